What follows belongs to an exercise in optimizing a design on an open flow for small area; a production flow would make more cautious choices.
RTL that was checked went through simulation tests only; none was proved equivalent to the original.
Order is by start time. A run may have started before the one above it ended, and the first run may already hold edits.
Not every run is shown, and edits may drop behaviour that the tests do not exercise.
Only the layout flow was run in runs 7 and 10; the RTL was not checked for function there.
Power is estimated from default activity; no workload was simulated.

==> flow/design.v <==
package dnsr_pkg;
    localparam int ID_W    = 16;
    localparam int ADDR_W  = 32;
    localparam int PORT_W  = 16;
    localparam int TIME_W  = 32;
    localparam int AGE_W   = 16;
    localparam int LIMIT_W = 4;
    localparam int REM_W   = 4;
    localparam int unsigned AGE_SCALE_MS = 1000;
    localparam logic [AGE_W-1:0]   AGE_RESET   = 16'd60;
    localparam logic [LIMIT_W-1:0] LIMIT_RESET = 4'd5;
    localparam logic REG_AGE_SECONDS = 1'b0;
    localparam logic REG_KEEP_LIMIT  = 1'b1;
    typedef enum logic [1:0] {
        CMD_ADD   = 2'd0,
        CMD_FIND  = 2'd1,
        CMD_SWEEP = 2'd2
    } cmd_t;
    typedef enum logic [2:0] {
        STAT_ADDED      = 3'd0,
        STAT_RETRANS    = 3'd1,
        STAT_REPLY_HIT  = 3'd2,
        STAT_REPLY_MISS = 3'd3,
        STAT_SWEEP_DONE = 3'd4
    } status_t;
    typedef enum logic [1:0] {
        S_IDLE,
        S_SCAN,
        S_WRITE,
        S_DONE
    } state_t;
    typedef struct packed {
        logic [ID_W-1:0]   local_id;
        logic [ID_W-1:0]   client_id;
        logic [ADDR_W-1:0] addr;
        logic [PORT_W-1:0] port;
        logic [TIME_W-1:0] stamp;
    } entry_t;
endpackage
module dns_relay_query_id_table_unit #(
    parameter int TABLE_DEPTH = 8
) (
    input  logic        aclk,
    input  logic        aresetn,
    input  logic        s_tvalid,
    output logic        s_tready,
    input  logic [95:0] s_tdata,
    input  logic [1:0]  s_tuser,
    output logic        m_tvalid,
    input  logic        m_tready,
    output logic [71:0] m_tdata,
    output logic [2:0]  m_tuser,
    input  logic        cfg_wr_en,
    input  logic        cfg_index,
    input  logic [15:0] cfg_wdata
);
    localparam int ENTRY_W = 96;
    logic [TABLE_DEPTH*ENTRY_W-1:0] ring;
    logic [ENTRY_W-1:0]             tap;
    logic        busy_reg;
    logic        done_reg;
    logic        started_reg;
    logic        mvalid_reg;
    logic [2:0]  rel_reg;
    logic [3:0]  count_reg;
    logic [15:0] next_id_reg;
    logic [15:0] age_reg;
    logic [3:0]  limit_reg;
    logic [31:0] cutoff_reg;
    logic [15:0] o_id_reg;
    logic [47:0] o_ap_reg;
    logic [3:0]  o_rm_reg;
    logic [2:0]  o_st_reg;
    logic        is_add, is_find, is_sweep;
    logic        wrapped;
    logic [3:0]  k;
    logic [3:0]  e;
    logic [15:0] x;
    logic [15:0] sub;
    logic        add_active, add_write, add_hit;
    logic        f_inrange, f_at;
    logic        removable;
    logic        start;
    logic [31:0] age_ms;
    assign tap      = ring[ENTRY_W-1:0];
    assign is_add   = s_tuser == dnsr_pkg::CMD_ADD;
    assign is_find  = s_tuser == dnsr_pkg::CMD_FIND;
    assign is_sweep = s_tuser == dnsr_pkg::CMD_SWEEP;
    assign wrapped = started_reg && (rel_reg == 3'd0);
    assign k       = {wrapped, rel_reg};
    assign e       = count_reg - k;
    always_comb begin
        if (is_find) begin
            x = s_tdata[15:0];
        end else if (done_reg) begin
            x = 16'hffff;
        end else begin
            x = {12'd0, e};
        end
    end
    assign sub = next_id_reg - x;
    assign add_active = started_reg || (rel_reg == 3'd0);
    assign add_write  = k == count_reg;
    assign add_hit    = tap[15:0] == s_tdata[15:0];
    assign f_inrange = (sub[15:4] == 12'd0) && (sub[3:0] != 4'd0) && (sub[3:0] <= count_reg);
    assign f_at      = e == sub[3:0];
    assign removable = (count_reg != 4'd0) &&
                       ((tap[95:64] < cutoff_reg) || (count_reg > limit_reg));
    assign age_ms = {6'd0, age_reg, 10'd0} - {12'd0, age_reg, 4'd0} - {13'd0, age_reg, 3'd0};
    assign start = !busy_reg && !done_reg && s_tvalid && !mvalid_reg;
    logic        fin;
    logic        wr;
    logic        pop;
    logic        evict;
    logic        grow;
    logic        ld_id, ld_ap;
    logic [15:0] id_val;
    logic        rm_inc, rm_set;
    logic        st_ld;
    logic [2:0]  st_val;
    always_comb begin
        fin    = 1'b0;
        wr     = 1'b0;
        pop    = 1'b0;
        evict  = 1'b0;
        grow   = 1'b0;
        ld_id  = 1'b0;
        ld_ap  = 1'b0;
        id_val = sub;
        rm_inc = 1'b0;
        rm_set = 1'b0;
        st_ld  = 1'b0;
        st_val = dnsr_pkg::STAT_ADDED;
        if (busy_reg) begin
            if (is_add) begin
                if (add_active) begin
                    if (add_write) begin
                        fin   = 1'b1;
                        wr    = 1'b1;
                        ld_id = 1'b1;
                        rm_set = count_reg[3];
                        if (count_reg[3]) begin
                            evict = 1'b1;
                        end else begin
                            grow = 1'b1;
                        end
                    end else if (add_hit) begin
                        fin    = 1'b1;
                        ld_id  = 1'b1;
                        st_ld  = 1'b1;
                        st_val = dnsr_pkg::STAT_RETRANS;
                    end
                end
            end else if (is_find) begin
                if (!f_inrange) begin
                    fin    = 1'b1;
                    st_ld  = 1'b1;
                    st_val = dnsr_pkg::STAT_REPLY_MISS;
                end else if (f_at) begin
                    fin    = 1'b1;
                    ld_id  = 1'b1;
                    ld_ap  = 1'b1;
                    id_val = tap[15:0];
                    st_ld  = 1'b1;
                    st_val = dnsr_pkg::STAT_REPLY_HIT;
                end
            end else begin
                if (rel_reg == 3'd0) begin
                    if (removable) begin
                        pop    = 1'b1;
                        rm_inc = 1'b1;
                    end else begin
                        fin    = 1'b1;
                        st_ld  = 1'b1;
                        st_val = dnsr_pkg::STAT_SWEEP_DONE;
                    end
                end
            end
        end
    end
    always_ff @(posedge aclk) begin
        ring <= {(wr ? s_tdata : tap), ring[TABLE_DEPTH*ENTRY_W-1:ENTRY_W]};
        cutoff_reg <= s_tdata[95:64] - age_ms;
    end
    always_ff @(posedge aclk) begin
        if (!aresetn) begin
            busy_reg    <= 1'b0;
            done_reg    <= 1'b0;
            mvalid_reg  <= 1'b0;
            rel_reg     <= 3'd0;
            count_reg   <= 4'd0;
            next_id_reg <= 16'd0;
            age_reg     <= dnsr_pkg::AGE_RESET;
            limit_reg   <= dnsr_pkg::LIMIT_RESET;
        end else begin
            if (mvalid_reg && m_tready) begin
                mvalid_reg <= 1'b0;
            end
            if (start) begin
                if (s_tuser == 2'd3) begin
                    done_reg <= 1'b1;
                end else begin
                    busy_reg <= 1'b1;
                end
            end
            if (fin) begin
                busy_reg <= 1'b0;
                done_reg <= 1'b1;
            end
            if (done_reg) begin
                done_reg   <= 1'b0;
                mvalid_reg <= s_tuser != 2'd3;
                if (is_add && o_st_reg == dnsr_pkg::STAT_ADDED) begin
                    next_id_reg <= sub;
                end
            end
            if (!pop && !evict) begin
                rel_reg <= rel_reg + 3'd1;
            end
            if (pop) begin
                count_reg <= count_reg - 4'd1;
            end
            if (grow) begin
                count_reg <= count_reg + 4'd1;
            end
            if (cfg_wr_en) begin
                if (cfg_index == dnsr_pkg::REG_KEEP_LIMIT) begin
                    limit_reg <= cfg_wdata[3:0];
                end else begin
                    age_reg <= cfg_wdata;
                end
            end
        end
    end
    always_ff @(posedge aclk) begin
        if (start) begin
            started_reg <= 1'b0;
            o_id_reg    <= 16'd0;
            o_ap_reg    <= 48'd0;
            o_rm_reg    <= 4'd0;
            o_st_reg    <= 3'd0;
        end else begin
            if (busy_reg && (rel_reg == 3'd0)) begin
                started_reg <= 1'b1;
            end
            if (ld_id) begin
                o_id_reg <= id_val;
            end
            if (ld_ap) begin
                o_ap_reg <= tap[63:16];
            end
            if (rm_inc) begin
                o_rm_reg <= o_rm_reg + 4'd1;
            end
            if (rm_set) begin
                o_rm_reg <= 4'd1;
            end
            if (st_ld) begin
                o_st_reg <= st_val;
            end
        end
    end
    assign s_tready = done_reg;
    assign m_tvalid = mvalid_reg;
    assign m_tdata  = {4'd0, o_rm_reg, o_ap_reg, o_id_reg};
    assign m_tuser  = o_st_reg;
endmodule
==> flow/run.sh <==
#!/bin/bash
# synth_recipe.tcl (not shown) runs the flow's synth.tcl, then flattens the netlist and writes it again
# the make line also repeats each setting of config.mk as NAME=value (left out here)
make -C /OpenROAD-flow-scripts/flow DESIGN_CONFIG=/design/flow/config.mk WORK_HOME=/design/flow/orfs CLKGATE_MAP_FILE= SYNTH_SCRIPT=/design/flow/synth_recipe.tcl finish
==> flow/config.mk <==
export PLATFORM = sky130hd
export DESIGN_NAME = dns_relay_query_id_table_unit
export DESIGN_NICKNAME = dns_relay_query_id_table_unit
export VERILOG_FILES = /design/flow/design.v
export SDC_FILE = /design/flow/constraint.sdc
export NUM_CORES = 4
export LEC_CHECK = 0
export ABC_AREA = 1
export CAP_MARGIN = 20
export CORE_MARGIN = 2
export CORE_UTILIZATION = 40
export SLEW_MARGIN = 20
==> flow/constraint.sdc <==
create_clock -name core_clock -period 7.5 [get_ports {aclk}]
set_input_delay 1.5000 -clock core_clock [delete_from_list [all_inputs] [get_ports {aclk}]]
set_output_delay 1.5000 -clock core_clock [all_outputs]
set_load 0.01 [all_outputs]
==> flow_metrics.tcl, run 1 <==
set metrics [dict create \
    clockBufferDepth 3 \
    grt-ovfl-total 0 \
    wirelength_um 57800 \
    clkPwrFrac 0.393 \
    grt_max_degree 153 \
    coreArea_um2 67500 \
    cts_tree "built" \
    synth_fa_ha_area_frac 0.0554 \
    synth_compound_area_frac 0.0870 \
    clk_latency_ps 650 \
    cts_made_buffers 89 \
    power_switching_w 0.00304 \
    die-area_um2 70600 \
    ys_seq_area_frac 0.671 \
    fin_worst_skew_ps 62.4 \
    crit_fanout 42 \
    p_int_w 0.00887 \
    yosys.area_share.simple 0.107 \
    critPathBufInv 8 \
    hold_class "register to register" \
    cts.root.buffer_cell "clkbuf_16" \
    critPathRequiredTime_ps 8090 \
    syn-instance-count 2622 \
    layout-drive-gt1-share 0.0706 \
    slowest_delay_ps 530 \
    antenna_found_initial 0 \
    yosysUniqueCellTypes 47 \
    power_frac_comb 0.135 \
    clock.fmax_ghz 0.173 \
    routedWlPerCell_um 15.2 \
    grtUsageTotal 0.163 \
    vias_per_cell 4.57 \
    cp_slowest_cell "clkdlybuf4s50_1" \
    netlist.area_leader.share 0.671 \
    drtPass1Iterations 5 \
    synth_flop_cell "dfxtp_1" \
    final.setup.worst_slack_ps 1730 \
    start_util 0.406 \
    die_h_um 266 \
    die_w_um 266 \
    power_frac_seq 0.471 \
    postCtsSetupRepairBufs 0 \
    drc 0 \
    synth_xor_area_frac 0.0317 \
    ys_ff_latch 918 \
    pre_cts_ws_ps 1080 \
    finalSetupViolCount 0 \
    synth_area_um2 27400 \
    hold_viol 0 \
    maxSlewViolCount 0 \
    ir_worst_vdd_uv 203 \
    holdBufCountCts 0 \
    cts.clk_slew.worst_paths_ps 70 \
    ys_top_cells_by_area "dfxtp_1 (67%), nand2_1 (6.1%), ha_1 (5.2%)" \
    drtIter0Drc 883 \
    nets 3100 \
    tightest_slew_ps 725 \
    syn-mean-instance-area_um2 10.5 \
    synth-edff-count 0 \
    tns_ps 0 \
    clock_sinks 918 \
    synthToLayoutAreaGrowth_pct 22.1 \
    crit_path_end_kind "register" \
    synth-async-reset-ratio 0 \
    rows 95 \
    cpLargestDelayFamily "buffers and inverters" \
    p_total_w 0.0119 \
    grt_pass1_wl_um 91200 \
    fin_util 0.496 \
    rsz0062_at_grt "no" \
    dp_hpwl_um 40200 \
    critPathLaunchType "input port" \
    cts_htree_levels 3 \
    globalplace.congestion 0.887 \
    maxCapViolCount 0 \
    synthMuxAreaShare 0 \
    ant_nets 0 \
    ioPinCount 197 \
    n_antenna_cell 0 \
    vias 17400 \
    synth.most_common_cell "dfxtp_1" \
    leakage_nw 14.9 \
    largest_reg_flops 768 \
    path_class "input port to register" \
    status "no timing/DRC/antenna violations" \
    synth_comb_area_leader "simple AND/OR/NAND/NOR gates" \
    cp_data_arrival_time_ps 6350 \
    period_needed_ps 5770 \
    period_share 0.769 \
    grt_pass1_vias 17400 \
    io_buffers 192 \
    synth_common_cells "dfxtp_1 (918), nand2_1 (446), inv_1 (274), o21ai_0 (182), a21oi_1 (176)" \
    cts_resized 0 \
    swShare 0.255 \
    power.density_nw_per_um2 356 \
    yosys_warnings 1 \
    crit_top_cell "nand2_1" \
    relSlewSlack 0.516 \
    synth_top_area_cell "dfxtp_1" \
]
## layout by cell type (no fill, tap or decap), drive strengths merged, types with 8 or more instances in the layout
cell type      synthesis  layout
a21oi                180     180
buf                   19      10
bufinv                 0      13
clkbuf                37     112
clkdlybuf4s50          0     191
clkinv                 1      30
dfxtp                918     918
ha                   115     115
inv                  279     283
nand2                458     458
nand3                 64      64
nand4                 17      17
nor2                 140     140
nor3                  18      18
o211ai                 8       8
o21ai                222     222
o21bai                11      11
xnor2                 44      44
xor2                  50      50
## power by group through the flow
stage | clock, W | combinational [W] | sequential [W]
floorplan | 0 | 0.00115 | 0.00566
global placement | 0 | 0.00157 | 0.00571
detailed placement | 0 | 0.00160 | 0.00572
CTS | 0.00482 | 0.00161 | 0.00563
global route | 0.00502 | 0.00182 | 0.00567
finish | 0.00469 | 0.00161 | 0.00562
## final timing paths
check / start / end / slack [ps] / depth (start not counted)
max: s_tuser[1] / o_ap_reg[17] / 1730 / 26
min: ring[483] / ring[387] / 290 / 0
max reg2reg: age_reg[10] / cutoff_reg[31] / 2090 / 28
min reg2reg: ring[483] / ring[387] / 290 / 0
## cells by family (layout without fill, tap and decap cells)
logic type,count (synthesis),count (layout)
buffers and inverters,336,644
AND/OR/NAND/NOR,705,705
AO/OA/AOI/OAI,449,449
adder cells (fa/ha/maj),119,119
flip-flops,918,918
XOR/XNOR,94,94
other,1,4
## area by class of cell
| cell class | instances | area (um2) |
|---|---|---|
| fillers | 6042 | 34100 |
| flip-flops and latches | 918 | 18400 |
| multi-input cells | 1371 | 7720 |
| clock buffers | 112 | 2440 |
| repair buffers | 201 | 2020 |
| well taps | 873 | 1090 |
| inverters | 280 | 1050 |
| clock inverters | 51 | 759 |
## per-layer routing
layer / vias to the layer above / wire length (um) / global-route usage
li1: 8860 / - / -
met1: 8085 / 27200 / 0.215
met2: 349 / 25900 / 0.261
met3: 98 / 3000 / 0.0350
met4: 0 / 1690 / 0.0664
met5: - / 0 / 0
## stage by stage
| stage | cells | hold WS [ps] | instance area [um2] |
|---|---|---|---|
| finish | 3806 | 287 | 33500 |
| global route | 3806 | 295 | 33500 |
| CTS | 3806 | 274 | 33500 |
| detailed placement | 3643 | 312 | 30300 |
| global placement | 3643 | 310 | 30300 |
| floorplan | 2625 | 310 | 27400 |
==> inputs of run 2 (changes only) <==
--- a/flow/design.v
+++ b/flow/design.v
@@ -54,101 +54,151 @@
     input  logic        cfg_index,
     input  logic [15:0] cfg_wdata
 );
-    localparam int ENTRY_W = 96;
-    logic [TABLE_DEPTH*ENTRY_W-1:0] ring;
-    logic [ENTRY_W-1:0]             tap;
+    localparam int ENTRY_W = 64;
+    logic [8*ENTRY_W-1:0] ring;
+    logic [ENTRY_W-1:0]   tap;
+    logic [8*32-1:0]      lanes;
     logic        busy_reg;
     logic        done_reg;
-    logic        started_reg;
     logic        mvalid_reg;
-    logic [2:0]  rel_reg;
+    logic        started_reg;
+    logic        scanned_reg;
+    logic        win_reg;
+    logic [3:0]  b_reg;
+    logic [2:0]  oldest_reg;
     logic [3:0]  count_reg;
     logic [15:0] next_id_reg;
     logic [15:0] age_reg;
     logic [3:0]  limit_reg;
-    logic [31:0] cutoff_reg;
+    logic [7:0]  lt_reg;
+    logic [1:0]  cy_reg;
+    logic [3:0]  ed_reg;
+    logic [2:0]  od_reg;
     logic [15:0] o_id_reg;
     logic [47:0] o_ap_reg;
     logic [3:0]  o_rm_reg;
     logic [2:0]  o_st_reg;
-    logic        is_add, is_find, is_sweep;
+    logic        is_add, is_find;
+    logic [2:0]  ph;
+    logic [2:0]  k3;
     logic        wrapped;
     logic [3:0]  k;
     logic [3:0]  e;
+    logic [2:0]  target;
     logic [15:0] x;
     logic [15:0] sub;
-    logic        add_active, add_write, add_hit;
+    logic        add_active, add_end, add_hit;
     logic        f_inrange, f_at;
     logic        removable;
     logic        start;
-    logic [31:0] age_ms;
-    assign tap      = ring[ENTRY_W-1:0];
-    assign is_add   = s_tuser == dnsr_pkg::CMD_ADD;
-    assign is_find  = s_tuser == dnsr_pkg::CMD_FIND;
-    assign is_sweep = s_tuser == dnsr_pkg::CMD_SWEEP;
-    assign wrapped = started_reg && (rel_reg == 3'd0);
-    assign k       = {wrapped, rel_reg};
+    logic        lap_end;
+    assign tap     = ring[ENTRY_W-1:0];
+    assign is_add  = s_tuser == dnsr_pkg::CMD_ADD;
+    assign is_find = s_tuser == dnsr_pkg::CMD_FIND;
+    assign ph      = b_reg[2:0];
+    assign k3      = ph - oldest_reg;
+    assign wrapped = started_reg && (k3 == 3'd0);
+    assign k       = {wrapped, k3};
     assign e       = count_reg - k;
+    assign target  = oldest_reg + count_reg[2:0];
+    assign lap_end = b_reg == 4'd15;
     always_comb begin
         if (is_find) begin
             x = s_tdata[15:0];
         end else if (done_reg) begin
             x = 16'hffff;
+        end else if (scanned_reg) begin
+            x = 16'd0;
         end else begin
             x = {12'd0, e};
         end
     end
     assign sub = next_id_reg - x;
-    assign add_active = started_reg || (rel_reg == 3'd0);
-    assign add_write  = k == count_reg;
+    assign add_active = started_reg || (k3 == 3'd0);
+    assign add_end    = k == count_reg;
     assign add_hit    = tap[15:0] == s_tdata[15:0];
     assign f_inrange = (sub[15:4] == 12'd0) && (sub[3:0] != 4'd0) && (sub[3:0] <= count_reg);
     assign f_at      = e == sub[3:0];
-    assign removable = (count_reg != 4'd0) &&
-                       ((tap[95:64] < cutoff_reg) || (count_reg > limit_reg));
-    assign age_ms = {6'd0, age_reg, 10'd0} - {12'd0, age_reg, 4'd0} - {13'd0, age_reg, 3'd0};
     assign start = !busy_reg && !done_reg && s_tvalid && !mvalid_reg;
+    logic [1:0]  now2;
+    logic        ev, od;
+    logic [2:0]  col0, col1;
+    logic [1:0]  cin;
+    logic [1:0]  cut2;
+    assign now2 = 2'(s_tdata[64 +: 32] >> {b_reg, 1'b0});
+    assign ev   = (b_reg >= 4'd1 && b_reg <= 4'd8) ? age_reg[{b_reg[2:0] - 3'd1, 1'b0}] : 1'b0;
+    assign od   = (b_reg >= 4'd2 && b_reg <= 4'd9) ? age_reg[{b_reg[2:0] - 3'd2, 1'b1}] : 1'b0;
+    assign cin  = (b_reg == 4'd0) ? 2'd1 : cy_reg;
+    assign col0 = 3'(now2[0]) + 3'(ed_reg[0]) + 3'(od) + 3'(!ed_reg[3]) + 3'(cin);
+    assign col1 = 3'(now2[1]) + 3'(od) + 3'(ev) + 3'(!od_reg[2]) + 3'(col0[2:1]);
+    assign cut2 = {col1[0], col0[0]};
+    logic [7:0] lt_next;
+    always_comb begin
+        for (int j = 0; j < 8; j++) begin
+            logic [1:0] s;
+            logic       l;
+            s = lanes[32*j +: 2];
+            l = (b_reg == 4'd0) ? 1'b0 : lt_reg[j];
+            l = (s[0] != cut2[0]) ? cut2[0] : l;
+            l = (s[1] != cut2[1]) ? cut2[1] : l;
+            lt_next[j] = l;
+        end
+    end
+    assign removable = (count_reg != 4'd0) && (lt_reg[oldest_reg] || (count_reg > limit_reg));
     logic        fin;
-    logic        wr;
+    logic        in_lap;
+    logic        scan_done;
+    logic        wr_entry;
+    logic        wr_stamp;
+    logic        pass;
     logic        pop;
-    logic        evict;
     logic        grow;
     logic        ld_id, ld_ap;
     logic [15:0] id_val;
     logic        rm_inc, rm_set;
     logic        st_ld;
     logic [2:0]  st_val;
+    assign in_lap = win_reg || (b_reg == 4'd0);
     always_comb begin
-        fin    = 1'b0;
-        wr     = 1'b0;
-        pop    = 1'b0;
-        evict  = 1'b0;
-        grow   = 1'b0;
-        ld_id  = 1'b0;
-        ld_ap  = 1'b0;
-        id_val = sub;
-        rm_inc = 1'b0;
-        rm_set = 1'b0;
-        st_ld  = 1'b0;
-        st_val = dnsr_pkg::STAT_ADDED;
+        fin       = 1'b0;
+        scan_done = 1'b0;
+        wr_entry  = 1'b0;
+        wr_stamp  = 1'b0;
+        pass      = 1'b0;
+        pop       = 1'b0;
+        grow      = 1'b0;
+        ld_id     = 1'b0;
+        ld_ap     = 1'b0;
+        id_val    = sub;
+        rm_inc    = 1'b0;
+        rm_set    = 1'b0;
+        st_ld     = 1'b0;
+        st_val    = dnsr_pkg::STAT_ADDED;
         if (busy_reg) begin
             if (is_add) begin
-                if (add_active) begin
-                    if (add_write) begin
-                        fin   = 1'b1;
-                        wr    = 1'b1;
-                        ld_id = 1'b1;
+                if (!scanned_reg) begin
+                    if (add_active) begin
+                        if (add_end) begin
+                            scan_done = 1'b1;
+                        end else if (add_hit) begin
+                            fin    = 1'b1;
+                            ld_id  = 1'b1;
+                            st_ld  = 1'b1;
+                            st_val = dnsr_pkg::STAT_RETRANS;
+                        end
+                    end
+                end else if (in_lap) begin
+                    wr_stamp = 1'b1;
+                    wr_entry = ph == target;
+                    if (lap_end) begin
+                        fin    = 1'b1;
+                        ld_id  = 1'b1;
                         rm_set = count_reg[3];
                         if (count_reg[3]) begin
-                            evict = 1'b1;
+                            pop = 1'b1;
                         end else begin
                             grow = 1'b1;
                         end
-                    end else if (add_hit) begin
-                        fin    = 1'b1;
-                        ld_id  = 1'b1;
-                        st_ld  = 1'b1;
-                        st_val = dnsr_pkg::STAT_RETRANS;
                     end
                 end
             end else if (is_find) begin
@@ -165,34 +215,48 @@
                     st_val = dnsr_pkg::STAT_REPLY_HIT;
                 end
             end else begin
-                if (rel_reg == 3'd0) begin
-                    if (removable) begin
-                        pop    = 1'b1;
-                        rm_inc = 1'b1;
-                    end else begin
-                        fin    = 1'b1;
-                        st_ld  = 1'b1;
-                        st_val = dnsr_pkg::STAT_SWEEP_DONE;
+                if (!scanned_reg) begin
+                    if (in_lap) begin
+                        pass      = 1'b1;
+                        scan_done = lap_end;
                     end
+                end else if (removable) begin
+                    pop    = 1'b1;
+                    rm_inc = 1'b1;
+                end else begin
+                    fin    = 1'b1;
+                    st_ld  = 1'b1;
+                    st_val = dnsr_pkg::STAT_SWEEP_DONE;
                 end
             end
         end
     end
     always_ff @(posedge aclk) begin
-        ring <= {(wr ? s_tdata : tap), ring[TABLE_DEPTH*ENTRY_W-1:ENTRY_W]};
-        cutoff_reg <= s_tdata[95:64] - age_ms;
+        ring <= {(wr_entry ? s_tdata[63:0] : tap), ring[8*ENTRY_W-1:ENTRY_W]};
+        for (int j = 0; j < 8; j++) begin
+            lanes[32*j +: 32] <= {((wr_stamp && (target == 3'(j))) ? now2 : lanes[32*j +: 2]),
+                                  lanes[32*j+2 +: 30]};
+        end
+        ed_reg <= {ed_reg[2:0], ev};
+        od_reg <= {od_reg[1:0], od};
+        cy_reg <= col1[2:1];
+        if (pass) begin
+            lt_reg <= lt_next;
+        end
     end
     always_ff @(posedge aclk) begin
         if (!aresetn) begin
             busy_reg    <= 1'b0;
             done_reg    <= 1'b0;
             mvalid_reg  <= 1'b0;
-            rel_reg     <= 3'd0;
+            b_reg       <= 4'd0;
+            oldest_reg  <= 3'd0;
             count_reg   <= 4'd0;
             next_id_reg <= 16'd0;
             age_reg     <= dnsr_pkg::AGE_RESET;
             limit_reg   <= dnsr_pkg::LIMIT_RESET;
         end else begin
+            b_reg <= b_reg + 4'd1;
             if (mvalid_reg && m_tready) begin
                 mvalid_reg <= 1'b0;
             end
@@ -214,11 +278,11 @@
                     next_id_reg <= sub;
                 end
             end
-            if (!pop && !evict) begin
-                rel_reg <= rel_reg + 3'd1;
-            end
             if (pop) begin
-                count_reg <= count_reg - 4'd1;
+                oldest_reg <= oldest_reg + 3'd1;
+                if (!is_add) begin
+                    count_reg <= count_reg - 4'd1;
+                end
             end
             if (grow) begin
                 count_reg <= count_reg + 4'd1;
@@ -235,14 +299,22 @@
     always_ff @(posedge aclk) begin
         if (start) begin
             started_reg <= 1'b0;
+            scanned_reg <= 1'b0;
+            win_reg     <= 1'b0;
             o_id_reg    <= 16'd0;
             o_ap_reg    <= 48'd0;
             o_rm_reg    <= 4'd0;
             o_st_reg    <= 3'd0;
         end else begin
-            if (busy_reg && (rel_reg == 3'd0)) begin
+            if (busy_reg && (k3 == 3'd0)) begin
                 started_reg <= 1'b1;
             end
+            if (scan_done) begin
+                scanned_reg <= 1'b1;
+            end
+            if (pass || wr_stamp) begin
+                win_reg <= !lap_end;
+            end
             if (ld_id) begin
                 o_id_reg <= id_val;
             end
==> flow_metrics.tcl, run 2 <==
set metrics [dict create \
    status "no timing/DRC/antenna violations" \
    drc 0 \
    antenna_found_initial 6 \
    coreArea_um2 61600 \
    path_class "input port to register" \
    synth_compound_area_frac 0.0639 \
    p_total_w 0.0103 \
    fin_worst_skew_ps 34.2 \
    relSlewSlack 0.286 \
    drtPass1Iterations 5 \
    synthMuxAreaShare 0.0217 \
    cts_htree_levels 3 \
    layout-drive-gt1-share 0.0929 \
    cts_tree "built" \
    ys_ff_latch 909 \
    grt_pass1_vias 14700 \
    routedWlPerCell_um 14.8 \
    synth_flop_cell "dfxtp_1" \
    tns_ps 0 \
    holdBufCountCts 0 \
    cts_resized 0 \
    final_cell_mix "dfxtp_1 (900), nand2_1 (285), nor2_1 (227), clkdlybuf4s50_1 (192), inv_1 (173)" \
    synth-edff-count 8 \
    cts_made_buffers 85 \
    power.density_nw_per_um2 335 \
    swShare 0.230 \
    rsz0062_at_grt "no" \
    synth_area_um2 24900 \
    synth_xor_area_frac 0.00599 \
    vias 14900 \
    clk_latency_ps 630 \
    yosysUniqueCellTypes 47 \
    power_switching_w 0.00237 \
    clkPwrFrac 0.443 \
    power_frac_seq 0.479 \
    cp_data_arrival_time_ps 6550 \
    cts.clk_slew.worst_paths_ps 70 \
    grt-ovfl-total 0 \
    hold_class "register to register" \
    synth-async-reset-ratio 0 \
    power_frac_comb 0.078 \
    largest_reg_flops 512 \
    die-area_um2 64200 \
    synth_common_cells "dfxtp_1 (901), nand2_1 (286), nor2_1 (227), inv_1 (174), o21ai_0 (136)" \
    grt_max_degree 73 \
    yosys_warnings 1 \
    hold_viol 0 \
    start_util 0.404 \
    clock.fmax_ghz 0.166 \
    yosys.area_share.simple 0.103 \
    ys_top_cells_by_area "dfxtp_1 (73%), nand2_1 (4.3%), nor2_1 (3.4%)" \
    crit_path_end_kind "register" \
    dp_hpwl_um 32300 \
    cts.root.buffer_cell "clkbuf_16" \
    netlist.area_leader.share 0.725 \
    synth_fa_ha_area_frac 0.0310 \
    crit_fanout 61 \
    synth_comb_area_leader "simple AND/OR/NAND/NOR gates" \
    min-delay-start "lanes[130]" \
    tightest_slew_ps 1070 \
    critPathRequiredTime_ps 8010 \
    synthToLayoutAreaGrowth_pct 23.6 \
    nets 2604 \
    postCtsSetupRepairBufs 0 \
    wirelength_um 49300 \
    rows 91 \
    critical_path.startpoint "s_tuser[1]" \
    clockBufferDepth 3 \
    r2r-start "b_reg[0]" \
    die_h_um 253 \
    ioPinCount 197 \
    synth.most_common_cell "dfxtp_1" \
    syn-mean-instance-area_um2 11.3 \
    drtIter0Drc 777 \
    vias_per_cell 4.46 \
    finalSetupViolCount 0 \
    whs_ps 294 \
    ys_seq_area_frac 0.735 \
    ir_worst_vdd_uv 252 \
    maxSlewViolCount 0 \
    period_needed_ps 6040 \
    leakage_nw 12.9 \
    p_int_w 0.00793 \
    final_common_cell "dfxtp_1" \
    grtUsageTotal 0.154 \
    grt_pass1_wl_um 77700 \
    syn-instance-count 2202 \
    die_w_um 253 \
    critPathLaunchType "input port" \
    period_share 0.805 \
    globalplace.congestion 0.855 \
    maxCapViolCount 0 \
    ant_nets 0 \
    clock_sinks 909 \
    synth_top_area_cell "dfxtp_1" \
    io_buffers 192 \
]
==> run 2: power by group through the flow <==
stage / clock (W) / combinational (W) / sequential (W)
2_1_floorplan: 0 / 0.000528 / 0.00503
3_3_place_gp: 0 / 0.000761 / 0.00504
3_5_place_dp: 0 / 0.000799 / 0.00504
4_1_cts: 0.00469 / 0.000805 / 0.00493
5_1_grt: 0.00489 / 0.000912 / 0.00493
6_report: 0.00457 / 0.000800 / 0.00493
==> run 2: cell type report <==
type                    instances  area (um2)
repair buffers                200        1980
fillers                      5418       30900
well taps                     837        1050
flip-flops and latches        909       18300
inverters                     183         689
clock buffers                 116        2510
multi-input cells            1050        5630
clock inverters                39         599
diodes                          2        5.00
==> run 2: logic make-up (layout without fill, tap and decap cells) <==
family,Yosys count,after routing
AO/OA/AOI/OAI,305,305
adder cells (fa/ha/maj),55,55
AND/OR/NAND/NOR,621,621
XOR/XNOR,17,17
buffers and inverters,246,538
flip-flops,909,909
other,1,6
multiplexers,48,48
==> run 2: final timing paths <==
check / end / slack (ps) / depth (start not counted)
worst max register to register: o_ap_reg[7] / 1740 / 32
worst max-delay path: o_ap_reg[7] / 1460 / 28
worst min-delay path: lanes[128] / 290 / 0
worst min register to register: lanes[128] / 290 / 0
==> run 2: layer usage <==
layer  GRT usage  wire [um]  up-vias
li1            -          -     7487
met1       0.201      23000     6936
met2       0.243      21900      339
met3      0.0380       2650      111
met4      0.0681       1630        8
met5           0         47        -
==> run 2: worst max-delay path, stage by stage <==
cell and delay, ps:
clkdlybuf4s50_1 520, inv_2 60, nand2_1 500, nand2_1 520, o22ai_1 250, inv_1 70, ha_1 210, fa_1 380
inv_1 100, nand2_1 70, nand2_1 140, inv_1 90, ha_1 280, nand2_1 70, inv_1 50, nand2_1 60
nand2_1 50, nand2_1 50, nand3_1 70, nor2_1 90, nand3_1 90, nor2_2 110, nand3_1 110, nor2_4 150
nand2_2 120, buf_4 400, o21ai_0 300, nor2_1 80
==> run 2: stage by stage <==
step | cell area, um2 | cells | util | setup slack, ps
floorplan | 24900 | 2205 | - | 2270
finish | 30700 | 3336 | 0.499 | 1460
detailed placement | 27600 | 3179 | 0.448 | 843
global placement | 27600 | 3179 | 0.448 | 1060
global route | 30700 | 3336 | 0.499 | 945
CTS | 30700 | 3334 | 0.499 | 1460
==> inputs of run 3 (changes only) <==
==> flow/flow/run.sh (new file) <==
#!/bin/bash
# The standard layout (standard.sh, unchanged synthesis, floorplan, power grid and
# tap cells) with two placement/CTS options changed:
#  - port buffers use the smallest buffer cell (every port still gets its buffer)
#  - clock tree: small clock buffers and no dummy loads
# make's full output goes to flow_make.log here; each ORFS step keeps its own log under orfs/logs.
set -euo pipefail
bash standard.sh \
  BUFFER_PORTS_ARGS="-buffer_cell sky130_fd_sc_hd__buf_1" \
  CTS_ARGS="-sink_clustering_enable -repair_clock_nets -dont_use_dummy_load -buf_list sky130_fd_sc_hd__clkbuf_4" \
  finish > flow_make.log 2>&1
==> flow/standard.sh (new file) <==
#!/bin/bash
# synth_recipe.tcl (not shown) runs the flow's synth.tcl, then flattens the netlist and writes it again
# the make line also repeats each setting of config.mk as NAME=value (left out here)
make -C /OpenROAD-flow-scripts/flow DESIGN_CONFIG=/design/flow/config.mk WORK_HOME=/design/flow/orfs CLKGATE_MAP_FILE= SYNTH_SCRIPT=/design/flow/synth_recipe.tcl "${@:-finish}"
removed: flow/run.sh
==> flow_metrics.tcl, run 3 <==
set metrics [dict create \
    hold_class "register to register" \
    ioPinCount 197 \
    dp.cells 3180 \
    synthToLayoutAreaGrowth_pct 12.6 \
    postCtsSetupRepairBufs 0 \
    wirelength_um 48100 \
    tightest_slew_ps 941 \
    hold_viol 0 \
    cts_made_buffers 207 \
    start_util 0.404 \
    synth_top_area_cell "dfxtp_1" \
    fin_worst_skew_ps 100 \
    die_h_um 253 \
    synth-async-reset-ratio 0 \
    routedWlPerCell_um 14.2 \
    final_cell_mix "dfxtp_1 (900), nand2_1 (285), nor2_1 (227), clkbuf_4 (207), buf_1 (191)" \
    top_layer "met5" \
    die-area_um2 64200 \
    grt_max_degree 62 \
    ys_ff_latch 909 \
    grt_pass1_vias 15300 \
    synth_area_um2 24900 \
    leakage_nw 11.9 \
    worstHoldPathCells 0 \
    clk_latency_ps 960 \
    cts_htree_levels 4 \
    met3_wirelength_um 2850 \
    crit_path_end_kind "register" \
    final.setup.worst_slack_ps 1760 \
    synth.most_common_cell "dfxtp_1" \
    slowest_delay_ps 580 \
    synth_flop_cell "dfxtp_1" \
    grt-ovfl-total 0 \
    yosysUniqueCellTypes 47 \
    layout.cells.non_filler 3389 \
    path_class "register to register" \
    cts.root.buffer_cell "clkbuf_4" \
    cts.clk_slew.worst_paths_ps 60 \
    maxCapViolCount 0 \
    rsz0062_at_grt "no" \
    cp_num_cells 32 \
    critPathLaunchType "register" \
    drtIter0Drc 900 \
    coreArea_um2 61600 \
    pre_cts_ws_ps 1320 \
    period_share 0.765 \
    largest_reg_flops 512 \
    final_common_cell "dfxtp_1" \
    crit_top_cell "nand2_1" \
    grt_pass1_wl_um 76100 \
    clock.fmax_ghz 0.174 \
    io_buffers 192 \
    netlist.area_leader.share 0.725 \
    syn-mean-instance-area_um2 11.3 \
    holdBufCountCts 0 \
    ir_worst_vdd_uv 151 \
    rows 91 \
    nets 2727 \
    drtPass1Iterations 5 \
    period_needed_ps 5740 \
    finalSetupViolCount 0 \
    tns_ps 0 \
    critPathBufInv 5 \
    clock_sinks 909 \
    vias_per_cell 4.51 \
    cp_data_arrival_time_ps 6480 \
    cts_resized 0 \
    ant_nets 0 \
    layout-drive-gt1-share 0.115 \
    dp_hpwl_um 32000 \
    cp_slowest_cell "buf_4" \
    drc 0 \
    crit_fanout 49 \
    maxSlewViolCount 0 \
    p_total_w 0.00843 \
    ys_top_cells_by_area "dfxtp_1 (73%), nand2_1 (4.3%), nor2_1 (3.4%)" \
    power.density_nw_per_um2 301 \
    antenna_found_initial 5 \
    synth_common_cells "dfxtp_1 (901), nand2_1 (286), nor2_1 (227), inv_1 (174), o21ai_0 (136)" \
    yosys_warnings 1 \
    relSlewSlack 0.373 \
    status "no timing/DRC/antenna violations" \
    die_w_um 253 \
    grtUsageTotal 0.152 \
    critPathRequiredTime_ps 8240 \
    synth-edff-count 8 \
    cts_tree "built" \
    wl_met1_um 22500 \
    syn-instance-count 2202 \
    wl_met2_um 21000 \
    clockBufferDepth 3 \
    r2r_cells 32 \
    vias 15300 \
    ys_seq_area_frac 0.735 \
    cpLargestDelayFamily "adder cells" \
    globalplace.congestion 0.853 \
]
## run 3: cell counts after synthesis
No cell type changed its count.
## run 3: worst register-to-register path: cells and delay by family (launching register included)
| kind | cells | cell delay (ps) |
|---|---|---|
| buffers and inverters | 5 | 1310 |
| AO/OA/AOI/OAI | 2 | 140 |
| adder cells (fa/ha/maj) | 5 | 1920 |
| flip-flops | 1 | 300 |
| AND/OR/NAND/NOR | 20 | 1930 |
## run 3: worst paths after layout
| check | startpoint | end | slack [ps] |
|---|---|---|---|
| worst max-delay path | b_reg[0] | o_id_reg[15] | 1760 |
| worst min-delay path | ring[77] | ring[13] | 230 |
| worst max register to register | b_reg[0] | o_id_reg[15] | 1760 |
| worst min register to register | ring[77] | ring[13] | 230 |
## run 3: cell type report
class	count	area (um2)
Tap cell	837	1050
Antenna cell	2	5.00
Clock buffer	207	1550
Timing Repair Buffer	201	810
Fill cell	5751	33600
Sequential cell	909	18300
Multi-Input combinational cell	1050	5620
Inverter	183	689
## run 3: cell families (layout without fill, tap and decap cells)
logic type / after synthesis / after routing / synth area share
other cells: 1 / 6 / 0.000151
flops: 909 / 909 / 0.735
mux: 48 / 48 / 0.0217
simple gates: 621 / 621 / 0.103
xor+xnor: 17 / 17 / 0.00599
fa+ha+maj: 55 / 55 / 0.0310
compound gates: 305 / 305 / 0.0639
buf+inv: 246 / 591 / 0.0397
## run 3: report_power, final
group | switching (W) | internal [W] | total [W]
clock | 0.00151 | 0.00125 | 0.00276
sequential | 0.0000251 | 0.00490 | 0.00493
combinational | 0.000494 | 0.000246 | 0.000740
## run 3: per-stage QoR
step                      utilization  instance area (um2)  hold slack [ps]
after floorplan                     -                24900              310
after global placement          0.429                26400              310
after detailed placement        0.429                26400              312
after CTS                       0.455                28000              217
after global routing            0.455                28000              207
final                           0.455                28000              234
## run 3: per-layer routing
layer,vias up,track usage
met1,7054,0.192
met4,6,0.0820
met5,-,0
met3,125,0.0491
met2,411,0.230
li1,7700,-
==> inputs of run 4 (changes only) <==
--- a/flow/flow/run.sh
+++ b/flow/flow/run.sh
@@ -7,5 +7,5 @@
 set -euo pipefail
 bash standard.sh \
   BUFFER_PORTS_ARGS="-buffer_cell sky130_fd_sc_hd__buf_1" \
-  CTS_ARGS="-sink_clustering_enable -repair_clock_nets -dont_use_dummy_load -buf_list sky130_fd_sc_hd__clkbuf_4" \
+  CTS_ARGS="-sink_clustering_enable -repair_clock_nets -dont_use_dummy_load -buf_list sky130_fd_sc_hd__clkbuf_4 -sink_clustering_size 10 -sink_clustering_max_diameter 50" \
   finish > flow_make.log 2>&1
--- a/flow/config.mk
+++ b/flow/config.mk
@@ -5,7 +5,7 @@
 export SDC_FILE = /design/flow/constraint.sdc
 export NUM_CORES = 4
 export LEC_CHECK = 0
-export ABC_AREA = 1
+export ABC_AREA = 0
 export CAP_MARGIN = 20
 export CORE_MARGIN = 2
 export CORE_UTILIZATION = 40
==> flow_metrics.tcl, run 4 <==
set metrics [dict create \
    status "no timing/DRC/antenna violations" \
    synthToLayoutAreaGrowth_pct 9.50 \
    die-area_um2 63500 \
    yosysUniqueCellTypes 75 \
    hold_viol 0 \
    vias 13300 \
    finalSetupViolCount 0 \
    ioPinCount 197 \
    ys_seq_area_frac 0.743 \
    drtPass1Iterations 5 \
    synth_common_cells "dfxtp_1 (901), nand2_1 (205), a21oi_1 (86), mux2_2 (74), inv_1 (54)" \
    crit_fanout 16 \
    ant_nets 0 \
    nets 2272 \
    clkPwrFrac 0.266 \
    synth_area_um2 24600 \
    cp_data_arrival_time_ps 6890 \
    wirelength_um 44300 \
    clock.fmax_ghz 0.160 \
    synth-async-reset-ratio 0 \
    leakage_nw 10.5 \
    netlist.area_leader.share 0.734 \
    syn-instance-count 1849 \
    tightest_slew_ps 1050 \
    maxSlewViolCount 0 \
    p_int_w 0.00581 \
    cpLargestDelayFamily "simple AND/OR/NAND/NOR gates" \
    critPathRequiredTime_ps 8120 \
    cts.clk_slew.worst_paths_ps 100 \
    critPathLaunchType "register" \
    routedWlPerCell_um 15.4 \
    vias_per_cell 4.60 \
    crit_chain "ha_1, inv_1, fa_1, inv_1, ha_1, nor2b_1, or3_1, and4_1, a211oi_1, nor2_1, o22ai_1, ha_1, o21ai_1, a21oi_1, a21oi_1, ha_1, nand3_1, o22ai_1, o22ai_1, nor4bb_1, nand4_1, nor3_4, or2_1, a31oi_1" \
    cts_resized 0 \
    drtIter0Drc 623 \
    grt_max_degree 79 \
    power.density_nw_per_um2 281 \
    hold_class "register to register" \
    ys_ff_latch 909 \
    clock_sinks 909 \
    crit_top_cell "ha_1" \
    fill_cells 5579 \
    swShare 0.233 \
    start_util 0.406 \
    largest_reg_flops 512 \
    use_met3 0.0332 \
    multi_input_area_um2 5840 \
    final_cell_mix "dfxtp_1 (901), nand2_1 (205), buf_1 (191), clkbuf_4 (105), a21oi_1 (86)" \
    slowest_delay_ps 600 \
    pre_cts_ws_ps 828 \
    synth-edff-count 8 \
    drc 0 \
    grt_util_met1 0.186 \
    rsz0062_at_grt "no" \
    synth.most_common_cell "dfxtp_1" \
    tns_ps 0 \
    final_common_cell "dfxtp_1" \
    crit_path_end_kind "register" \
    maxCapViolCount 0 \
    grtUsageTotal 0.142 \
    cts_made_buffers 105 \
    grt_pass1_wl_um 70800 \
    dp_hpwl_um 29100 \
    path_class "register to register" \
    rows 90 \
    io_buffers 192 \
    power_switching_w 0.00176 \
    power_frac_comb 0.085 \
    clockBufferDepth 3 \
    p_total_w 0.00757 \
    relSlewSlack 0.300 \
    fin_worst_skew_ps 136 \
    syn-mean-instance-area_um2 13.3 \
    cts_htree_levels 3 \
    globalplace.congestion 0.857 \
    holdBufCountCts 0 \
    die_w_um 252 \
    clk_latency_ps 890 \
    coreArea_um2 60600 \
    die_h_um 252 \
    period_share 0.836 \
    antenna_found_initial 4 \
    reg2reg_setup_slack_ps 1230 \
    grt_pass1_vias 13600 \
    period_needed_ps 6270 \
    cts_tree "built" \
    ys_top_cells_by_area "dfxtp_1 (73%), mux2_2 (3.4%), nand2_1 (3.1%)" \
    grt-ovfl-total 0 \
    met2_usage 0.227 \
    register_area_um2 18300 \
    grt.busiest_layer "met2" \
    cp_slowest_cell "or2_1" \
    final.setup.worst_slack_ps 1230 \
    layout-drive-gt1-share 0.107 \
    postCtsSetupRepairBufs 0 \
    synth_flop_cell "dfxtp_1" \
    yosys_warnings 1 \
    power_frac_seq 0.649 \
    synth_top_area_cell "dfxtp_1" \
    cts.root.buffer_cell "clkbuf_4" \
    critPathBufInv 2 \
    ir_worst_vdd_uv 154 \
]
run 4: cell types whose count changed in the layout (fill, tap and decap cells not counted), moves of 19 or more:
cell / previous run / this run
nand3_1: 58 / 24
o21ai_0: 136 / 37
a21boi_0: 1 / 20
o21ai_1: 36 / 3
nor2_1: 227 / 42
inv_1: 173 / 54
clkbuf_4: 207 / 105
mux2_2: 48 / 74
o31ai_1: 0 / 19
nand2_1: 285 / 205
run 4: cells by family (layout without fill, tap and decap cells):
kind of cell               Yosys count  after routing  share of synthesized area
AOI/OAI and AO/OA                  243            243                     0.0620
xor gates and xnor gates            53             53                     0.0195
adders and majority gates           63             63                     0.0346
buffers and inverters              119            362                     0.0202
DFF                                909            909                      0.743
muxes                               98             98                     0.0518
other                                1             10                   0.000153
and+or+nand+nor                    363            363                     0.0682
run 4: path summary, 6_finish.rpt:
kind,from,end,cells past startpoint
setup / recovery,oldest_reg[0],o_id_reg[12],24
hold / removal,ring[278],ring[214],0
setup reg to reg,oldest_reg[0],o_id_reg[12],24
hold reg to reg,ring[278],ring[214],0
run 4: stage by stage:
stage / util / area, um2 / instances / hold WS (ps)
floorplan: - / 24600 / 1852 / 310
global placement: 0.431 / 26100 / 2772 / 310
detailed placement: 0.431 / 26100 / 2772 / 312
CTS: 0.444 / 26900 / 2877 / 235
global route: 0.444 / 26900 / 2882 / 226
finish: 0.444 / 26900 / 2883 / 245
run 4: power by group through the flow:
stage               combinational [W]  clock (W)  sequential (W)
floorplan                    0.000469          0         0.00502
global placement             0.000622          0         0.00502
detailed placement           0.000649          0         0.00503
CTS                          0.000652    0.00214         0.00491
global route                 0.000719    0.00232         0.00492
finish                       0.000640    0.00202         0.00491
run 4: per-layer routing:
| layer | wire (um) | part of all wire |
|---|---|---|
| met5 | 10 | 0.00023 |
| met3 | 2160 | 0.049 |
| met1 | 20700 | 0.47 |
| met2 | 20300 | 0.46 |
| met4 | 1110 | 0.025 |
run 4: area by class of cell:
cell class	instances	area share
timing repair buffer	203	0.0303
inverter	54	0.00753
tap	782	0.0363
sequential	909	0.679
antenna	6	0.000558
clock buffer	105	0.0293
multi-input combinational	824	0.217
run 4: worst reg2reg max path, cell delays in order (launching register included):
cell      delay, ps
dfxtp_1         490
ha_1            210
inv_1            50
fa_1            590
inv_1            90
ha_1            320
nor2b_1         170
or3_1           370
and4_1          200
a211oi_1        350
nor2_1           80
o22ai_1         150
ha_1            290
o21ai_1         140
a21oi_1          90
a21oi_1         180
ha_1            280
nand3_1         100
o22ai_1          90
o22ai_1         130
nor4bb_1        380
nand4_1         300
nor3_4          290
or2_1           600
a31oi_1         180
==> inputs of run 5 (changes only) <==
--- a/flow/config.mk
+++ b/flow/config.mk
@@ -9,4 +9,5 @@
 export CAP_MARGIN = 20
 export CORE_MARGIN = 2
 export CORE_UTILIZATION = 40
+export PLACE_DENSITY = 0.8
 export SLEW_MARGIN = 20
==> flow_metrics.tcl, run 5 <==
set metrics [dict create \
    final_common_cell "dfxtp_1" \
    yosysUniqueCellTypes 75 \
    die-area_um2 63500 \
    synth.most_common_cell "dfxtp_1" \
    ant_nets 0 \
    dp_hpwl_um 31000 \
    cts_made_buffers 106 \
    cp_num_cells 24 \
    cp_slowest_cell "or2_1" \
    die_h_um 252 \
    wl_met2_um 20600 \
    tightest_slew_ps 1080 \
    cpLargestDelayFamily "simple AND/OR/NAND/NOR gates" \
    coreArea_um2 60600 \
    start_util 0.406 \
    vias_per_cell 4.72 \
    tns_ps 0 \
    synth_area_um2 24600 \
    multi_input_area_um2 5840 \
    hold_viol 0 \
    holdBufCountCts 0 \
    relSlewSlack 0.279 \
    grtUsageTotal 0.143 \
    ys_seq_area_frac 0.743 \
    synth_flop_cell "dfxtp_1" \
    met3_wirelength_um 2340 \
    largest_reg_flops 512 \
    grt_pass1_wl_um 71100 \
    synth_common_cells "dfxtp_1 (901), nand2_1 (205), a21oi_1 (86), mux2_2 (74), inv_1 (54)" \
    path_class "register to register" \
    wirelength_um 45000 \
    final_cell_mix "dfxtp_1 (901), nand2_1 (205), buf_1 (191), clkbuf_4 (106), a21oi_1 (86)" \
    crit_fanout 16 \
    finalSetupViolCount 0 \
    globalplace.congestion 0.874 \
    layout-drive-gt1-share 0.108 \
    fin_worst_skew_ps 104 \
    maxSlewViolCount 0 \
    cts_resized 0 \
    die_w_um 252 \
    ys_ff_latch 909 \
    cp-endpoint "o_id_reg[13]" \
    ioPinCount 197 \
    cts.root.buffer_cell "clkbuf_4" \
    leakage_nw 10.5 \
    clock_sinks 909 \
    wl_met1_um 20400 \
    synth-edff-count 8 \
    syn-mean-instance-area_um2 13.3 \
    hold_class "register to register" \
    rsz0062_at_grt "no" \
    r2r_end "o_id_reg[13]" \
    vias 13600 \
    r2r_cells 24 \
    fin_area_um2 26900 \
    grt-ovfl-total 0 \
    top_layer "met4" \
    register_area_um2 18300 \
    synth-async-reset-ratio 0 \
    grt_max_degree 79 \
    yosys_warnings 1 \
    antenna_found_initial 3 \
    crit_chain "ha_1, inv_1, fa_1, inv_1, ha_1, nor2b_1, or3_1, and4_1, a211oi_1, nor2_1, o22ai_1, ha_1, o21ai_1, a21oi_1, a21oi_1, ha_1, nand3_1, o22ai_1, o22ai_1, nor4bb_1, nand4_1, nor3_4, or2_1, a31oi_1" \
    maxCapViolCount 0 \
    status "no timing/DRC/antenna violations" \
    synth_top_area_cell "dfxtp_1" \
    r2r-start "oldest_reg[0]" \
    grt_pass1_vias 13900 \
    crit_path_end_kind "register" \
    ys_top_cells_by_area "dfxtp_1 (73%), mux2_2 (3.4%), nand2_1 (3.1%)" \
    clock.fmax_ghz 0.153 \
    critPathBufInv 2 \
    rows 90 \
    slowest_delay_ps 620 \
    critPathLaunchType "register" \
    drc 0 \
    place_area_um2 26100 \
    cts.clk_slew.worst_paths_ps 100 \
    min-delay-start "ring[447]" \
    fill_cells 5456 \
    period_share 0.873 \
    fin_util 0.444 \
    io_buffers 192 \
    nets 2273 \
    reg2reg_setup_slack_ps 950 \
    crit_top_cell "ha_1" \
    critPathRequiredTime_ps 8090 \
    clk_latency_ps 840 \
    routedWlPerCell_um 15.6 \
    critical_path.startpoint "oldest_reg[0]" \
    postCtsSetupRepairBufs 0 \
    drtIter0Drc 788 \
    ir_worst_vdd_uv 156 \
    power.density_nw_per_um2 281 \
    cts_tree "built" \
    synthToLayoutAreaGrowth_pct 9.51 \
    cts_htree_levels 3 \
    period_needed_ps 6550 \
    cp_data_arrival_time_ps 7140 \
    netlist.area_leader.share 0.734 \
    syn-instance-count 1849 \
    clockBufferDepth 3 \
    drtPass1Iterations 7 \
]
==> run 5: cell counts after synthesis <==
Identical to the previous run, type by type.
==> run 5: per-layer routing <==
layer,track usage,up-vias
met4,0.0766,0
met5,0,-
met1,0.182,6495
met3,0.0353,107
met2,0.223,374
li1,-,6632
==> run 5: how the worst min path moves through the flow <==
stage	endpoint	slack [ps]	cells after the start
after floorplan	ed_reg[2]	310	0
after CTS	ring[383]	200	0
after detailed placement	lanes[218]	310	0
after global routing	ring[383]	210	0
after global placement	ring[446]	310	0
final	ring[383]	230	0
==> run 5: layout make-up <==
type,instances,share of cell area
multi-input combinational,824,0.217
clock buffer,106,0.0296
inverter,54,0.00753
antenna,4,0.000372
sequential,909,0.679
tap,782,0.0363
timing repair buffer,203,0.0303
==> run 5: through the flow <==
stage | setup WS, ps | hold slack, ps | instances | total power (W)
after floorplan | 1160 | 310 | 1852 | 0.00549
after detailed placement | 751 | 312 | 2772 | 0.00567
after global placement | 1010 | 310 | 2772 | 0.00563
after CTS | 642 | 200 | 2878 | 0.00767
after global routing | 549 | 205 | 2881 | 0.00792
final | 952 | 233 | 2882 | 0.00756
==> run 5: report_power, final <==
part / total [W] / leakage [nW] / switching (W) / internal (W)
Combinational: 0.000653 / 2.68 / 0.000375 / 0.000277
Clock: 0.00200 / 0.488 / 0.00135 / 0.000648
Sequential: 0.00492 / 7.32 / 0.0000237 / 0.00489
==> run 5: kinds of logic after synthesis <==
logic type / Yosys count / share of synthesized area
multiplexers: 98 / 0.0518
AO/OA/AOI/OAI: 243 / 0.0620
other: 1 / 0.000153
flip-flops: 909 / 0.743
adder cells (fa/ha/maj): 63 / 0.0346
XOR/XNOR: 53 / 0.0195
AND/OR/NAND/NOR: 363 / 0.0682
buffers and inverters: 119 / 0.0202
==> inputs of run 6 (changes only) <==
--- a/flow/design.v
+++ b/flow/design.v
@@ -85,10 +85,7 @@
     logic [3:0]  k;
     logic [3:0]  e;
     logic [2:0]  target;
-    logic [15:0] x;
-    logic [15:0] sub;
     logic        add_active, add_end, add_hit;
-    logic        f_inrange, f_at;
     logic        removable;
     logic        start;
     logic        lap_end;
@@ -102,23 +99,13 @@
     assign e       = count_reg - k;
     assign target  = oldest_reg + count_reg[2:0];
     assign lap_end = b_reg == 4'd15;
-    always_comb begin
-        if (is_find) begin
-            x = s_tdata[15:0];
-        end else if (done_reg) begin
-            x = 16'hffff;
-        end else if (scanned_reg) begin
-            x = 16'd0;
-        end else begin
-            x = {12'd0, e};
-        end
-    end
-    assign sub = next_id_reg - x;
+    logic [15:0] lid;
+    logic        find_hit;
+    assign lid = next_id_reg - {12'd0, e};
     assign add_active = started_reg || (k3 == 3'd0);
     assign add_end    = k == count_reg;
     assign add_hit    = tap[15:0] == s_tdata[15:0];
-    assign f_inrange = (sub[15:4] == 12'd0) && (sub[3:0] != 4'd0) && (sub[3:0] <= count_reg);
-    assign f_at      = e == sub[3:0];
+    assign find_hit   = lid == s_tdata[15:0];
     assign start = !busy_reg && !done_reg && s_tvalid && !mvalid_reg;
     logic [1:0]  now2;
     logic        ev, od;
@@ -169,7 +156,7 @@
         grow      = 1'b0;
         ld_id     = 1'b0;
         ld_ap     = 1'b0;
-        id_val    = sub;
+        id_val    = lid;
         rm_inc    = 1'b0;
         rm_set    = 1'b0;
         st_ld     = 1'b0;
@@ -180,6 +167,7 @@
                     if (add_active) begin
                         if (add_end) begin
                             scan_done = 1'b1;
+                            ld_id     = 1'b1;
                         end else if (add_hit) begin
                             fin    = 1'b1;
                             ld_id  = 1'b1;
@@ -192,7 +180,6 @@
                     wr_entry = ph == target;
                     if (lap_end) begin
                         fin    = 1'b1;
-                        ld_id  = 1'b1;
                         rm_set = count_reg[3];
                         if (count_reg[3]) begin
                             pop = 1'b1;
@@ -202,17 +189,19 @@
                     end
                 end
             end else if (is_find) begin
-                if (!f_inrange) begin
-                    fin    = 1'b1;
-                    st_ld  = 1'b1;
-                    st_val = dnsr_pkg::STAT_REPLY_MISS;
-                end else if (f_at) begin
-                    fin    = 1'b1;
-                    ld_id  = 1'b1;
-                    ld_ap  = 1'b1;
-                    id_val = tap[15:0];
-                    st_ld  = 1'b1;
-                    st_val = dnsr_pkg::STAT_REPLY_HIT;
+                if (add_active) begin
+                    if (add_end) begin
+                        fin    = 1'b1;
+                        st_ld  = 1'b1;
+                        st_val = dnsr_pkg::STAT_REPLY_MISS;
+                    end else if (find_hit) begin
+                        fin    = 1'b1;
+                        ld_id  = 1'b1;
+                        ld_ap  = 1'b1;
+                        id_val = tap[15:0];
+                        st_ld  = 1'b1;
+                        st_val = dnsr_pkg::STAT_REPLY_HIT;
+                    end
                 end
             end else begin
                 if (!scanned_reg) begin
@@ -275,7 +264,7 @@
                 done_reg   <= 1'b0;
                 mvalid_reg <= s_tuser != 2'd3;
                 if (is_add && o_st_reg == dnsr_pkg::STAT_ADDED) begin
-                    next_id_reg <= sub;
+                    next_id_reg <= next_id_reg + 16'd1;
                 end
             end
             if (pop) begin
--- a/flow/config.mk
+++ b/flow/config.mk
@@ -9,5 +9,4 @@
 export CAP_MARGIN = 20
 export CORE_MARGIN = 2
 export CORE_UTILIZATION = 40
-export PLACE_DENSITY = 0.8
 export SLEW_MARGIN = 20
==> flow_metrics.tcl, run 6 <==
set metrics [dict create \
    slowest_delay_ps 870 \
    r2r_end "o_ap_reg[38]" \
    start_util 0.403 \
    path_class "register to register" \
    nets 2195 \
    rows 90 \
    r2r_cells 17 \
    postCtsSetupRepairBufs 0 \
    grt_max_degree 71 \
    leakage_nw 10.3 \
    cts_htree_levels 3 \
    fin_worst_skew_ps 130 \
    vias 12700 \
    routedWlPerCell_um 14.8 \
    ys_seq_area_frac 0.756 \
    wirelength_um 41600 \
    power_switching_w 0.00167 \
    grtUsageTotal 0.136 \
    r2r-start "b_reg[1]" \
    period_share 0.778 \
    maxSlewViolCount 0 \
    synth-edff-count 8 \
    crit_path_end_kind "register" \
    clock_sinks 909 \
    crit_fanout 61 \
    die_w_um 250 \
    cts_tree "built" \
    yosys_warnings 1 \
    grt_pass1_vias 12900 \
    critPathLaunchType "register" \
    final_common_cell "dfxtp_1" \
    power.density_nw_per_um2 279 \
    clockBufferDepth 3 \
    drtIter0Drc 573 \
    holdPathEnd "ring[378]" \
    critPathRequiredTime_ps 8220 \
    grt-ovfl-total 0 \
    holdBufCountCts 0 \
    io_buffers 192 \
    drc 0 \
    status "no timing/DRC/antenna violations" \
    period_needed_ps 5830 \
    netlist.area_leader.share 0.746 \
    die_h_um 250 \
    critPathBufInv 2 \
    min-delay-start "ring[442]" \
    synth_top_area_cell "dfxtp_1" \
    hold_viol 0 \
    synth_common_cells "dfxtp_1 (901), nand2_1 (206), a21oi_1 (68), mux2_2 (67), nor2_1 (62)" \
    globalplace.congestion 0.873 \
    grt_pass1_wl_um 67600 \
    cp_data_arrival_time_ps 6550 \
    synthToLayoutAreaGrowth_pct 9.34 \
    swShare 0.226 \
    maxCapViolCount 0 \
    fin_area_um2 26400 \
    layout-drive-gt1-share 0.116 \
    cts_resized 0 \
    hold_class "register to register" \
    crit_chain "fa_1, inv_1, ha_1, a21o_1, a21oi_1, xor2_1, ha_1, or4_4, or4_4, o21ai_2, o2111ai_1, a2111o_1, nor4_4, and4_2, buf_4, nand2_1, a21oi_1" \
    cts.clk_slew.worst_paths_ps 100 \
    tightest_slew_ps 1090 \
    die-area_um2 62400 \
    cp_slowest_cell "dfxtp_1" \
    clock.fmax_ghz 0.171 \
    synth_area_um2 24200 \
    p_total_w 0.00737 \
    drtPass1Iterations 5 \
    dp_hpwl_um 27100 \
    tns_ps 0 \
    rsz0062_at_grt "no" \
    coreArea_um2 60000 \
    fin_util 0.440 \
    ir_worst_vdd_uv 150 \
    place_area_um2 25600 \
    synth-async-reset-ratio 0 \
    finalSetupViolCount 0 \
    largest_reg_flops 512 \
    ys_ff_latch 909 \
    final_cell_mix "dfxtp_1 (901), nand2_1 (206), buf_1 (192), clkbuf_4 (106), a21oi_1 (68)" \
    syn-instance-count 1784 \
    synth.most_common_cell "dfxtp_1" \
    antenna_found_initial 4 \
    ioPinCount 197 \
    cts_made_buffers 106 \
    clk_latency_ps 870 \
    ys_top_cells_by_area "dfxtp_1 (75%), nand2_1 (3.2%), mux2_2 (3.1%)" \
    vias_per_cell 4.51 \
    cpLargestDelayFamily "simple AND/OR/NAND/NOR gates" \
    ant_nets 0 \
    synth_flop_cell "dfxtp_1" \
    relSlewSlack 0.276 \
    cp_num_cells 17 \
    reg2reg_setup_slack_ps 1670 \
    power_frac_comb 0.063 \
    cts.root.buffer_cell "clkbuf_4" \
    yosysUniqueCellTypes 68 \
    power_frac_seq 0.664 \
    worstHoldPathCells 0 \
    p_int_w 0.00570 \
    syn-mean-instance-area_um2 13.6 \
    clkPwrFrac 0.273 \
]
-- run 6: cell types whose count changed after synthesis, moves of 13 or more --
cell	before	now
a21oi_2	0	21
a21oi_1	86	68
xnor2_1	23	38
o31ai_1	19	2
ha_1	44	31
a31oi_1	27	9
a21boi_0	20	0
nor2_1	42	62
xor2_1	29	44
-- run 6: layout make-up --
type / instances / area (um2)
diodes: 5 / 12.5
clock buffers: 106 / 796
fillers: 5527 / 33600
inverters: 48 / 180
multi-input cells: 767 / 5400
flip-flops and latches: 909 / 18300
well taps: 782 / 978
repair buffers: 201 / 788
-- run 6: per-layer routing --
layer  part of all wire  GRT usage
met2               0.44      0.210
met5            0.00063          0
met1               0.48      0.180
met3              0.050     0.0387
met4              0.026     0.0520
-- run 6: per-stage QoR --
stage / hold WS, ps / instances / setup WS [ps]
final: 260 / 2818 / 1670
after global routing: 250 / 2817 / 1250
after CTS: 242 / 2813 / 1560
after detailed placement: 312 / 2707 / 1630
after global placement: 309 / 2707 / 1730
after floorplan: 310 / 1787 / 1890
-- run 6: worst max-delay path by stage --
| stage | slack [ps] | end | start |
|---|---|---|---|
| floorplan | 1890 | o_ap_reg[41] | b_reg[0] |
| global placement | 1730 | o_ap_reg[43] | b_reg[1] |
| detailed placement | 1630 | o_ap_reg[45] | b_reg[1] |
| CTS | 1560 | o_id_reg[11] | b_reg[1] |
| global route | 1250 | o_id_reg[11] | b_reg[1] |
| finish | 1670 | o_ap_reg[38] | b_reg[1] |
-- run 6: cells by family after synthesis --
kind of cell,share of synthesized area
multiplexers,0.0490
buffers and inverters,0.0216
other,0.000155
adder cells (fa/ha/maj),0.0285
flip-flops,0.756
AO/OA/AOI/OAI,0.0435
XOR/XNOR,0.0335
AND/OR/NAND/NOR,0.0678
-- run 6: power groups by stage --
stage | clock network, W | registers (W) | logic (W)
floorplan | 0 | 0.00499 | 0.000339
global placement | 0 | 0.00500 | 0.000450
detailed placement | 0 | 0.00500 | 0.000467
CTS | 0.00214 | 0.00489 | 0.000469
global route | 0.00233 | 0.00490 | 0.000515
finish | 0.00202 | 0.00489 | 0.000464
==> inputs of run 7 (changes only) <==
--- a/flow/design.v
+++ b/flow/design.v
@@ -67,7 +67,7 @@
     logic [3:0]  b_reg;
     logic [2:0]  oldest_reg;
     logic [3:0]  count_reg;
-    logic [15:0] next_id_reg;
+    logic [15:0] base_reg;
     logic [15:0] age_reg;
     logic [3:0]  limit_reg;
     logic [7:0]  lt_reg;
@@ -83,7 +83,6 @@
     logic [2:0]  k3;
     logic        wrapped;
     logic [3:0]  k;
-    logic [3:0]  e;
     logic [2:0]  target;
     logic        add_active, add_end, add_hit;
     logic        removable;
@@ -96,12 +95,11 @@
     assign k3      = ph - oldest_reg;
     assign wrapped = started_reg && (k3 == 3'd0);
     assign k       = {wrapped, k3};
-    assign e       = count_reg - k;
     assign target  = oldest_reg + count_reg[2:0];
     assign lap_end = b_reg == 4'd15;
     logic [15:0] lid;
     logic        find_hit;
-    assign lid = next_id_reg - {12'd0, e};
+    assign lid = base_reg + {12'd0, k};
     assign add_active = started_reg || (k3 == 3'd0);
     assign add_end    = k == count_reg;
     assign add_hit    = tap[15:0] == s_tdata[15:0];
@@ -241,7 +239,7 @@
             b_reg       <= 4'd0;
             oldest_reg  <= 3'd0;
             count_reg   <= 4'd0;
-            next_id_reg <= 16'd0;
+            base_reg    <= 16'd0;
             age_reg     <= dnsr_pkg::AGE_RESET;
             limit_reg   <= dnsr_pkg::LIMIT_RESET;
         end else begin
@@ -263,12 +261,10 @@
             if (done_reg) begin
                 done_reg   <= 1'b0;
                 mvalid_reg <= s_tuser != 2'd3;
-                if (is_add && o_st_reg == dnsr_pkg::STAT_ADDED) begin
-                    next_id_reg <= next_id_reg + 16'd1;
-                end
             end
             if (pop) begin
                 oldest_reg <= oldest_reg + 3'd1;
+                base_reg   <= base_reg + 16'd1;
                 if (!is_add) begin
                     count_reg <= count_reg - 4'd1;
                 end
==> flow_metrics.tcl, run 7 <==
set metrics [dict create \
    crit_fanout 17 \
    grt_pass1_vias 12800 \
    grt-ovfl-total 0 \
    crit_path_end_kind "register" \
    final_cell_mix "dfxtp_1 (901), buf_1 (191), clkbuf_4 (106), nand2_1 (103), nor2_1 (81)" \
    maxCapViolCount 0 \
    synth_common_cells "dfxtp_1 (901), nand2_1 (103), nor2_1 (81), mux2_2 (67), xnor2_1 (57)" \
    status "no timing/DRC/antenna violations" \
    globalplace.congestion 0.830 \
    finalSetupViolCount 0 \
    clock.fmax_ghz 0.191 \
    syn-instance-count 1746 \
    power.density_nw_per_um2 274 \
    critPathLaunchType "register" \
    synth_flop_cell "dfxtp_1" \
    synth_comb_area_leader "multiplexers" \
    synth-edff-count 8 \
    antenna_found_initial 5 \
    relSlewSlack 0.321 \
    yosys.area_share.simple 0.0657 \
    start_util 0.404 \
    cts.clk_slew.worst_paths_ps 100 \
    register_area_um2 18300 \
    die-area_um2 63000 \
    dp_hpwl_um 29200 \
    drtPass1Iterations 5 \
    layout.cells.non_filler 2782 \
    tightest_slew_ps 1020 \
    cts.root.buffer_cell "clkbuf_4" \
    routedWlPerCell_um 15.5 \
    synth.most_common_cell "dfxtp_1" \
    critPathRequiredTime_ps 8160 \
    layout-drive-gt1-share 0.111 \
    synthToLayoutAreaGrowth_pct 9.42 \
    ant_nets 0 \
    grt_max_degree 65 \
    fin_util 0.443 \
    yosysUniqueCellTypes 75 \
    synth_compound_area_frac 0.0380 \
    hold_class "register to register" \
    multi_input_area_um2 5680 \
    clk_latency_ps 910 \
    ys_ff_latch 909 \
    nets 2152 \
    cts_resized 0 \
    synth-async-reset-ratio 0 \
    yosys_warnings 1 \
    die_w_um 251 \
    synthMuxAreaShare 0.0699 \
    fin_area_um2 26700 \
    tns_ps 0 \
    period_share 0.696 \
    p_total_w 0.00732 \
    synth_area_um2 24400 \
    clock_sinks 909 \
    ir_worst_vdd_uv 140 \
    drc 0 \
    largest_reg_flops 512 \
    grtUsageTotal 0.140 \
    dp.cells 2668 \
    cts_htree_levels 3 \
    synth_top_area_cell "dfxtp_1" \
    cts_made_buffers 106 \
    fill_cells 5496 \
    rsz0062_at_grt "no" \
    rows 90 \
    vias_per_cell 4.51 \
    coreArea_um2 60400 \
    ys_top_cells_by_area "dfxtp_1 (74%), mux2_2 (3.1%), mux2i_1 (2.3%)" \
    vias 12500 \
    die_h_um 251 \
    netlist.area_leader.share 0.739 \
    synth_fa_ha_area_frac 0.0258 \
    wirelength_um 43200 \
    postCtsSetupRepairBufs 0 \
    cp_data_arrival_time_ps 5880 \
    synth_xor_area_frac 0.0322 \
    clockBufferDepth 3 \
    leakage_nw 10.4 \
    io_buffers 192 \
    drtIter0Drc 558 \
    grt_pass1_wl_um 68400 \
    cts_tree "built" \
    place_area_um2 25900 \
    hold_viol 0 \
    path_class "register to register" \
    syn-mean-instance-area_um2 14.0 \
    final_common_cell "dfxtp_1" \
    fin_worst_skew_ps 156 \
    maxSlewViolCount 0 \
    ioPinCount 197 \
    period_needed_ps 5220 \
    holdBufCountCts 0 \
    ys_seq_area_frac 0.749 \
]
run 7: cell types whose count changed in the layout (fill, tap and decap cells not counted), sizes merged, moves of 6 or more:
cell / delta
a21boi: +17
nor2b: +10
a22oi: +12
o21ai: -12
nand4: +6
nand2: -103
and2: +15
xor2: -19
nor2: +22
a21oi: -65
mux2i: +49
xnor2: +19
run 7: cell type report:
type,instances,share of cell area
antenna,8,0.000749
clock buffer,106,0.0298
inverter,47,0.00660
multi-input combinational,732,0.213
sequential,909,0.684
tap,782,0.0366
timing repair buffer,198,0.0292
run 7: report_power, final:
part | switching [W] | internal (W)
registers | 0.0000218 | 0.00487
logic | 0.000242 | 0.000177
clock network | 0.00137 | 0.000647
run 7: layer usage:
layer / global-route usage / up-vias / wire length (um) / part of all wire
met2: 0.211 / 265 / 18500 / 0.43
met3: 0.0415 / 111 / 2410 / 0.056
met5: 0 / - / 44 / 0.0010
met1: 0.190 / 5905 / 21000 / 0.49
li1: - / 6246 / - / -
met4: 0.0543 / 6 / 1230 / 0.029
run 7: path summary, 6_finish.rpt:
kind / cells after the start / start / end / slack, ps
setup / recovery: 13 / b_reg[1] / o_id_reg[4] / 2280
hold / removal: 0 / lanes[223] / lanes[221] / 210
setup reg to reg: 13 / b_reg[1] / o_id_reg[4] / 2280
hold reg to reg: 0 / lanes[223] / lanes[221] / 210
run 7: logic make-up (layout without fill, tap and decap cells):
family,Yosys count,count (layout)
AO/OA/AOI/OAI,134,134
XOR/XNOR,85,85
adder cells (fa/ha/maj),46,46
buffers and inverters,108,351
flip-flops,909,909
multiplexers,141,141
other,1,12
AND/OR/NAND/NOR,322,322
run 7: per-stage QoR:
| stage | setup WS (ps) | hold slack (ps) |
|---|---|---|
| after floorplan | 2340 | 310 |
| after global placement | 2370 | 310 |
| after detailed placement | 2260 | 312 |
| after CTS | 2180 | 201 |
| after global routing | 1800 | 197 |
| final | 2280 | 213 |
run 7: critical path: stages, from the launching register on:
cell	delay, ps
dfxtp_1	900
fa_1	630
nand3b_1	270
nor2_1	140
ha_1	450
nor2_2	200
a2111oi_2	570
xnor2_1	210
o21ai_0	120
a211o_1	280
or4_1	720
mux2_4	360
nor2_1	80
nor3_1	50
==> inputs of run 8 (changes only) <==
--- a/flow/design.v
+++ b/flow/design.v
@@ -67,7 +67,7 @@
     logic [3:0]  b_reg;
     logic [2:0]  oldest_reg;
     logic [3:0]  count_reg;
-    logic [15:0] base_reg;
+    logic [15:0] next_id_reg;
     logic [15:0] age_reg;
     logic [3:0]  limit_reg;
     logic [7:0]  lt_reg;
@@ -83,6 +83,7 @@
     logic [2:0]  k3;
     logic        wrapped;
     logic [3:0]  k;
+    logic [3:0]  e;
     logic [2:0]  target;
     logic        add_active, add_end, add_hit;
     logic        removable;
@@ -95,11 +96,12 @@
     assign k3      = ph - oldest_reg;
     assign wrapped = started_reg && (k3 == 3'd0);
     assign k       = {wrapped, k3};
+    assign e       = count_reg - k;
     assign target  = oldest_reg + count_reg[2:0];
     assign lap_end = b_reg == 4'd15;
     logic [15:0] lid;
     logic        find_hit;
-    assign lid = base_reg + {12'd0, k};
+    assign lid = next_id_reg - {12'd0, e};
     assign add_active = started_reg || (k3 == 3'd0);
     assign add_end    = k == count_reg;
     assign add_hit    = tap[15:0] == s_tdata[15:0];
@@ -239,7 +241,7 @@
             b_reg       <= 4'd0;
             oldest_reg  <= 3'd0;
             count_reg   <= 4'd0;
-            base_reg    <= 16'd0;
+            next_id_reg <= 16'd0;
             age_reg     <= dnsr_pkg::AGE_RESET;
             limit_reg   <= dnsr_pkg::LIMIT_RESET;
         end else begin
@@ -261,10 +263,12 @@
             if (done_reg) begin
                 done_reg   <= 1'b0;
                 mvalid_reg <= s_tuser != 2'd3;
+                if (is_add && o_st_reg == dnsr_pkg::STAT_ADDED) begin
+                    next_id_reg <= next_id_reg + 16'd1;
+                end
             end
             if (pop) begin
                 oldest_reg <= oldest_reg + 3'd1;
-                base_reg   <= base_reg + 16'd1;
                 if (!is_add) begin
                     count_reg <= count_reg - 4'd1;
                 end
--- a/flow/config.mk
+++ b/flow/config.mk
@@ -5,7 +5,7 @@
 export SDC_FILE = /design/flow/constraint.sdc
 export NUM_CORES = 4
 export LEC_CHECK = 0
-export ABC_AREA = 0
+export ABC_AREA = 1
 export CAP_MARGIN = 20
 export CORE_MARGIN = 2
 export CORE_UTILIZATION = 40
==> flow_metrics.tcl, run 8 <==
set metrics [dict create \
    status "no timing/DRC/antenna violations" \
    wirelength_um 44300 \
    critPathRequiredTime_ps 8200 \
    synthToLayoutAreaGrowth_pct 9.11 \
    die_w_um 252 \
    ys_top_cells_by_area "dfxtp_1 (74%), nor2_1 (4.3%), nand2_1 (3.4%)" \
    met2_usage 0.226 \
    cp_slowest_cell "buf_4" \
    crit_top_cell "nand2_1" \
    ant_nets 0 \
    period_needed_ps 5530 \
    synth_area_um2 24500 \
    syn-mean-instance-area_um2 11.7 \
    period_share 0.738 \
    coreArea_um2 60500 \
    power.density_nw_per_um2 283 \
    clock_sinks 909 \
    critPathLaunchType "register" \
    maxCapViolCount 0 \
    dp_hpwl_um 29900 \
    cts_htree_levels 3 \
    slowest_delay_ps 620 \
    multi_input_area_um2 5390 \
    use_met3 0.0304 \
    grtUsageTotal 0.141 \
    pre_cts_ws_ps 1900 \
    holdBufCountCts 0 \
    grt_pass1_vias 14000 \
    synth_top_area_cell "dfxtp_1" \
    crit_fanout 66 \
    yosys_warnings 1 \
    routedWlPerCell_um 14.1 \
    ys_seq_area_frac 0.745 \
    ir_worst_vdd_uv 154 \
    synth-edff-count 8 \
    synth-async-reset-ratio 0 \
    die-area_um2 63300 \
    final.setup.worst_slack_ps 1970 \
    globalplace.congestion 0.880 \
    cts_tree "built" \
    leakage_nw 11.2 \
    tns_ps 0 \
    grt.busiest_layer "met2" \
    hold_class "register to register" \
    cts.clk_slew.worst_paths_ps 110 \
    layout-drive-gt1-share 0.0807 \
    fill_cells 5571 \
    nets 2517 \
    drtPass1Iterations 5 \
    grt_util_met1 0.188 \
    vias_per_cell 4.51 \
    postCtsSetupRepairBufs 0 \
    hold_viol 0 \
    drc 0 \
    largest_reg_flops 512 \
    whs_ps 258 \
    ioPinCount 197 \
    final_common_cell "dfxtp_1" \
    grt_pass1_wl_um 71200 \
    die_h_um 252 \
    finalSetupViolCount 0 \
    io_buffers 192 \
    register_area_um2 18300 \
    netlist.area_leader.share 0.735 \
    tightest_slew_ps 1010 \
    start_util 0.406 \
    final_cell_mix "dfxtp_1 (901), nor2_1 (280), nand2_1 (224), buf_1 (192), o21ai_0 (152)" \
    fin_util 0.443 \
    cp_data_arrival_time_ps 6240 \
    grt-ovfl-total 0 \
    clk_latency_ps 850 \
    fin_worst_skew_ps 119 \
    ys_ff_latch 909 \
    synth_common_cells "dfxtp_1 (901), nor2_1 (280), nand2_1 (224), o21ai_0 (152), inv_1 (142)" \
    synth.most_common_cell "dfxtp_1" \
    relSlewSlack 0.324 \
    syn-instance-count 2100 \
    grt_max_degree 73 \
    clock.fmax_ghz 0.181 \
    maxSlewViolCount 0 \
    antenna_found_initial 3 \
    cts_resized 0 \
    rsz0062_at_grt "no" \
    rows 90 \
    path_class "register to register" \
    yosysUniqueCellTypes 54 \
    drtIter0Drc 712 \
    cts.root.buffer_cell "clkbuf_4" \
    cts_made_buffers 105 \
    clockBufferDepth 3 \
    crit_path_end_kind "register" \
    vias 14200 \
    synth_flop_cell "dfxtp_1" \
]
## run 8: cell count changes in the layout (fill, tap and decap cells not counted), moves of 56 or more
| cell | previous run | this run |
|---|---|---|
| nor2_1 | 81 | 280 |
| o21ai_0 | 23 | 152 |
| nand2_1 | 103 | 224 |
| inv_1 | 46 | 142 |
| mux2i_1 | 56 | 0 |
## run 8: through the flow
stage,instances,power [W],area [um2]
global route,3138,0.00800,26800
CTS,3135,0.00772,26800
global placement,3030,0.00566,26000
detailed placement,3030,0.00570,26000
floorplan,2103,0.00550,24500
finish,3139,0.00758,26800
## run 8: worst paths after layout
kind | cells past startpoint | end | from | slack, ps
worst max-delay path | 27 | o_ap_reg[6] | oldest_reg[0] | 1970
worst min register to register | 0 | ring[201] | ring[265] | 260
worst min-delay path | 0 | ring[201] | ring[265] | 260
worst max register to register | 27 | o_ap_reg[6] | oldest_reg[0] | 1970
## run 8: cell type report
class                           count  share of cell area
Sequential cell                   909               0.683
Multi-Input combinational cell    992               0.201
Tap cell                          782              0.0366
Clock buffer                      105              0.0294
Timing Repair Buffer              198              0.0286
Inverter                          149              0.0209
Antenna cell                        4            0.000374
## run 8: cells by family after synthesis
logic type               count (synthesis)  synth area share
other                                    1          0.000153
multiplexers                            50            0.0229
AO/OA/AOI/OAI                          232            0.0503
XOR/XNOR                                29            0.0104
flip-flops                             909             0.745
buffers and inverters                  202            0.0363
adder cells (fa/ha/maj)                 42            0.0248
AND/OR/NAND/NOR                        635             0.110
## run 8: critical path, delay by kind of cell (launching register included)
family / cells / cell delay (ps)
buffers and inverters: 6 / 1460
AND/OR/NAND/NOR: 13 / 1290
adder cells (fa/ha/maj): 4 / 1190
AO/OA/AOI/OAI: 2 / 570
flip-flops: 1 / 520
XOR/XNOR: 2 / 410
## run 8: routing by layer
layer | wire length (um) | part of all wire
met4 | 1090 | 0.025
met1 | 21200 | 0.48
met5 | 0 | 0
met3 | 1830 | 0.041
met2 | 20200 | 0.45
## run 8: power breakdown
| part | total, W | leakage [nW] | internal [W] | switching, W |
|---|---|---|---|---|
| combinational | 0.000638 | 3.34 | 0.000217 | 0.000421 |
| sequential | 0.00494 | 7.34 | 0.00491 | 0.0000303 |
| clock | 0.00200 | 0.483 | 0.000642 | 0.00136 |
==> inputs of run 9 (changes only) <==
--- a/flow/config.mk
+++ b/flow/config.mk
@@ -5,8 +5,8 @@
 export SDC_FILE = /design/flow/constraint.sdc
 export NUM_CORES = 4
 export LEC_CHECK = 0
-export ABC_AREA = 1
+export ABC_AREA = 0
 export CAP_MARGIN = 20
 export CORE_MARGIN = 2
-export CORE_UTILIZATION = 40
+export CORE_UTILIZATION = 60
 export SLEW_MARGIN = 20
==> flow_metrics.tcl, run 9 <==
set metrics [dict create \
    wirelength_um 40600 \
    leakage_nw 10.3 \
    final_cell_mix "dfxtp_1 (901), nand2_1 (206), buf_1 (192), clkbuf_4 (101), a21oi_1 (68)" \
    hold_class "register to register" \
    period_share 0.796 \
    grt_pass1_wl_um 64700 \
    grt-ovfl-total 0 \
    crit_fanout 47 \
    drtPass1Iterations 5 \
    ys_seq_area_frac 0.756 \
    tns_ps 0 \
    maxSlewViolCount 0 \
    synthToLayoutAreaGrowth_pct 7.94 \
    cts_resized 0 \
    place_area_um2 25300 \
    cp_data_arrival_time_ps 6730 \
    wl_met1_um 19300 \
    clockBufferDepth 3 \
    grt_pass1_vias 12500 \
    grtUsageTotal 0.200 \
    start_util 0.609 \
    drc 0 \
    met3_wirelength_um 2390 \
    postCtsSetupRepairBufs 0 \
    period_needed_ps 5970 \
    cp_slowest_cell "dfxtp_1" \
    layout-drive-gt1-share 0.115 \
    top_layer "met5" \
    syn-instance-count 1784 \
    path_class "register to register" \
    ys_ff_latch 909 \
    synth_flop_cell "dfxtp_1" \
    cts.clk_slew.worst_paths_ps 100 \
    holdBufCountCts 0 \
    syn-mean-instance-area_um2 13.6 \
    netlist.area_leader.share 0.746 \
    synth_area_um2 24200 \
    io_buffers 192 \
    clk_latency_ps 820 \
    relSlewSlack 0.297 \
    wl_met2_um 17900 \
    largest_reg_flops 512 \
    grt_max_degree 66 \
    dp_hpwl_um 27000 \
    hold_viol 0 \
    final_common_cell "dfxtp_1" \
    coreArea_um2 39700 \
    synth_top_area_cell "dfxtp_1" \
    status "no timing/DRC/antenna violations" \
    routedWlPerCell_um 15.9 \
    rsz0062_at_grt "no" \
    die_h_um 205 \
    cts.root.buffer_cell "clkbuf_4" \
    maxCapViolCount 0 \
    cts_htree_levels 3 \
    nets 2190 \
    drtIter0Drc 564 \
    ys_top_cells_by_area "dfxtp_1 (75%), nand2_1 (3.2%), mux2_2 (3.1%)" \
    crit_path_end_kind "register" \
    tightest_slew_ps 1050 \
    slowest_delay_ps 880 \
    ant_nets 0 \
    finalSetupViolCount 0 \
    globalplace.congestion 0.862 \
    die_w_um 205 \
    synth-async-reset-ratio 0 \
    synth_common_cells "dfxtp_1 (901), nand2_1 (206), a21oi_1 (68), mux2_2 (67), nor2_1 (62)" \
    clock_sinks 909 \
    cts_tree "built" \
    yosys_warnings 1 \
    vias 12600 \
    ioPinCount 197 \
    rows 73 \
    power.density_nw_per_um2 280 \
    cts_made_buffers 101 \
    vias_per_cell 4.92 \
    die-area_um2 41900 \
    critPathRequiredTime_ps 8250 \
    fin_worst_skew_ps 77.9 \
    synth.most_common_cell "dfxtp_1" \
    crit_chain "fa_1, inv_1, ha_1, a21o_1, a21oi_1, xor2_1, ha_1, or4_4, or4_4, o21ai_2, o2111ai_1, a2111o_1, nor4_4, and4_2, buf_4, nand2_1, a21oi_2" \
    fin_area_um2 26100 \
    synth-edff-count 8 \
    clock.fmax_ghz 0.167 \
    antenna_found_initial 11 \
    critPathLaunchType "register" \
    yosysUniqueCellTypes 68 \
    ir_worst_vdd_uv 216 \
]
[run 9: cell types whose count changed after synthesis, moves of 11 or more]
cell / change
buf_6: -11
a21oi_1: +29
inv_1: -95
mux2_2: +17
xnor2_1: +21
nor2_1: -218
mux4_2: +16
nand2_1: -18
o21ai_0: -113
clkbuf_1: +21
a21oi_2: +21
xor2_1: +32
nand3_1: -43
[run 9: logic make-up after synthesis]
kind of cell / Yosys count / synth area share
xor gates and xnor gates: 86 / 0.0335
AOI/OAI and AO/OA: 170 / 0.0435
and+or+nand+nor: 367 / 0.0678
DFF: 909 / 0.756
buffers and inverters: 111 / 0.0216
muxes: 90 / 0.0490
adders and majority gates: 50 / 0.0285
other: 1 / 0.000155
[run 9: final timing paths]
check                  to  slack [ps]  depth (start not counted)       from
max          o_ap_reg[41]        1530                         17   b_reg[1]
min             ring[153]         280                          0  ring[217]
max reg2reg  o_ap_reg[41]        1530                         17   b_reg[1]
min reg2reg     ring[153]         280                          0  ring[217]
[run 9: worst max-delay path: cells and delay by family (launching register included)]
family	cells	cell delay, ps
DFF	1	880
AOI/OAI and AO/OA	6	1140
and+or+nand+nor	5	2030
adders and majority gates	3	1080
xor gates and xnor gates	1	90
buffers and inverters	2	670
[run 9: stage by stage]
step	instances	setup slack [ps]	total power [W]	hold slack, ps	util
floorplan	1787	1890	0.00533	310	-
global placement	2450	1660	0.00545	309	0.637
CTS	2551	1500	0.00741	269	0.656
global route	2556	1050	0.00767	261	0.657
detailed placement	2450	1500	0.00547	312	0.637
finish	2560	1530	0.00731	277	0.657
[run 9: layout make-up]
cell class / count / area (um2)
repair buffers: 201 / 788
well taps: 525 / 657
inverters: 48 / 180
fillers: 3099 / 13600
clock buffers: 101 / 758
flip-flops and latches: 909 / 18300
multi-input cells: 767 / 5410
diodes: 9 / 22.5
[run 9: layer usage]
layer / up-vias / GRT usage
li1: 6299 / -
met1: 5967 / 0.273
met2: 246 / 0.301
met3: 71 / 0.0587
met4: 6 / 0.0753
met5: - / 0
[run 9: where the power goes]
group / leakage (nW) / switching, W / internal, W / total [W]
clock network: 0.465 / 0.00134 / 0.000619 / 0.00196
logic: 2.51 / 0.000271 / 0.000188 / 0.000459
registers: 7.35 / 0.0000219 / 0.00487 / 0.00489
==> inputs of run 10 (changes only) <==
--- a/flow/design.v
+++ b/flow/design.v
@@ -226,12 +226,6 @@
             lanes[32*j +: 32] <= {((wr_stamp && (target == 3'(j))) ? now2 : lanes[32*j +: 2]),
                                   lanes[32*j+2 +: 30]};
         end
-        ed_reg <= {ed_reg[2:0], ev};
-        od_reg <= {od_reg[1:0], od};
-        cy_reg <= col1[2:1];
-        if (pass) begin
-            lt_reg <= lt_next;
-        end
     end
     always_ff @(posedge aclk) begin
         if (!aresetn) begin
@@ -285,31 +279,45 @@
             end
         end
     end
+    assign lt_reg      = o_ap_reg[7:0];
+    assign ed_reg      = o_ap_reg[11:8];
+    assign od_reg      = o_ap_reg[14:12];
+    assign cy_reg      = o_ap_reg[16:15];
+    assign started_reg = o_ap_reg[17];
+    assign scanned_reg = o_ap_reg[18];
+    assign win_reg     = o_ap_reg[19];
     always_ff @(posedge aclk) begin
         if (start) begin
-            started_reg <= 1'b0;
-            scanned_reg <= 1'b0;
-            win_reg     <= 1'b0;
-            o_id_reg    <= 16'd0;
-            o_ap_reg    <= 48'd0;
-            o_rm_reg    <= 4'd0;
-            o_st_reg    <= 3'd0;
-        end else begin
-            if (busy_reg && (k3 == 3'd0)) begin
-                started_reg <= 1'b1;
+            o_ap_reg <= 48'd0;
+        end else if (fin) begin
+            o_ap_reg <= ld_ap ? tap[63:16] : 48'd0;
+        end else if (busy_reg) begin
+            if (pass) begin
+                o_ap_reg[7:0] <= lt_next;
+            end
+            o_ap_reg[11:8]  <= {ed_reg[2:0], ev};
+            o_ap_reg[14:12] <= {od_reg[1:0], od};
+            o_ap_reg[16:15] <= col1[2:1];
+            if (k3 == 3'd0) begin
+                o_ap_reg[17] <= 1'b1;
             end
             if (scan_done) begin
-                scanned_reg <= 1'b1;
+                o_ap_reg[18] <= 1'b1;
             end
             if (pass || wr_stamp) begin
-                win_reg <= !lap_end;
+                o_ap_reg[19] <= !lap_end;
             end
+        end
+    end
+    always_ff @(posedge aclk) begin
+        if (start) begin
+            o_id_reg    <= 16'd0;
+            o_rm_reg    <= 4'd0;
+            o_st_reg    <= 3'd0;
+        end else begin
             if (ld_id) begin
                 o_id_reg <= id_val;
             end
-            if (ld_ap) begin
-                o_ap_reg <= tap[63:16];
-            end
             if (rm_inc) begin
                 o_rm_reg <= o_rm_reg + 4'd1;
             end
--- a/flow/config.mk
+++ b/flow/config.mk
@@ -8,5 +8,5 @@
 export ABC_AREA = 0
 export CAP_MARGIN = 20
 export CORE_MARGIN = 2
-export CORE_UTILIZATION = 60
+export CORE_UTILIZATION = 40
 export SLEW_MARGIN = 20
==> flow_metrics.tcl, run 10 <==
set metrics [dict create \
    vias_per_cell 4.74 \
    largest_reg_flops 512 \
    die-area_um2 62500 \
    rsz0062_at_grt "no" \
    cts_tree "built" \
    final_cell_mix "dfxtp_1 (889), buf_1 (191), clkbuf_4 (105), nand2_1 (86), mux2_2 (84)" \
    power_frac_seq 0.641 \
    holdPathEnd "ring[38]" \
    clkPwrFrac 0.263 \
    netlist.area_leader.share 0.735 \
    critPathRequiredTime_ps 8170 \
    wirelength_um 47600 \
    synthToLayoutAreaGrowth_pct 9.32 \
    vias 13200 \
    ant_nets 0 \
    grtUsageTotal 0.153 \
    power.density_nw_per_um2 285 \
    antenna_found_initial 1 \
    critPathLaunchType "register" \
    power_frac_comb 0.096 \
    r2r-start "b_reg[1]" \
    die_h_um 250 \
    cts.clk_slew.worst_paths_ps 110 \
    io_buffers 192 \
    met2_usage 0.231 \
    hold_class "register to register" \
    slowest_delay_ps 880 \
    drtPass1Iterations 7 \
    synth-async-reset-ratio 0 \
    final_common_cell "dfxtp_1" \
    dp_hpwl_um 33200 \
    drc 0 \
    syn-instance-count 1750 \
    layout-drive-gt1-share 0.120 \
    layout.cells.non_filler 2778 \
    ys_top_cells_by_area "dfxtp_1 (74%), mux2_2 (3.9%), xnor2_1 (1.6%)" \
    use_met3 0.0399 \
    grt-ovfl-total 0 \
    nets 2159 \
    crit_chain "fa_1, inv_1, ha_1, a21o_1, a21oi_1, xor2_1, ha_1, o21a_1, a21boi_0, nor2_1, o311ai_0, nand2_1, or4_4, nor4_4, buf_4, mux2i_1, nor2_1" \
    die_w_um 250 \
    synth_flop_cell "dfxtp_1" \
    grt_max_degree 51 \
    fin_worst_skew_ps 108 \
    rows 90 \
    ioPinCount 197 \
    r2r_end "o_id_reg[15]" \
    start_util 0.403 \
    synth_common_cells "dfxtp_1 (889), nand2_1 (86), mux2_2 (84), inv_1 (54), xnor2_1 (45)" \
    maxSlewViolCount 0 \
    crit_fanout 37 \
    critPathBufInv 2 \
    power_switching_w 0.00182 \
    critical_path.startpoint "b_reg[1]" \
    period_share 0.804 \
    grt_util_met1 0.209 \
    dp.cells 2671 \
    clock.fmax_ghz 0.166 \
    clockBufferDepth 3 \
    period_needed_ps 6030 \
    swShare 0.241 \
    routedWlPerCell_um 17.1 \
    reg2reg_setup_slack_ps 1470 \
    clock_sinks 889 \
    leakage_nw 10.4 \
    cts_resized 0 \
    coreArea_um2 60100 \
    ys_seq_area_frac 0.735 \
    status "no timing/DRC/antenna violations" \
    crit_path_end_kind "register" \
    maxCapViolCount 0 \
    cpLargestDelayFamily "compound AO/OA/AOI/OAI gates" \
    p_int_w 0.00572 \
    cts_htree_levels 3 \
    synth_top_area_cell "dfxtp_1" \
    clk_latency_ps 870 \
    tightest_slew_ps 948 \
    grt_pass1_vias 13100 \
    syn-mean-instance-area_um2 13.8 \
    ys_ff_latch 889 \
    grt.busiest_layer "met2" \
    cts.root.buffer_cell "clkbuf_4" \
    drtIter0Drc 666 \
    path_class "register to register" \
    yosys_warnings 1 \
    yosysUniqueCellTypes 78 \
    hold_viol 0 \
    grt_pass1_wl_um 73700 \
    globalplace.congestion 0.872 \
    cp_data_arrival_time_ps 6700 \
    cp_slowest_cell "dfxtp_1" \
    ir_worst_vdd_uv 170 \
    worstHoldPathCells 0 \
    finalSetupViolCount 0 \
    synth-edff-count 0 \
    relSlewSlack 0.367 \
    holdBufCountCts 0 \
    cts_made_buffers 104 \
    postCtsSetupRepairBufs 0 \
    synth_area_um2 24200 \
    tns_ps 0 \
    r2r_cells 17 \
    synth.most_common_cell "dfxtp_1" \
    min-delay-start "ring[102]" \
    whs_ps 259 \
]
run 10: cell count changes in the layout (fill, tap and decap cells not counted), sizes merged, moves of 19 or more:
cell,before,now
a22o,0,36
a21boi,0,20
nor2,62,43
nand2,206,86
a21oi,89,35
and2,2,24
run 10: cell families after synthesis:
kind of cell	synth area share
adders and majority gates	0.0284
buffers and inverters	0.0232
AOI/OAI and AO/OA	0.0624
DFF	0.735
muxes	0.0595
other	0.000155
xor gates and xnor gates	0.0294
and+or+nand+nor	0.0618
run 10: worst max-delay path by stage:
stage	endpoint	cells after the start	slack (ps)
floorplan	o_id_reg[8]	23	1720
global placement	o_id_reg[0]	18	1620
detailed placement	o_id_reg[8]	18	1540
CTS	o_id_reg[15]	18	1470
global route	o_id_reg[10]	16	1060
finish	o_id_reg[15]	17	1470
run 10: area by class of cell:
class,instances,area [um2]
Fill cell,5521,33700
Sequential cell,889,17800
Multi-Input combinational cell,742,5880
Tap cell,782,978
Timing Repair Buffer,205,823
Clock buffer,104,781
Inverter,55,206
Antenna cell,1,2.50
run 10: per-layer routing:
metal,part of all wire,wire length [um]
met3,0.054,2580
met5,0,0
met4,0.025,1200
met2,0.44,20800
met1,0.48,23100
run 10: stage by stage:
step                      total power [W]  setup WS, ps  cell area [um2]  utilization
after floorplan                   0.00542          1720            24200            -
after CTS                         0.00766          1470            26400        0.440
final                             0.00753          1470            26500        0.440
after detailed placement          0.00566          1540            25700        0.427
after global placement            0.00564          1620            25700        0.427
after global routing              0.00792          1060            26500        0.440
run 10: power groups by stage:
| stage | clock (W) | sequential, W | combinational (W) |
|---|---|---|---|
| final | 0.00198 | 0.00483 | 0.000721 |
| after floorplan | 0 | 0.00493 | 0.000486 |
| after global placement | 0 | 0.00494 | 0.000703 |
| after global routing | 0.00228 | 0.00484 | 0.000795 |
| after detailed placement | 0 | 0.00494 | 0.000719 |
| after CTS | 0.00210 | 0.00483 | 0.000722 |
==> inputs of run 11 (changes only) <==
--- a/flow/design.v
+++ b/flow/design.v
@@ -226,6 +226,12 @@
             lanes[32*j +: 32] <= {((wr_stamp && (target == 3'(j))) ? now2 : lanes[32*j +: 2]),
                                   lanes[32*j+2 +: 30]};
         end
+        ed_reg <= {ed_reg[2:0], ev};
+        od_reg <= {od_reg[1:0], od};
+        cy_reg <= col1[2:1];
+        if (pass) begin
+            lt_reg <= lt_next;
+        end
     end
     always_ff @(posedge aclk) begin
         if (!aresetn) begin
@@ -279,45 +285,31 @@
             end
         end
     end
-    assign lt_reg      = o_ap_reg[7:0];
-    assign ed_reg      = o_ap_reg[11:8];
-    assign od_reg      = o_ap_reg[14:12];
-    assign cy_reg      = o_ap_reg[16:15];
-    assign started_reg = o_ap_reg[17];
-    assign scanned_reg = o_ap_reg[18];
-    assign win_reg     = o_ap_reg[19];
     always_ff @(posedge aclk) begin
         if (start) begin
-            o_ap_reg <= 48'd0;
-        end else if (fin) begin
-            o_ap_reg <= ld_ap ? tap[63:16] : 48'd0;
-        end else if (busy_reg) begin
-            if (pass) begin
-                o_ap_reg[7:0] <= lt_next;
-            end
-            o_ap_reg[11:8]  <= {ed_reg[2:0], ev};
-            o_ap_reg[14:12] <= {od_reg[1:0], od};
-            o_ap_reg[16:15] <= col1[2:1];
-            if (k3 == 3'd0) begin
-                o_ap_reg[17] <= 1'b1;
+            started_reg <= 1'b0;
+            scanned_reg <= 1'b0;
+            win_reg     <= 1'b0;
+            o_id_reg    <= 16'd0;
+            o_ap_reg    <= 48'd0;
+            o_rm_reg    <= 4'd0;
+            o_st_reg    <= 3'd0;
+        end else begin
+            if (busy_reg && (k3 == 3'd0)) begin
+                started_reg <= 1'b1;
             end
             if (scan_done) begin
-                o_ap_reg[18] <= 1'b1;
+                scanned_reg <= 1'b1;
             end
             if (pass || wr_stamp) begin
-                o_ap_reg[19] <= !lap_end;
+                win_reg <= !lap_end;
             end
-        end
-    end
-    always_ff @(posedge aclk) begin
-        if (start) begin
-            o_id_reg    <= 16'd0;
-            o_rm_reg    <= 4'd0;
-            o_st_reg    <= 3'd0;
-        end else begin
             if (ld_id) begin
                 o_id_reg <= id_val;
             end
+            if (ld_ap) begin
+                o_ap_reg <= tap[63:16];
+            end
             if (rm_inc) begin
                 o_rm_reg <= o_rm_reg + 4'd1;
             end
==> flow/flow/run.sh (replaced) <==
#!/bin/bash
# The standard layout (standard.sh, unchanged synthesis, floorplan, power grid and
# tap cells) with these placement/CTS/resizing options changed:
#  - port buffers use the smallest buffer cell (every port still gets its buffer)
#  - clock tree: small clock buffers and no dummy loads
#  - after global routing, gates off the critical paths are downsized (RECOVER_POWER)
# make's full output goes to flow_make.log here; each ORFS step keeps its own log under orfs/logs.
set -euo pipefail
bash standard.sh \
  RECOVER_POWER=100 \
  BUFFER_PORTS_ARGS="-buffer_cell sky130_fd_sc_hd__buf_1" \
  CTS_ARGS="-sink_clustering_enable -repair_clock_nets -dont_use_dummy_load -buf_list sky130_fd_sc_hd__clkbuf_4 -sink_clustering_size 10 -sink_clustering_max_diameter 50" \
  finish > flow_make.log 2>&1
==> flow_metrics.tcl, run 11 <==
set metrics [dict create \
    cts.clk_slew.worst_paths_ps 100 \
    grt-ovfl-total 0 \
    finalSetupViolCount 0 \
    nets 2195 \
    grt_max_degree 71 \
    hold_viol 0 \
    wirelength_um 41600 \
    worstHoldPathCells 0 \
    power_frac_comb 0.063 \
    clk_latency_ps 870 \
    coreArea_um2 60000 \
    pre_cts_ws_ps 1630 \
    ys_ff_latch 909 \
    holdBufCountCts 0 \
    crit_chain "fa_1, inv_1, ha_1, a21o_1, a21oi_1, xor2_1, ha_1, or4_1, or4_4, o21ai_2, o2111ai_1, a2111o_1, nor4_1, nand4_1, clkbuf_2, nand2_1, mux2i_1" \
    fill_cells 5538 \
    ioPinCount 197 \
    power.density_nw_per_um2 280 \
    cts_resized 0 \
    yosysUniqueCellTypes 68 \
    grt_pass1_wl_um 67600 \
    power_switching_w 0.00167 \
    maxCapViolCount 2 \
    largest_reg_flops 512 \
    synth-async-reset-ratio 0 \
    grtUsageTotal 0.136 \
    rows 90 \
    synth_fa_ha_area_frac 0.0285 \
    critPathRequiredTime_ps 8210 \
    yosys_warnings 1 \
    grt_pass1_vias 12900 \
    synth_common_cells "dfxtp_1 (901), nand2_1 (206), a21oi_1 (68), mux2_2 (67), nor2_1 (62)" \
    final_cell_mix "dfxtp_1 (901), nand2_1 (206), buf_1 (189), clkbuf_4 (106), a21oi_1 (77)" \
    relSlewSlack -0.372 \
    fin_area_um2 26400 \
    clockBufferDepth 3 \
    cp_data_arrival_time_ps 7040 \
    clock_sinks 909 \
    tns_ps 0 \
    final_common_cell "dfxtp_1" \
    slowest_delay_ps 870 \
    die-area_um2 62400 \
    netlist.area_leader.share 0.746 \
    vias_per_cell 4.50 \
    r2r_cells 17 \
    leakage_nw 10.3 \
    globalplace.congestion 0.873 \
    die_w_um 250 \
    ant_nets 0 \
    crit_fanout 38 \
    synth_comb_area_leader "simple AND/OR/NAND/NOR gates" \
    fin_worst_skew_ps 130 \
    period_needed_ps 6330 \
    drtPass1Iterations 5 \
    path_class "register to register" \
    crit_top_cell "ha_1" \
    yosys.area_share.simple 0.0678 \
    synth_xor_area_frac 0.0335 \
    clock.fmax_ghz 0.158 \
    critPathLaunchType "register" \
    synthMuxAreaShare 0.0490 \
    io_buffers 192 \
    status "finished with violations" \
    ys_seq_area_frac 0.756 \
    tightest_slew_ps 2060 \
    hold_class "register to register" \
    vias 12700 \
    clkPwrFrac 0.274 \
    swShare 0.226 \
    die_h_um 250 \
    place_area_um2 25600 \
    layout-drive-gt1-share 0.108 \
    maxSlewViolCount 99 \
    cts_tree "built" \
    synth.most_common_cell "dfxtp_1" \
    start_util 0.403 \
    ir_worst_vdd_uv 149 \
    postCtsSetupRepairBufs 0 \
    syn-mean-instance-area_um2 13.6 \
    antenna_found_initial 4 \
    synth_compound_area_frac 0.0435 \
    ys_top_cells_by_area "dfxtp_1 (75%), nand2_1 (3.2%), mux2_2 (3.1%)" \
    dp.cells 2707 \
    synth_area_um2 24200 \
    p_int_w 0.00570 \
    synth_flop_cell "dfxtp_1" \
    cts_made_buffers 106 \
    synth-edff-count 8 \
    layout.cells.non_filler 2817 \
    cts_htree_levels 3 \
    routedWlPerCell_um 14.8 \
    final.setup.worst_slack_ps 1170 \
    rsz0062_at_grt "no" \
    cp_slowest_cell "dfxtp_1" \
    power_frac_seq 0.664 \
    checkFailReasons "max-capacitance violations, max-slew violations" \
    synthToLayoutAreaGrowth_pct 9.05 \
    p_total_w 0.00737 \
    drtIter0Drc 588 \
    synth_top_area_cell "dfxtp_1" \
    dp_hpwl_um 27100 \
    period_share 0.844 \
    crit_path_end_kind "register" \
    syn-instance-count 1784 \
    drc 0 \
    cts.root.buffer_cell "clkbuf_4" \
]
==> run 11: cell types whose count changed after synthesis, moves of 13 or more <==
cell      previous run  this run
a21boi_0            20         0
a21oi_1             35        68
a21oi_2              0        21
a22o_1              36         0
and2_1              23         2
mux2_2              84        67
nand2_1             86       206
nand3_1             39        22
nor2_1              43        62
xor2_1              31        44
==> run 11: stage by stage <==
stage | hold slack [ps] | utilization
6_report | 262 | 0.439
5_1_grt | 250 | 0.439
4_1_cts | 242 | 0.440
3_5_place_dp | 312 | 0.427
3_3_place_gp | 309 | 0.427
2_1_floorplan | 310 | -
==> run 11: routing by layer <==
layer	up-vias	GRT usage	wire length [um]
li1	6322	-	-
met1	6012	0.180	20100
met5	-	0	26
met3	94	0.0387	2090
met4	4	0.0520	1080
met2	258	0.210	18300
==> run 11: final timing paths <==
| check | from | endpoint | slack [ps] |
|---|---|---|---|
| min | ring[442] | ring[378] | 260 |
| min reg2reg | ring[442] | ring[378] | 260 |
| max reg2reg | b_reg[1] | o_id_reg[4] | 1170 |
| max | b_reg[1] | o_id_reg[4] | 1170 |
==> run 11: cell families (layout without fill, tap and decap cells) <==
kind of cell	Yosys count	in the layout
flops	909	909
compound gates	170	170
fa+ha+maj	50	50
simple gates	367	367
other cells	1	8
xor+xnor	86	86
mux	90	90
buf+inv	111	355
==> run 11: critical path, delay by kind of cell (launching register included) <==
family                   cells  cell delay [ps]
multiplexers                 1              210
AO/OA/AOI/OAI                5              960
buffers and inverters        2              670
XOR/XNOR                     1              100
AND/OR/NAND/NOR              5             2300
adder cells (fa/ha/maj)      3             1090
flip-flops                   1              870
==> run 11: final cells by class <==
| class | count | area (um2) | share of cell area |
|---|---|---|---|
| clock buffers | 106 | 796 | 0.0302 |
| repair buffers | 201 | 779 | 0.0296 |
| well taps | 782 | 978 | 0.0371 |
| diodes | 4 | 10.0 | 0.000380 |
| inverters | 48 | 180 | 0.00683 |
| multi-input cells | 767 | 5350 | 0.203 |
| flip-flops and latches | 909 | 18300 | 0.693 |
==> run 11: power groups by stage <==
stage | Combinational (W) | Clock, W | Sequential [W]
after CTS | 0.000469 | 0.00214 | 0.00489
after global placement | 0.000450 | 0 | 0.00500
after detailed placement | 0.000467 | 0 | 0.00500
final | 0.000461 | 0.00202 | 0.00489
after global routing | 0.000511 | 0.00233 | 0.00490
after floorplan | 0.000339 | 0 | 0.00499
==> inputs of run 12 (changes only) <==
==> flow/flow/run.sh (replaced) <==
#!/bin/bash
# The standard layout (standard.sh, unchanged synthesis, floorplan, power grid and
# tap cells) with two placement/CTS options changed:
#  - port buffers use the smallest buffer cell (every port still gets its buffer)
#  - clock tree: small clock buffers and no dummy loads
# make's full output goes to flow_make.log here; each ORFS step keeps its own log under orfs/logs.
set -euo pipefail
bash standard.sh \
  BUFFER_PORTS_ARGS="-buffer_cell sky130_fd_sc_hd__buf_1" \
  CTS_ARGS="-sink_clustering_enable -repair_clock_nets -dont_use_dummy_load -buf_list sky130_fd_sc_hd__clkbuf_4 -sink_clustering_size 10 -sink_clustering_max_diameter 50" \
  finish > flow_make.log 2>&1
--- a/flow/config.mk
+++ b/flow/config.mk
@@ -6,7 +6,7 @@
 export NUM_CORES = 4
 export LEC_CHECK = 0
 export ABC_AREA = 0
-export CAP_MARGIN = 20
+export CAP_MARGIN = 0
 export CORE_MARGIN = 2
 export CORE_UTILIZATION = 40
-export SLEW_MARGIN = 20
+export SLEW_MARGIN = 0
==> flow_metrics.tcl, run 12 <==
set metrics [dict create \
    ioPinCount 197 \
    cp_data_arrival_time_ps 6550 \
    p_total_w 0.00737 \
    worstHoldPathCells 0 \
    synthToLayoutAreaGrowth_pct 9.34 \
    grt_pass1_vias 12900 \
    r2r_end "o_ap_reg[38]" \
    syn-instance-count 1784 \
    clock_sinks 909 \
    ant_nets 0 \
    tightest_slew_ps 1090 \
    rsz0062_at_grt "no" \
    final_cell_mix "dfxtp_1 (901), nand2_1 (206), buf_1 (192), clkbuf_4 (106), a21oi_1 (68)" \
    leakage_nw 10.3 \
    vias_per_cell 4.51 \
    syn-mean-instance-area_um2 13.6 \
    synth_comb_area_leader "simple AND/OR/NAND/NOR gates" \
    die_h_um 250 \
    cts_tree "built" \
    ys_top_cells_by_area "dfxtp_1 (75%), nand2_1 (3.2%), mux2_2 (3.1%)" \
    use_met3 0.0387 \
    postCtsSetupRepairBufs 0 \
    layout-drive-gt1-share 0.116 \
    ir_worst_vdd_uv 150 \
    synth.most_common_cell "dfxtp_1" \
    fin_worst_skew_ps 130 \
    netlist.area_leader.share 0.746 \
    synth_flop_cell "dfxtp_1" \
    crit_path_end_kind "register" \
    synth-async-reset-ratio 0 \
    r2r_cells 17 \
    final.setup.worst_slack_ps 1670 \
    die-area_um2 62400 \
    cts.root.buffer_cell "clkbuf_4" \
    clk_latency_ps 870 \
    power.density_nw_per_um2 279 \
    die_w_um 250 \
    period_needed_ps 5830 \
    vias 12700 \
    critPathRequiredTime_ps 8220 \
    final_common_cell "dfxtp_1" \
    synth_fa_ha_area_frac 0.0285 \
    synth_top_area_cell "dfxtp_1" \
    r2r-start "b_reg[1]" \
    relSlewSlack 0.276 \
    pre_cts_ws_ps 1630 \
    tns_ps 0 \
    start_util 0.403 \
    hold_viol 0 \
    crit_fanout 61 \
    grt_util_met1 0.180 \
    met2_usage 0.210 \
    synth_compound_area_frac 0.0435 \
    clock.fmax_ghz 0.171 \
    min-delay-start "ring[442]" \
    grtUsageTotal 0.136 \
    grt.busiest_layer "met2" \
    holdPathEnd "ring[378]" \
    synth_common_cells "dfxtp_1 (901), nand2_1 (206), a21oi_1 (68), mux2_2 (67), nor2_1 (62)" \
    period_share 0.778 \
    path_class "register to register" \
    globalplace.congestion 0.873 \
    yosys.area_share.simple 0.0678 \
    drtIter0Drc 573 \
    routedWlPerCell_um 14.8 \
    nets 2195 \
    grt_max_degree 71 \
    io_buffers 192 \
    cp_slowest_cell "dfxtp_1" \
    yosysUniqueCellTypes 68 \
    synthMuxAreaShare 0.0490 \
    cts_made_buffers 106 \
    dp_hpwl_um 27100 \
    ys_seq_area_frac 0.756 \
    grt_pass1_wl_um 67600 \
    cts_resized 0 \
    wirelength_um 41600 \
    cts_htree_levels 3 \
    clockBufferDepth 3 \
    synth_area_um2 24200 \
    critical_path.startpoint "b_reg[1]" \
    synth-edff-count 8 \
    antenna_found_initial 4 \
    drc 0 \
    cts.clk_slew.worst_paths_ps 100 \
    slowest_delay_ps 870 \
    yosys_warnings 1 \
    fin_util 0.440 \
    holdBufCountCts 0 \
    crit_chain "fa_1, inv_1, ha_1, a21o_1, a21oi_1, xor2_1, ha_1, or4_4, or4_4, o21ai_2, o2111ai_1, a2111o_1, nor4_4, and4_2, buf_4, nand2_1, a21oi_1" \
    status "no timing/DRC/antenna violations" \
    drtPass1Iterations 5 \
    finalSetupViolCount 0 \
    hold_class "register to register" \
    maxSlewViolCount 0 \
    coreArea_um2 60000 \
    ys_ff_latch 909 \
    synth_xor_area_frac 0.0335 \
    critPathLaunchType "register" \
    maxCapViolCount 0 \
    largest_reg_flops 512 \
    grt-ovfl-total 0 \
    rows 90 \
    reg2reg_setup_slack_ps 1670 \
]
==> run 12: cell families after synthesis <==
kind of cell             Yosys count
AND/OR/NAND/NOR                  367
XOR/XNOR                          86
flip-flops                       909
AO/OA/AOI/OAI                    170
buffers and inverters            111
other                              1
multiplexers                      90
adder cells (fa/ha/maj)           50
==> run 12: worst max-delay path: cells and delay by family, from the launching register on <==
kind	cells	cell delay, ps
flops	1	870
compound gates	6	1170
buf+inv	2	680
fa+ha+maj	3	1100
simple gates	5	1700
xor+xnor	1	100
==> run 12: cell type report <==
cell class	count	area, um2
repair buffers	201	788
flip-flops and latches	909	18300
diodes	5	12.5
fillers	5527	33600
clock buffers	106	796
multi-input cells	767	5400
inverters	48	180
well taps	782	978
==> run 12: worst max path at each step <==
stage / end / cells after the start
3_5_place_dp: o_ap_reg[45] / 17
4_1_cts: o_id_reg[11] / 17
3_3_place_gp: o_ap_reg[43] / 17
5_1_grt: o_id_reg[11] / 15
2_1_floorplan: o_ap_reg[41] / 24
6_report: o_ap_reg[38] / 17
==> run 12: power breakdown <==
group / leakage [nW] / internal, W / total, W / switching, W
Sequential: 7.35 / 0.00487 / 0.00489 / 0.0000233
Clock: 0.488 / 0.000648 / 0.00202 / 0.00137
Combinational: 2.50 / 0.000186 / 0.000464 / 0.000277
==> run 12: stage by stage <==
stage / cell area [um2] / instances / hold slack, ps
5_1_grt: 26400 / 2817 / 250
2_1_floorplan: 24200 / 1787 / 310
4_1_cts: 26400 / 2813 / 242
6_report: 26400 / 2818 / 260
3_5_place_dp: 25600 / 2707 / 312
3_3_place_gp: 25600 / 2707 / 309
==> run 12: layer usage <==
metal,wire length [um],share of wire
met3,2100,0.050
met2,18300,0.44
met4,1100,0.026
met1,20000,0.48
met5,26,0.00063

[what the ideal ports hide]
How much do the figures lean on ideal ports? The routed layouts below were timed once more, with nothing changed but the port constraints. Step 1: set_driving_cell puts a clkbuf_16 on aclk and a buf_2 on each other input, an assumption about the parent block. Step 2 adds t to the input delays and takes it off the output delays; t is the mean of the earliest and latest rising clock arrival at the registers after step 1. Input paths then give back, and output paths get back, about the clock's delay inside the block. Three values: ideal ports, drivers, drivers and shift; two values: the first two.
| run | t, ns | slack for setup (ns) | worst setup path after step 2 | slew at the worst register clock pin (ns) |
|---|---|---|---|---|
| run 1 | 0.684 | 1.734 / 1.770 / 1.086 | input to register | 0.07 / 0.07 |
| run 2 | 0.673 | 1.460 / 1.489 / 0.816 | input to register | 0.07 / 0.07 |
| run 3 | 0.957 | 1.760 / 1.760 / 1.240 | input to register | 0.07 / 0.07 |
| run 4 | 0.873 | 1.233 / 1.233 / 1.233 | register to register | 0.11 / 0.11 |
| run 5 | 0.837 | 0.952 / 0.952 / 0.952 | register to register | 0.11 / 0.11 |
| run 6 | 0.858 | 1.665 / 1.665 / 1.665 | register to register | 0.11 / 0.11 |
| run 7 | 0.879 | 2.277 / 2.277 / 2.277 | register to register | 0.11 / 0.11 |
| run 8 | 0.847 | 1.965 / 1.965 / 1.965 | register to register | 0.11 / 0.11 |
| run 9 | 0.834 | 1.526 / 1.526 / 1.526 | register to register | 0.12 / 0.12 |
| run 10 | 0.871 | 1.471 / 1.471 / 1.471 | register to register | 0.12 / 0.12 |
| run 11 | 0.861 | 1.171 / 1.171 / 1.171 | register to register | 0.11 / 0.11 |
| run 12 | 0.858 | 1.665 / 1.665 / 1.665 | register to register | 0.11 / 0.11 |
The setup slack of run 1, which loses most, moves by +0.036 ns with the drivers and by -0.648 ns with both steps.
